This is an optimization exercise on Yosys and OpenROAD, whose aim is small area and a short achievable clock period, not a production implementation. The RTL was checked by simulation tests, not by an equivalence proof against the original design. Runs are listed by start time; runs that overlapped did not see each other's results, and the first one shown may already differ from the original design. Not every run is shown, and edits may drop behaviour that the tests do not exercise. No activity file was given, so power comes from the tool's default toggle rates.

==> design/flow/design.v <==
package cpuPkg;
    typedef logic [32-1:0]   wordT;
    typedef logic [5-1:0] regAddrT;
    typedef enum logic [3:0] {
        aluAdd,
        aluSub,
        aluAnd,
        aluOr,
        aluXor,
        aluSlt,
        aluSll,
        aluSrl,
        aluLui
    } aluOpE;
    typedef struct packed {
        logic [5:0] opcode;
        regAddrT    rs;
        regAddrT    rt;
        regAddrT    rd;
        logic [4:0] shamt;
        logic [5:0] funct;
    } rFieldsT;
    typedef struct packed {
        logic [5:0]  opcode;
        regAddrT     rs;
        regAddrT     rt;
        logic [15:0] imm;
    } iFieldsT;
    typedef union packed {
        rFieldsT r;
        iFieldsT i;
    } instrU;
endpackage
`timescale 1ns/1ps
module instrDecode (
    input  logic             clk,
    input  logic             rstN,
    input  logic             instrValid,
    input  cpuPkg::wordT     instr,
    input  cpuPkg::wordT     rdDataA,
    input  cpuPkg::wordT     rdDataB,
    output cpuPkg::regAddrT  rdAddrA,
    output cpuPkg::regAddrT  rdAddrB,
    output logic             exValid,
    output cpuPkg::aluOpE    aluOp,
    output cpuPkg::wordT     opA,
    output cpuPkg::wordT     opB,
    output cpuPkg::wordT     imm,
    output logic             useImm,
    output logic [4:0]       shamt,
    output cpuPkg::regAddrT  rsAddr,
    output cpuPkg::regAddrT  rtAddr,
    output cpuPkg::regAddrT  dstReg,
    output logic             dstWrite
);
    cpuPkg::instrU   instrReg;
    logic    decValid;
    cpuPkg::aluOpE   aluOpNext;
    cpuPkg::wordT    immNext;
    logic    useImmNext;
    logic    supported;
    cpuPkg::regAddrT srcA;
    cpuPkg::regAddrT srcB;
    cpuPkg::regAddrT dstNext;
    always_ff @(posedge clk) begin
        if (!rstN) begin
            decValid <= 1'b0;
        end else begin
            decValid <= instrValid;
        end
        if (instrValid) begin
            instrReg <= instr;
        end
    end
    always_comb begin
        aluOpNext  = cpuPkg::aluAdd;
        immNext    = '0;
        useImmNext = 1'b0;
        supported  = 1'b1;
        srcA       = instrReg.i.rs;
        srcB       = instrReg.i.rt;
        dstNext    = instrReg.i.rt;
        case (instrReg.r.opcode)
            6'h00: begin
                srcA    = instrReg.r.rs;
                srcB    = instrReg.r.rt;
                dstNext = instrReg.r.rd;
                case (instrReg.r.funct)
                    6'h20: aluOpNext = cpuPkg::aluAdd;
                    6'h22: aluOpNext = cpuPkg::aluSub;
                    6'h24: aluOpNext = cpuPkg::aluAnd;
                    6'h25:  aluOpNext = cpuPkg::aluOr;
                    6'h26: aluOpNext = cpuPkg::aluXor;
                    6'h2A: aluOpNext = cpuPkg::aluSlt;
                    6'h00: aluOpNext = cpuPkg::aluSll;
                    6'h02: aluOpNext = cpuPkg::aluSrl;
                    default:     supported = 1'b0;
                endcase
            end
            6'h08: begin
                aluOpNext  = cpuPkg::aluAdd;
                useImmNext = 1'b1;
                immNext    = {{(32-16){instrReg.i.imm[15]}}, instrReg.i.imm};
            end
            6'h0C: begin
                aluOpNext  = cpuPkg::aluAnd;
                useImmNext = 1'b1;
                immNext    = {{(32-16){1'b0}}, instrReg.i.imm};
            end
            6'h0D: begin
                aluOpNext  = cpuPkg::aluOr;
                useImmNext = 1'b1;
                immNext    = {{(32-16){1'b0}}, instrReg.i.imm};
            end
            6'h0F: begin
                aluOpNext  = cpuPkg::aluLui;
                useImmNext = 1'b1;
                immNext    = {instrReg.i.imm, {(32-16){1'b0}}};
            end
            default: supported = 1'b0;
        endcase
    end
    assign rdAddrA = srcA;
    assign rdAddrB = srcB;
    always_ff @(posedge clk) begin
        if (!rstN) begin
            exValid  <= 1'b0;
            dstWrite <= 1'b0;
        end else begin
            exValid  <= decValid;
            dstWrite <= decValid && supported && (dstNext != '0);
        end
        aluOp  <= aluOpNext;
        opA    <= rdDataA;
        opB    <= rdDataB;
        imm    <= immNext;
        useImm <= useImmNext;
        shamt  <= instrReg.r.shamt;
        rsAddr <= srcA;
        rtAddr <= srcB;
        dstReg <= dstNext;
    end
endmodule
`timescale 1ns/1ps
module execStage (
    input  logic             clk,
    input  logic             rstN,
    input  logic             exValid,
    input  cpuPkg::aluOpE    aluOp,
    input  cpuPkg::wordT     opA,
    input  cpuPkg::wordT     opB,
    input  cpuPkg::wordT     imm,
    input  logic             useImm,
    input  logic [4:0]       shamt,
    input  cpuPkg::regAddrT  rsAddr,
    input  cpuPkg::regAddrT  rtAddr,
    input  cpuPkg::regAddrT  dstReg,
    input  logic             dstWrite,
    input  logic             fwdValid,
    input  cpuPkg::regAddrT  fwdReg,
    input  cpuPkg::wordT     fwdData,
    output logic             resValid,
    output cpuPkg::wordT     resData,
    output cpuPkg::regAddrT  resReg,
    output logic             resWrite
);
    logic fwdA;
    logic fwdB;
    cpuPkg::wordT srcA;
    cpuPkg::wordT srcRt;
    cpuPkg::wordT srcB;
    cpuPkg::wordT aluOut;
    assign fwdA  = fwdValid && (fwdReg == rsAddr);
    assign fwdB  = fwdValid && (fwdReg == rtAddr);
    assign srcA  = fwdA ? fwdData : opA;
    assign srcRt = fwdB ? fwdData : opB;
    assign srcB  = useImm ? imm : srcRt;
    always_comb begin
        case (aluOp)
            cpuPkg::aluAdd:  aluOut = srcA + srcB;
            cpuPkg::aluSub:  aluOut = srcA - srcB;
            cpuPkg::aluAnd:  aluOut = srcA & srcB;
            cpuPkg::aluOr:   aluOut = srcA | srcB;
            cpuPkg::aluXor:  aluOut = srcA ^ srcB;
            cpuPkg::aluSlt:  aluOut = {{(32-1){1'b0}}, $signed(srcA) < $signed(srcB)};
            cpuPkg::aluSll:  aluOut = srcB << shamt;
            cpuPkg::aluSrl:  aluOut = srcB >> shamt;
            cpuPkg::aluLui:  aluOut = srcB;
            default: aluOut = '0;
        endcase
    end
    always_ff @(posedge clk) begin
        if (!rstN) begin
            resValid <= 1'b0;
            resWrite <= 1'b0;
        end else begin
            resValid <= exValid;
            resWrite <= exValid && dstWrite;
        end
        resData <= aluOut;
        resReg  <= dstReg;
    end
endmodule
`timescale 1ns/1ps
module resultStage (
    input  logic             clk,
    input  logic             rstN,
    input  logic             resValid,
    input  cpuPkg::wordT     resData,
    input  cpuPkg::regAddrT  resReg,
    input  logic             resWrite,
    input  cpuPkg::regAddrT  rdAddrA,
    input  cpuPkg::regAddrT  rdAddrB,
    output cpuPkg::wordT     rdDataA,
    output cpuPkg::wordT     rdDataB,
    output logic             fwdValid,
    output cpuPkg::regAddrT  fwdReg,
    output cpuPkg::wordT     fwdData,
    output logic             wbValid,
    output cpuPkg::regAddrT  wbReg,
    output cpuPkg::wordT     wbData
);
    cpuPkg::wordT regFile [32];
    logic retire;
    assign retire = resValid && resWrite;
    assign fwdValid = retire;
    assign fwdReg   = resReg;
    assign fwdData  = resData;
    assign wbValid = retire;
    assign wbReg   = resReg;
    assign wbData  = resData;
    always_ff @(posedge clk) begin
        if (!rstN) begin
            for (int i = 0; i < 32; i++) begin
                regFile[i] <= '0;
            end
        end else if (retire && (resReg != '0)) begin
            regFile[resReg] <= resData;
        end
    end
    always_comb begin
        if (rdAddrA == '0) begin
            rdDataA = '0;
        end else if (retire && (resReg == rdAddrA)) begin
            rdDataA = resData;
        end else begin
            rdDataA = regFile[rdAddrA];
        end
    end
    always_comb begin
        if (rdAddrB == '0) begin
            rdDataB = '0;
        end else if (retire && (resReg == rdAddrB)) begin
            rdDataB = resData;
        end else begin
            rdDataB = regFile[rdAddrB];
        end
    end
endmodule
`timescale 1ns/1ps
module pipeCpu (
    input  logic             clk,
    input  logic             rstN,
    input  logic             instrValid,
    input  logic [31:0]      instr,
    output logic             wbValid,
    output logic [4:0]       wbReg,
    output logic [31:0]      wbData
);
    cpuPkg::regAddrT rdAddrA;
    cpuPkg::regAddrT rdAddrB;
    cpuPkg::wordT    rdDataA;
    cpuPkg::wordT    rdDataB;
    logic    exValid;
    cpuPkg::aluOpE   aluOp;
    cpuPkg::wordT    opA;
    cpuPkg::wordT    opB;
    cpuPkg::wordT    imm;
    logic    useImm;
    logic [4:0] shamt;
    cpuPkg::regAddrT rsAddr;
    cpuPkg::regAddrT rtAddr;
    cpuPkg::regAddrT dstReg;
    logic    dstWrite;
    logic    resValid;
    cpuPkg::wordT    resData;
    cpuPkg::regAddrT resReg;
    logic    resWrite;
    logic    fwdValid;
    cpuPkg::regAddrT fwdReg;
    cpuPkg::wordT    fwdData;
    instrDecode decode (
        .clk        (clk),
        .rstN       (rstN),
        .instrValid (instrValid),
        .instr      (instr),
        .rdDataA    (rdDataA),
        .rdDataB    (rdDataB),
        .rdAddrA    (rdAddrA),
        .rdAddrB    (rdAddrB),
        .exValid    (exValid),
        .aluOp      (aluOp),
        .opA        (opA),
        .opB        (opB),
        .imm        (imm),
        .useImm     (useImm),
        .shamt      (shamt),
        .rsAddr     (rsAddr),
        .rtAddr     (rtAddr),
        .dstReg     (dstReg),
        .dstWrite   (dstWrite)
    );
    execStage exec (
        .clk        (clk),
        .rstN       (rstN),
        .exValid    (exValid),
        .aluOp      (aluOp),
        .opA        (opA),
        .opB        (opB),
        .imm        (imm),
        .useImm     (useImm),
        .shamt      (shamt),
        .rsAddr     (rsAddr),
        .rtAddr     (rtAddr),
        .dstReg     (dstReg),
        .dstWrite   (dstWrite),
        .fwdValid   (fwdValid),
        .fwdReg     (fwdReg),
        .fwdData    (fwdData),
        .resValid   (resValid),
        .resData    (resData),
        .resReg     (resReg),
        .resWrite   (resWrite)
    );
    resultStage result (
        .clk        (clk),
        .rstN       (rstN),
        .resValid   (resValid),
        .resData    (resData),
        .resReg     (resReg),
        .resWrite   (resWrite),
        .rdAddrA    (rdAddrA),
        .rdAddrB    (rdAddrB),
        .rdDataA    (rdDataA),
        .rdDataB    (rdDataB),
        .fwdValid   (fwdValid),
        .fwdReg     (fwdReg),
        .fwdData    (fwdData),
        .wbValid    (wbValid),
        .wbReg      (wbReg),
        .wbData     (wbData)
    );
endmodule
==> design/flow/run.sh <==
#!/bin/bash
# synth_recipe.tcl (not shown) runs the flow's synth.tcl, then flattens the netlist and writes it again
# the make line also repeats each setting of config.mk as NAME=value (left out here)
make -C /OpenROAD-flow-scripts/flow DESIGN_CONFIG=/design/flow/config.mk WORK_HOME=/design/flow/orfs CLKGATE_MAP_FILE= SYNTH_SCRIPT=/design/flow/synth_recipe.tcl finish
==> design/flow/config.mk <==
export PLATFORM = sky130hd
export DESIGN_NAME = pipeCpu
export DESIGN_NICKNAME = pipeCpu
export VERILOG_FILES = /design/flow/design.v
export SDC_FILE = /design/flow/constraint.sdc
export NUM_CORES = 4
export LEC_CHECK = 0
export CAP_MARGIN = 20
export CORE_MARGIN = 2
export CORE_UTILIZATION = 45
export PLACE_DENSITY = 0.6
export SLEW_MARGIN = 20
==> design/flow/constraint.sdc <==
create_clock -name core_clock -period 6.0 [get_ports {clk}]
set_input_delay 1.2000 -clock core_clock [delete_from_list [all_inputs] [get_ports {clk}]]
set_output_delay 1.2000 -clock core_clock [all_outputs]
set_load 0.01 [all_outputs]
==> results of run 1 <==
## cell usage in the layout (no fill, tap or decap), drive strengths merged, types with 60 or more instances in the layout
cell type	n
a211oi	77
a21oi	84
and2	988
buf	212
clkbuf	187
clkdlybuf4s50	70
dfxtp	173
edfxtp	1056
ha	96
inv	112
mux2	60
mux2i	114
mux4	674
nand2	116
nor2	230
o21ai	114
## routing by layer
metal | vias up | routed length (um)
met2 | 2718 | 123700
met5 | - | 7
met1 | 24540 | 99810
met3 | 581 | 22880
li1 | 19410 | -
met4 | 2 | 13770
## cell families after synthesis
logic type / synth area share (%)
muxes: 24.39
other: 0.005382
buffers and inverters: 3.272
AOI/OAI and AO/OA: 6.538
DFF: 50.48
and+or+nand+nor: 13.08
xor gates and xnor gates: 0.4543
adders and majority gates: 1.781
## synthesized netlist by cell type, drive strengths merged, types with 44 or more instances
cell type     n
buf          75
and3         50
ha           96
dfxtp       173
mux4        674
mux2i       114
edfxtp     1056
o21ai       114
clkbuf      417
a21oi        84
and2        988
a221oi       44
nor3         50
inv         104
nor2        230
a211oi       77
nand2       116
mux2         60
## metrics by stage
stage / setup slack, ps / total power [uW] / cells / cell area, um2
floorplan: 812.5 / 14720 / 5080 / 69790
CTS: 680.5 / 26690 / 7164 / 78240
global route: 189.2 / 27580 / 7165 / 78240
detailed placement: 693.3 / 18120 / 6914 / 73710
global placement: 710.6 / 18130 / 6908 / 73580
finish: 580.5 / 26800 / 7168 / 78250
## power by group
| part | switching (uW) | internal, uW | total [uW] |
|---|---|---|---|
| clock | 3670 | 4960 | 8630 |
| combinational | 5140 | 2720 | 7850 |
| sequential | 531 | 9780 | 10300 |
## worst paths after layout
check,slack [ps],endpoint,cells past startpoint
setup reg to reg,580,exec.resData[25]$_DFF_P_,18
hold reg to reg,330,exec.resReg[3]$_DFF_P_,0
hold / removal,330,exec.resReg[3]$_DFF_P_,0
setup / recovery,580,exec.resData[25]$_DFF_P_,18
## cell type report
| cell class | count | area (um2) | share of cell area [%] |
|---|---|---|---|
| Timing Repair Buffer | 282 | 2560 | 3.272 |
| Sequential cell | 1229 | 35220 | 45.00 |
| Multi-Input combinational cell | 3255 | 32990 | 42.16 |
| Clock buffer | 187 | 3844 | 4.912 |
| Inverter | 104 | 390.4 | 0.4989 |
| Tap cell | 2044 | 2557 | 3.268 |
| Antenna cell | 4 | 10.01 | 0.01279 |
| Clock inverter | 63 | 686.9 | 0.8778 |
## state kept, by name, indices dropped and copies added, names as in the netlist, 4 cells and up, named ones only
name and cells:
decode.rsAddr 5, decode.dstReg 5, decode.imm 32, decode.rtAddr 5
decode.shamt 5, decode.aluOp 4, decode.opA 32, exec.resData 32
decode.opB 32, exec.resReg 5, result.regFile 1024, decode.instrReg 32
==> run notes, run 1 <==
register area share after synthesis=roughly half; Vias=47250; CTS hold repair buffers=0; P per Cell Area=342.5 nW/um2; synth top area cells=edfxtp_1, mux4_2, and2_1; post-synth top area cell=edfxtp_1; busiest layer in global routing=met2; Core Region=153900 um2; Yosys warning count=3; hold crit path type=flip-flop to flip-flop; root buf cell=clkbuf_16; Seq cells post-synth=1229; Final Max Slew Viols=0; Clk Latency, worst-skew pair=790 ps; die area=158000 um2; status=finished clean; # setup viols final=0; skew final=20.06 ps; Max Cap Violations=0; delay-heaviest family, CP=compound AO/OA/AOI/OAI gates; Max-slew headroom=21.69%; met1 usage=43.75%; Post-Synthesis Mean Instance Area=13.80 um2; I/O Pins=between 70 and 80; fillcell total=12890; M2 GR Usage=52.89%; Yosys top cell area share=a little under half; Max FO, Critical Path=14; Antenna Violating Nets Remaining=0; Setup Fix Bufs, Post-CTS=0; slew of the pin with the lowest slew margin=approximately 1200 ps; Overall Global Routing Usage=32.91%; type of the worst setup path=flip-flop to flip-flop; Reg-to-Reg Start=exec.resReg[4]$_DFF_P_; Most Frequent Cell on Critical Path=buf_4; period utilization=~90%; FP Rows=144; post-layout util=50.86%; WP data arrival=6070 ps; gr ovfl total=0; Synth Instances=5049; initial antenna violation count=14; area delta synth->final=12.30%; Initial Utilization=between 40% and 50%; CP max-delay cell=a2111oi_0; DRT iter0 DRCs=6802; CTS tree=done; total iterations of the first detailed-routing run=9; wire length per cell=around 36 um; number of synthesized flops with an enable pin=1056; mapped cell area=69680 um2; first-pass GRT wire length=363900 um; Setup TNS Final=0 ps; TritonCTS buffer count=138; min cycle time layout=5419 ps; RSZ-0062 raised after global routing=false; ys flop type=edfxtp_1; final wirelength=roughly 260000 um; vias per cell=6.592; CP startpoint=exec.resReg[4]$_DFF_P_; IR drop worst, VDD=0.2416 mV; Clock Tree Buf Depth=3; Worst-path clk slew=60 ps; crit path buf inv count=4; CP startpoint kind=flip-flop; GP Congestion=1.055; fmax=184.5 MHz; Die Height=397.5 um; Final Hold Viols=0; Async S/R FF share, synth=0%; port buffer count=72; clock sink count=1229; Nets=a little over 5000; Post-CTS Resized=0; worst hold slack=328.6 ps; share of cells above drive strength 1=around a quarter; critical-path cell list=buf_4 -> xnor2_1 -> nand4_1 -> nor3_2 -> buf_4 -> a221o_1 -> inv_1 -> buf_4 -> ha_1 -> nor2b_1 -> a2111oi_0 -> a211oi_1 -> o21ai_0 -> a31oi_1 -> a21boi_0 -> o31ai_1 -> a221oi_1 -> o211ai_1; Cell variety after synth=83; vias in the first global route=46710; worst hold start=decode.dstReg[3]$_DFF_P_; P_leak=0.02825 uW; maximum number of pins on one net before global-route repair=a little under 100; Horiz. Die Dim=between 300 and 400 um; Worst path max stage delay=570 ps; endpoint class of the critical path=flip-flop; met3 Usage GRT=5.689%; CTS HTree Levels=4; DP HPWL=170300 um; WP data required=6650 ps; DRC Markers=0
==> run 2: changes to the inputs <==
==> design/flow/design.v (replaced) <==
package cpuPkg;
    typedef logic [32-1:0]   wordT;
    typedef logic [5-1:0] regAddrT;
    typedef enum logic [3:0] {
        aluAdd,
        aluSub,
        aluAnd,
        aluOr,
        aluXor,
        aluSlt,
        aluSll,
        aluSrl,
        aluLui
    } aluOpE;
    typedef struct packed {
        logic [5:0] opcode;
        regAddrT    rs;
        regAddrT    rt;
        regAddrT    rd;
        logic [4:0] shamt;
        logic [5:0] funct;
    } rFieldsT;
    typedef struct packed {
        logic [5:0]  opcode;
        regAddrT     rs;
        regAddrT     rt;
        logic [15:0] imm;
    } iFieldsT;
    typedef union packed {
        rFieldsT r;
        iFieldsT i;
    } instrU;
endpackage
`timescale 1ns/1ps
module pipeCpu (
    input  logic             clk,
    input  logic             rstN,
    input  logic             instrValid,
    input  logic [31:0]      instr,
    output logic             wbValid,
    output logic [4:0]       wbReg,
    output logic [31:0]      wbData
);
    logic        dValid;
    logic [31:0] dInstr;
    logic [31:1] dSelA;
    logic [31:1] dSelB;
    logic        dBypA;
    logic        dBypB;
    logic        dFwdA;
    logic        dFwdB;
    logic        eWr;
    logic [4:0]  eDst;
    logic [31:0] eA;
    logic [31:0] eB;
    logic        eFwdA;
    logic        eFwdB;
    logic        eCSum;
    logic        eCG;
    logic        eCP;
    logic        eSub;
    logic        eSlt;
    logic        eSll;
    logic        eSrl;
    logic [4:0]  eSh;
    logic        rValid;
    logic [4:0]  rReg;
    logic [31:0] rData;
    logic [31:1][31:0] regs;
    logic        clrN;
    logic [5:0]  op;
    logic [5:0]  fn;
    logic [4:0]  rs;
    logic [4:0]  rt;
    logic [4:0]  rd;
    logic [15:0] imm;
    logic        isR;
    logic        rAdd, rSub, rAnd, rOr, rXor, rSlt, rSll, rSrl;
    logic        iAddi, iAndi, iOri, iLui;
    logic        supported;
    logic [4:0]  dst;
    logic        wr;
    logic [31:0] immExt;
    logic [31:0] rdA;
    logic [31:0] rdB;
    always_comb begin
        op  = dInstr[31:26];
        rs  = dInstr[25:21];
        rt  = dInstr[20:16];
        rd  = dInstr[15:11];
        fn  = dInstr[5:0];
        imm = dInstr[15:0];
        isR   = (op == 6'h00);
        rAdd  = isR && (fn == 6'h20);
        rSub  = isR && (fn == 6'h22);
        rAnd  = isR && (fn == 6'h24);
        rOr   = isR && (fn == 6'h25);
        rXor  = isR && (fn == 6'h26);
        rSlt  = isR && (fn == 6'h2A);
        rSll  = isR && (fn == 6'h00);
        rSrl  = isR && (fn == 6'h02);
        iAddi = (op == 6'h08);
        iAndi = (op == 6'h0C);
        iOri  = (op == 6'h0D);
        iLui  = (op == 6'h0F);
        supported = rAdd | rSub | rAnd | rOr | rXor | rSlt | rSll | rSrl |
                    iAddi | iAndi | iOri | iLui;
        dst = isR ? rd : rt;
        wr  = dValid && supported && (dst != 5'd0);
        immExt = '0;
        if (iAddi)        immExt = {{16{imm[15]}}, imm};
        if (iAndi | iOri) immExt = {16'h0000, imm};
        if (iLui)         immExt = {imm, 16'h0000};
        rdA = dBypA ? rData : '0;
        rdB = dBypB ? rData : '0;
        for (int i = 1; i < 32; i++) begin
            rdA = rdA | (dSelA[i] ? regs[i] : '0);
            rdB = rdB | (dSelB[i] ? regs[i] : '0);
        end
        rdB = rdB | immExt;
    end
    always_ff @(posedge clk) begin
        if (!rstN) eWr <= 1'b0;
        else       eWr <= wr;
        eDst   <= dst;
        eA     <= rdA;
        eB     <= rdB;
        eFwdA  <= dFwdA;
        eFwdB  <= dFwdB;
        eCSum  <= rAdd | rSub | iAddi;
        eCG    <= rAnd | iAndi | rOr | iOri | iLui;
        eCP    <= rXor | rOr | iOri | iLui;
        eSub   <= rSub | rSlt;
        eSlt   <= rSlt;
        eSll   <= rSll;
        eSrl   <= rSrl;
        eSh    <= dInstr[10:6];
    end
    logic [4:0]  pRs;
    logic [4:0]  pRt;
    logic        pUseA;
    logic        pUseB;
    logic        pFwdA;
    logic        pFwdB;
    logic        pBypA;
    logic        pBypB;
    always_comb begin
        pRs   = instr[25:21];
        pRt   = instr[20:16];
        pUseA = (instr[31:26] != 6'h0F) && (pRs != 5'd0);
        pUseB = (instr[31:26] == 6'h00) && (pRt != 5'd0);
        pFwdA = pUseA && wr && (dst == pRs);
        pFwdB = pUseB && wr && (dst == pRt);
        pBypA = pUseA && !pFwdA && eWr && (eDst == pRs);
        pBypB = pUseB && !pFwdB && eWr && (eDst == pRt);
    end
    always_ff @(posedge clk) begin
        if (!rstN) dValid <= 1'b0;
        else       dValid <= instrValid;
        dInstr <= instr;
        dFwdA  <= pFwdA;
        dFwdB  <= pFwdB;
        dBypA  <= pBypA;
        dBypB  <= pBypB;
        for (int i = 1; i < 32; i++) begin
            dSelA[i] <= pUseA && !pFwdA && !pBypA && (pRs == i[4:0]);
            dSelB[i] <= pUseB && !pFwdB && !pBypB && (pRt == i[4:0]);
        end
    end
    logic [31:0] srcA;
    logic [31:0] srcB;
    logic [31:0] bx;
    logic [31:0] p;
    logic [31:0] g;
    logic [31:0] gp [0:5];
    logic [31:0] pp [0:5];
    logic [32:0] c;
    logic [31:0] sum;
    logic        lt;
    logic [31:0] shIn;
    logic [31:0] shOut;
    logic [31:0] aluOut;
    always_comb begin
        srcA = eA | (eFwdA ? rData : '0);
        srcB = eB | (eFwdB ? rData : '0);
        bx = srcB ^ {32{eSub}};
        p  = srcA ^ bx;
        g  = srcA & bx;
        gp[0] = g;
        pp[0] = p;
        gp[0][0] = g[0] | (p[0] & eSub);
        for (int l = 1; l <= 5; l++) begin
            for (int i = 0; i < 32; i++) begin
                if (i[l-1]) begin
                    gp[l][i] = gp[l-1][i] | (pp[l-1][i] & gp[l-1][((i >> (l-1)) << (l-1)) - 1]);
                    pp[l][i] = pp[l-1][i] & pp[l-1][((i >> (l-1)) << (l-1)) - 1];
                end else begin
                    gp[l][i] = gp[l-1][i];
                    pp[l][i] = pp[l-1][i];
                end
            end
        end
        c   = {gp[5], eSub};
        sum = p ^ c[31:0];
        lt  = p[31] ? sum[31] : srcA[31];
        for (int j = 0; j < 32; j++) shIn[j] = eSll ? srcB[31-j] : srcB[j];
        shOut = shIn >> eSh;
        for (int j = 0; j < 32; j++) begin
            aluOut[j] = (eCSum & sum[j]) | (eCG & g[j]) | (eCP & p[j])
                      | (eSrl & shOut[j]) | (eSll & shOut[31-j]);
        end
        aluOut[0] = aluOut[0] | (eSlt & lt);
    end
    always_ff @(posedge clk) begin
        if (!rstN) rValid <= 1'b0;
        else       rValid <= eWr;
        rReg  <= eDst;
        rData <= aluOut;
    end
    assign wbValid = rValid;
    assign wbReg   = rReg;
    assign wbData  = rData;
    logic [31:0] wrData;
    assign wrData = clrN ? rData : '0;
    always_ff @(posedge clk) begin
        clrN <= rstN;
        for (int i = 1; i < 32; i++) begin
            if (!clrN || (rValid && (rReg == i[4:0]))) regs[i] <= wrData;
        end
    end
endmodule
--- a/design/flow/config.mk
+++ b/design/flow/config.mk
@@ -9,4 +9,6 @@
 export CORE_MARGIN = 2
 export CORE_UTILIZATION = 45
+export CTS_BUF_LIST = sky130_fd_sc_hd__clkbuf_8
 export PLACE_DENSITY = 0.6
+export SETUP_SLACK_MARGIN = 3.0
 export SLEW_MARGIN = 20
==> run notes, run 2 <==
first-pass GRT wire length=354600 um (-2.5%); Horiz. Die Dim=346.1 um (-13%); slew of the pin with the lowest slew margin=1197 ps (+25.09 ps); CTS HTree Levels=4 (unchanged); gr ovfl total=0 (unchanged); post-layout util=52.70% (+1.8 points); Yosys top cell area share=56.55% (+11 points); commonest non-fill, non-tap cell in the layout=edfxtp_1; Antenna Violating Nets Remaining=0 (unchanged); ys flop type=edfxtp_1; Max FO, Critical Path=10 (-4); Final Max Slew Viols=0 (unchanged); power share of the clock group=40.0% (+7.8 points); most frequent cells in the layout=edfxtp_1, a22oi_1, clkbuf_8; Max Cap Violations=0 (unchanged); DRT iter0 DRCs=11220 (+65%); P_leak=0.02187 uW (-23%); Cell variety after synth=83 (unchanged); Die Height=346.1 um (-13%); fmax=304.6 MHz (+65%); Synth Instances=3843 (-24%); xor/xnor cell area share of the yosys netlist=1.197% (+0.74 points); part of the power in registers=53.8% (+15 points); IR drop worst, VDD=0.1993 mV (-17%); # setup viols final=0 (unchanged); status=finished clean; initial antenna violation count=27 (+13); Worst path max stage delay=410 ps (-160 ps); hold crit path type=flip-flop to flip-flop; root buf cell=clkbuf_8; TritonCTS buffer count=193 (+40%); number of synthesized flops with an enable pin=992 (-6.1%); share of cells above drive strength 1=19.84% (-4.9 points); Top reg by flops=regs; count leader, synth=edfxtp_1; switching fraction of total power=26.24% (-8.6 points); total iterations of the first detailed-routing run=9 (unchanged); CP max-delay cell=dfxtp_4; area delta synth->final=16.27%; CP startpoint kind=flip-flop; worst hold slack=332.2 ps (+3.603 ps); largest family of logic cells by synthesized area=compound AO/OA/AOI/OAI gates; WP data arrival=4050 ps (-2020 ps); CTS tree=done; mapped cell area=52680 um2 (-24%); final wirelength=267200 um (+2.7%); FP Rows=125 (-13%); Yosys warning count=3 (unchanged); clock sink count=1209 (-1.6%); post-synthesis adder-cell area fraction=0.9501% (-0.83 points); compound-cell area share of the yosys netlist=20.34% (+14 points); Clk Latency, worst-skew pair=940 ps (+150 ps); DP HPWL=140900 um (-17%); RSZ-0062 raised after global routing=true; Post-Synthesis Mean Instance Area=13.71 um2 (-0.68%); post-synth top area cell=edfxtp_1; Seq cells post-synth=1209 (-1.6%); Initial Utilization=45.33% (+0.045 points); Max-slew headroom=20.21% (-1.5 points); synth cell count leaders=edfxtp_1, a22oi_1, clkbuf_1; P per Cell Area=296.5 nW/um2 (-13%); dpl ws=2134 ps (+1441 ps); Worst-path clk slew=60 ps (about the same); die area=119800 um2 (-24%); worst hold start=dFwdB$_DFF_P_; reg2reg end=rData[16]$_DFF_P_; min cycle time layout=3283 ps (-2136 ps); Final Hold Viols=0 (unchanged); CTS hold repair buffers=0 (unchanged); Nets=4122 (-20%); Worst Hold Path Cells=0 (unchanged); synth top area cells=edfxtp_1, a22oi_1, dfxtp_1; Clock Tree Buf Depth=3 (unchanged); DRC Markers=0 (unchanged); Core Region=116200 um2 (-24%); Comb power frac=6.2% (-23 points); Setup TNS Final=0 ps (unchanged); critical-path cell list=buf_12 -> a21oi_4 -> xnor2_2 -> ha_1 -> nor2b_4 -> o31ai_4 -> a21oi_2 -> a31o_2 -> nand4_1 -> nand2_1 -> a21o_1 -> fa_2 -> a222oi_1 -> o211ai_1; Reg-to-Reg Start=eFwdB$_DFF_P_; maximum number of pins on one net before global-route repair=40 (-60%); endpoint class of the critical path=flip-flop; I/O Pins=73 (unchanged); skew final=45.26 ps (+25.21 ps); Reg2Reg Setup Slack=2720 ps (+2140 ps); port buffer count=72 (unchanged); type of the worst setup path=flip-flop to flip-flop; Register-to-Register Path Depth=14 (-4); Psw=4764 uW (-49%); max reg flops=992 (-3.1%); WHS Endpoint=eFwdB$_DFF_P_; vias in the first global route=42100 (-9.9%); fin worst setup slack=2717 ps (+2136 ps); Vias=46240 (-2.1%); GP Congestion=1.010 (-4.2%); WP data required=6770 ps (+120 ps); Int Power=13390 uW (-23%); register area share after synthesis=64.80% (+14 points); mux contribution to synthesized area=2.829% (-22 points); wire length per cell=46.29 um (+28%); vias per cell=8.011 (+22%); fraction of the mapped netlist area in simple logic gates=7.527% (-5.5 points); Overall Global Routing Usage=43.20% (+10 points); Async S/R FF share, synth=0% (unchanged); period utilization=54.72% (-36 points)
## run 2: cell count changes after synthesis, sizes merged, moves of 163 or more
cell	previous run	this run
a221oi	44	207
a22o	1	180
a22oi	24	686
and2	988	46
clkbuf	417	229
mux4	674	19
## run 2: stage by stage
step	power, uW	area, um2	cells
final	18160	61250	5772
after global routing	18460	61190	5749
after CTS	17970	60700	5728
after detailed placement	10920	55760	5290
after global placement	10920	55750	5290
after floorplan	10280	52840	3843
## run 2: cell type report
cell class | instances | area [um2]
fill | 9677 | 54960
clock inverter | 156 | 992.2
multi-input combinational | 2326 | 18270
tap | 1524 | 1907
antenna | 25 | 62.56
inverter | 30 | 117.6
sequential | 1209 | 34380
clock buffer | 212 | 2918
timing repair buffer | 290 | 2601
## run 2: power groups by stage
stage / sequential [uW] / combinational (uW) / clock [uW]
final: 9770 / 1130 / 7250
after global routing: 9780 / 1120 / 7560
after floorplan: 9780 / 508 / 0
after global placement: 9930 / 992 / 0
after detailed placement: 9930 / 993 / 0
after CTS: 9740 / 1040 / 7200
## run 2: cells by family after synthesis
| family | Yosys count |
|---|---|
| adder cells (fa/ha/maj) | 37 |
| flip-flops | 1209 |
| buffers and inverters | 308 |
| AO/OA/AOI/OAI | 1378 |
| XOR/XNOR | 72 |
| multiplexers | 115 |
| AND/OR/NAND/NOR | 724 |
## run 2: worst max path at each step
stage / start / endpoint / cells after the start
detailed placement: eFwdB$_DFF_P_ / rData[16]$_DFF_P_ / 14
global placement: eSll$_DFF_P_ / rData[30]$_DFF_P_ / 9
floorplan: rValid$_SDFF_PN0_ / regs[192]$_DFFE_PP_ / 3
finish: eFwdB$_DFF_P_ / rData[16]$_DFF_P_ / 14
CTS: eFwdB$_DFF_P_ / rData[16]$_DFF_P_ / 14
global route: eFwdB$_DFF_P_ / rData[16]$_DFF_P_ / 14
## run 2: metal layers
metal / wire length, um / vias up / global-route usage (%) / part of all wire (%)
met3: 50300 / 1535 / 22.19 / 19
met4: 22400 / 32 / 28.91 / 8.4
met5: 374 / - / 1.361 / 0.14
met1: 88630 / 22380 / 53.39 / 33
met2: 105500 / 5641 / 58.42 / 39
li1: - / 16650 / - / -
## run 2: timing repair
action	4_1_cts	5_1_grt
cloned	1	2
endpoints found under the setup margin	85	370
gates resized for setup	177	69
setup buffers	69	17
endpoints found under the hold margin	0	0
pin swaps	29	18
## run 2: worst max-delay path: cells and delay by family, from the launching register on
family	cells	cell delay [ps]
buffers and inverters	1	170
flip-flops	1	410
adder cells (fa/ha/maj)	2	670
AO/OA/AOI/OAI	7	1340
AND/OR/NAND/NOR	3	330
XOR/XNOR	1	200
==> run 3: changes to the inputs <==
--- a/design/flow/design.v
+++ b/design/flow/design.v
@@ -54,6 +54,4 @@
     logic [31:0] eA;
     logic [31:0] eB;
-    logic        eFwdA;
-    logic        eFwdB;
     logic        eCSum;
     logic        eCG;
@@ -63,8 +61,22 @@
     logic        eSll;
     logic        eSrl;
-    logic [4:0]  eSh;
+    logic [7:0]  eShLo;
+    logic [3:0]  eShHi;
     logic        rValid;
     logic [4:0]  rReg;
     logic [31:0] rData;
+    logic [31:0] srcA;
+    logic [31:0] bx;
+    logic [31:0] p;
+    logic [31:0] g;
+    logic [31:0] sum;
+    logic [32:0] sum33;
+    logic        lt;
+    logic [31:0] shIn;
+    logic [31:0] shMid;
+    logic [31:0] shOut;
+    logic [31:0] cin;
+    logic [31:0] rest;
+    logic [31:0] aluOut;
     logic [31:1][31:0] regs;
     logic        clrN;
@@ -124,8 +136,6 @@
         else       eWr <= wr;
         eDst   <= dst;
-        eA     <= rdA;
-        eB     <= rdB;
-        eFwdA  <= dFwdA;
-        eFwdB  <= dFwdB;
+        eA     <= dFwdA ? aluOut : rdA;
+        eB     <= (dFwdB ? aluOut : rdB) ^ {32{rSub | rSlt}};
         eCSum  <= rAdd | rSub | iAddi;
         eCG    <= rAnd | iAndi | rOr | iOri | iLui;
@@ -135,5 +145,6 @@
         eSll   <= rSll;
         eSrl   <= rSrl;
-        eSh    <= dInstr[10:6];
+        for (int k = 0; k < 8; k++) eShLo[k] <= (dInstr[8:6] == k[2:0]);
+        for (int k = 0; k < 4; k++) eShHi[k] <= (dInstr[10:9] == k[1:0]);
     end
     logic [4:0]  pRs;
@@ -168,47 +179,26 @@
         end
     end
-    logic [31:0] srcA;
-    logic [31:0] srcB;
-    logic [31:0] bx;
-    logic [31:0] p;
-    logic [31:0] g;
-    logic [31:0] gp [0:5];
-    logic [31:0] pp [0:5];
-    logic [32:0] c;
-    logic [31:0] sum;
-    logic        lt;
-    logic [31:0] shIn;
-    logic [31:0] shOut;
-    logic [31:0] aluOut;
     always_comb begin
-        srcA = eA | (eFwdA ? rData : '0);
-        srcB = eB | (eFwdB ? rData : '0);
-        bx = srcB ^ {32{eSub}};
+        srcA = eA;
+        bx   = eB;
         p  = srcA ^ bx;
         g  = srcA & bx;
-        gp[0] = g;
-        pp[0] = p;
-        gp[0][0] = g[0] | (p[0] & eSub);
-        for (int l = 1; l <= 5; l++) begin
-            for (int i = 0; i < 32; i++) begin
-                if (i[l-1]) begin
-                    gp[l][i] = gp[l-1][i] | (pp[l-1][i] & gp[l-1][((i >> (l-1)) << (l-1)) - 1]);
-                    pp[l][i] = pp[l-1][i] & pp[l-1][((i >> (l-1)) << (l-1)) - 1];
-                end else begin
-                    gp[l][i] = gp[l-1][i];
-                    pp[l][i] = pp[l-1][i];
-                end
-            end
-        end
-        c   = {gp[5], eSub};
-        sum = p ^ c[31:0];
+        sum33 = {srcA, 1'b1} + {bx, eSub};
+        sum   = sum33[32:1];
         lt  = p[31] ? sum[31] : srcA[31];
-        for (int j = 0; j < 32; j++) shIn[j] = eSll ? srcB[31-j] : srcB[j];
-        shOut = shIn >> eSh;
+        for (int j = 0; j < 32; j++) shIn[j] = eSll ? eB[31-j] : eB[j];
+        shMid = '0;
+        for (int k = 0; k < 8; k++) shMid = shMid | (eShLo[k] ? (shIn >> k) : '0);
+        shOut = '0;
+        for (int k = 0; k < 4; k++) shOut = shOut | (eShHi[k] ? (shMid >> (8 * k)) : '0);
+        cin = sum ^ p;
         for (int j = 0; j < 32; j++) begin
-            aluOut[j] = (eCSum & sum[j]) | (eCG & g[j]) | (eCP & p[j])
-                      | (eSrl & shOut[j]) | (eSll & shOut[31-j]);
-        end
-        aluOut[0] = aluOut[0] | (eSlt & lt);
+            rest[j] = (eCG & g[j]) | (eCP & p[j])
+                    | (eSrl & shOut[j]) | (eSll & shOut[31-j]);
+        end
+        rest[0] = rest[0] | (eSlt & lt);
+        for (int j = 0; j < 32; j++) begin
+            aluOut[j] = cin[j] ? (rest[j] | (eCSum & !p[j])) : (rest[j] | (eCSum & p[j]));
+        end
     end
     always_ff @(posedge clk) begin
--- a/design/flow/config.mk
+++ b/design/flow/config.mk
@@ -9,6 +9,7 @@
 export CORE_MARGIN = 2
 export CORE_UTILIZATION = 45
-export CTS_BUF_LIST = sky130_fd_sc_hd__clkbuf_8
+export CTS_CLUSTER_DIAMETER = 120
+export CTS_CLUSTER_SIZE = 25
 export PLACE_DENSITY = 0.6
-export SETUP_SLACK_MARGIN = 3.0
+export SETUP_SLACK_MARGIN = 3.5
 export SLEW_MARGIN = 20
==> run notes, run 3 <==
WP data required=6660 ps (-110 ps); Clock Tree Buf Depth=3 (unchanged); Core Region=115900 um2 (-0.27%); # setup viols final=0 (unchanged); Antenna Violating Nets Remaining=0 (unchanged); gr ovfl total=0 (unchanged); CTS tree=done; P_leak=0.02095 uW (-4.2%); root buf cell=clkbuf_16; Nets=4121 (-0.024%); hold crit path type=flip-flop to flip-flop; # placed instances=5342 (+0.98%); Top reg by flops=regs; slew of the pin with the lowest slew margin=1343 ps (+145.9 ps); register area share after synthesis=65.32% (+0.52 points); Seq cells post-synth=1214 (+0.41%); DRC Markers=0 (unchanged); count leader, synth=edfxtp_1; total iterations of the first detailed-routing run=14 (+5); post-synth top area cell=edfxtp_1; Clk Latency, worst-skew pair=740 ps (-200 ps); fin worst setup slack=2898 ps (+181.5 ps); Reg2Reg Setup Slack=2900 ps (+180 ps); wire length per cell=48.78 um (+5.4%); DRT iter0 DRCs=12900 (+15%); most frequent cells in the layout=edfxtp_1, a22oi_1, a22o_1; clock sink count=1214 (+0.41%); FP Rows=125 (unchanged); share of cells above drive strength 1=22.98% (+3.1 points); Worst-path clk slew=100 ps (+40 ps); port buffer count=72 (unchanged); die area=119200 um2 (-0.50%); final std cells w/o fill=5636 (-2.4%); vias per cell=8.248 (+3.0%); Max FO, Critical Path=14 (+4); Yosys top cell area share=56.84% (+0.28 points); Setup TNS Final=0 ps (unchanged); number of synthesized flops with an enable pin=992 (unchanged); Vias=46480 (+0.53%); Die Height=345.3 um (-0.25%); synth top area cells=edfxtp_1, dfxtp_1, a22oi_1; Synth Instances=3909 (+1.7%); Horiz. Die Dim=345.3 um (-0.25%); period utilization=51.70% (-3.0 points); synth cell count leaders=edfxtp_1, a22oi_1, a221oi_1; Overall Global Routing Usage=44.56% (+1.4 points); vias in the first global route=43060 (+2.3%); Final Hold Viols=0 (unchanged); first-pass GRT wire length=364500 um (+2.8%); initial antenna violation count=11 (-59%); skew final=27.07 ps (-18.19 ps); P per Cell Area=257.4 nW/um2 (-13%); min cycle time layout=3102 ps (-181.5 ps); CTS HTree Levels=2 (-2); fillcell total=9609 (-0.70%); Max Cap Violations=0 (unchanged); area delta synth->final=16.45%; final wirelength=274900 um (+2.9%); Post-Synthesis Mean Instance Area=13.41 um2 (-2.2%); DP HPWL=153100 um (+8.6%); dpl ws=2105 ps (-29.20 ps); Cell variety after synth=79 (-4.8%); max reg flops=992 (unchanged); ys flop type=edfxtp_1; status=finished clean; endpoint class of the critical path=flip-flop; RSZ-0062 raised after global routing=true; maximum number of pins on one net before global-route repair=40 (unchanged); Async S/R FF share, synth=0% (unchanged); Final Max Slew Viols=0 (unchanged); CTS hold repair buffers=0 (unchanged); type of the worst setup path=flip-flop to flip-flop; IR drop worst, VDD=0.2350 mV (+18%); Yosys warning count=1 (-2); CP startpoint kind=flip-flop; fmax=322.4 MHz (+5.8%); commonest non-fill, non-tap cell in the layout=edfxtp_1; I/O Pins=73 (unchanged); WP data arrival=3760 ps (-290 ps); GP Congestion=1.060 (+4.9%); mapped cell area=52410 um2 (-0.50%); TritonCTS buffer count=55 (-72%); Initial Utilization=45.22% (-0.11 points); Max-slew headroom=10.49% (-9.7 points)
run 3: path summary, 6_finish.rpt:
path	from	end	depth (start not counted)
setup / recovery	dSelB[1]$_DFF_P_	eB[20]$_DFF_P_	8
hold / removal	eDst[4]$_DFF_P_	rReg[4]$_DFF_P_	0
setup reg to reg	dSelB[1]$_DFF_P_	eB[20]$_DFF_P_	8
hold reg to reg	eDst[4]$_DFF_P_	rReg[4]$_DFF_P_	0
run 3: logic make-up (layout without fill, tap and decap cells):
group / count (synthesis) / count (layout) / synth area share (%)
AO/OA/AOI/OAI: 1486 / 1486 / 22.12
XOR/XNOR: 67 / 67 / 1.120
adder cells (fa/ha/maj): 33 / 33 / 0.8021
buffers and inverters: 323 / 513 / 2.361
flip-flops: 1214 / 1214 / 65.32
multiplexers: 43 / 43 / 0.9191
other: 0 / 13 / 0
AND/OR/NAND/NOR: 743 / 743 / 7.360
run 3: metal layers:
| metal | track usage [%] | share of wire (%) | vias up |
|---|---|---|---|
| met3 | 24.13 | 19 | 1706 |
| met4 | 29.74 | 9.0 | 17 |
| li1 | - | - | 16690 |
| met2 | 59.71 | 38 | 5637 |
| met1 | 54.77 | 33 | 22440 |
| met5 | 1.641 | 0.12 | - |
run 3: layout make-up:
type / instances / area [um2] / share of cell area, %
Multi-Input combinational cell: 2372 / 19330 / 31.67
Clock buffer: 101 / 1602 / 2.624
Timing Repair Buffer: 384 / 3462 / 5.673
Sequential cell: 1214 / 34560 / 56.62
Inverter: 26 / 105.1 / 0.1722
Antenna cell: 13 / 32.53 / 0.05330
Clock inverter: 2 / 36.28 / 0.05945
Tap cell: 1524 / 1907 / 3.124
run 3: what timing repair did:
| action | 4_1_cts | 5_1_grt |
|---|---|---|
| pin swaps | 167 | 115 |
| resized for setup | 658 | 145 |
| endpoints found under the setup margin | 1413 | 524 |
| endpoints found under the hold margin | 0 | 0 |
| setup buffers | 144 | 32 |
| gates cloned | 2 | 0 |
run 3: through the flow:
| step | area [um2] | hold WS [ps] | utilization (%) | total power, uW |
|---|---|---|---|---|
| 2_1_floorplan | 52830 | 373.0 | - | 10370 |
| 3_3_place_gp | 55650 | 419.9 | 48.02 | 11030 |
| 3_5_place_dp | 55650 | 419.7 | 48.02 | 11030 |
| 4_1_cts | 60180 | 428.0 | 51.93 | 15460 |
| 5_1_grt | 61000 | 439.5 | 52.64 | 15930 |
| 6_report | 61030 | 428.6 | 52.66 | 15710 |
run 3: where the power goes:
group	internal, uW	switching [uW]
sequential	9480	365
clock	1830	2770
combinational	366	905
total	11700	4040
run 3: worst max-delay path, cell delays in order, from the launching register on:
cell and delay [ps]:
dfxtp_2 470, buf_4 310, buf_4 350, a22oi_1 250, nand4_1 150, nor4_1 990
nand3_1 200, o21ai_2 120, xnor2_1 130
==> run 4: changes to the inputs <==
--- a/design/flow/design.v
+++ b/design/flow/design.v
@@ -44,4 +44,6 @@
     logic        dValid;
     logic [31:0] dInstr;
+    logic [4:0]  dDst;
+    logic        dWrOk;
     logic [31:1] dSelA;
     logic [31:1] dSelB;
@@ -90,5 +92,4 @@
     logic        rAdd, rSub, rAnd, rOr, rXor, rSlt, rSll, rSrl;
     logic        iAddi, iAndi, iOri, iLui;
-    logic        supported;
     logic [4:0]  dst;
     logic        wr;
@@ -116,8 +117,6 @@
         iOri  = (op == 6'h0D);
         iLui  = (op == 6'h0F);
-        supported = rAdd | rSub | rAnd | rOr | rXor | rSlt | rSll | rSrl |
-                    iAddi | iAndi | iOri | iLui;
-        dst = isR ? rd : rt;
-        wr  = dValid && supported && (dst != 5'd0);
+        dst = dDst;
+        wr  = dValid && dWrOk;
         immExt = '0;
         if (iAddi)        immExt = {{16{imm[15]}}, imm};
@@ -148,4 +147,7 @@
         for (int k = 0; k < 4; k++) eShHi[k] <= (dInstr[10:9] == k[1:0]);
     end
+    logic        pIsR;
+    logic        pSupported;
+    logic [4:0]  pDst;
     logic [4:0]  pRs;
     logic [4:0]  pRt;
@@ -157,4 +159,12 @@
     logic        pBypB;
     always_comb begin
+        pIsR  = (instr[31:26] == 6'h00);
+        pSupported = pIsR ? ((instr[5:0] == 6'h20) || (instr[5:0] == 6'h22) ||
+                             (instr[5:0] == 6'h24) || (instr[5:0] == 6'h25)  ||
+                             (instr[5:0] == 6'h26) || (instr[5:0] == 6'h2A) ||
+                             (instr[5:0] == 6'h00) || (instr[5:0] == 6'h02))
+                          : ((instr[31:26] == 6'h08) || (instr[31:26] == 6'h0C) ||
+                             (instr[31:26] == 6'h0D)  || (instr[31:26] == 6'h0F));
+        pDst  = pIsR ? instr[15:11] : instr[20:16];
         pRs   = instr[25:21];
         pRt   = instr[20:16];
@@ -170,4 +180,6 @@
         else       dValid <= instrValid;
         dInstr <= instr;
+        dDst   <= pDst;
+        dWrOk  <= pSupported && (pDst != 5'd0);
         dFwdA  <= pFwdA;
         dFwdB  <= pFwdB;
--- a/design/flow/config.mk
+++ b/design/flow/config.mk
@@ -8,8 +8,9 @@
 export CAP_MARGIN = 20
 export CORE_MARGIN = 2
-export CORE_UTILIZATION = 45
+export CORE_UTILIZATION = 35
 export CTS_CLUSTER_DIAMETER = 120
 export CTS_CLUSTER_SIZE = 25
-export PLACE_DENSITY = 0.6
+export PLACE_DENSITY = 0.5
 export SETUP_SLACK_MARGIN = 3.5
 export SLEW_MARGIN = 20
+export TNS_END_PERCENT = 10
==> run notes, run 4 <==
gr ovfl total=0 (unchanged); TritonCTS buffer count=56 (+1.8%); Seq cells post-synth=1215 (+0.082%); Setup TNS Final=0 ps (unchanged); commonest non-fill, non-tap cell in the layout=edfxtp_1; DRT iter0 DRCs=10960 (-15%); Initial Utilization=35.23% (-10 points); fmax=331.4 MHz (+2.8%); WP data arrival=1820 ps (-1940 ps); I/O Pins=73 (unchanged); hold crit path type=flip-flop to flip-flop; WP data required=4800 ps (-1860 ps); Power Total=15660 uW (-0.32%); Yosys warning count=1 (unchanged); Core Region=149600 um2 (+29%); number of synthesized flops with an enable pin=992 (unchanged); type of the worst setup path=flip-flop to primary output; total iterations of the first detailed-routing run=11 (-3); Max-slew headroom=15.86% (+5.4 points); crit path buf inv count=1 (-1); post-layout util=40.77% (-12 points); Top reg by flops=regs; ys flop type=edfxtp_1; vias per cell=7.504 (-9.0%); CP max-delay cell=clkdlybuf4s50_1; Worst-path clk slew=100 ps (about the same); Final Max Slew Viols=0 (unchanged); Async S/R FF share, synth=0% (unchanged); GP Congestion=1.016 (-4.2%); Worst path max stage delay=590 ps (-400 ps); Clock Tree Buf Depth=3 (unchanged); skew final=72.52 ps (+45.45 ps); Post-Synthesis Mean Instance Area=13.30 um2 (-0.81%); max reg flops=992 (unchanged); min cycle time layout=3017 ps (-84.48 ps); Reg-to-Reg Start=dSelB[27]$_DFF_P_; # setup viols final=0 (unchanged); FP Rows=142 (+14%); period utilization=50.29% (-1.4 points); Yosys top cell area share=56.52% (-0.32 points); initial antenna violation count=12 (+1); synth cell count leaders=edfxtp_1, a22oi_1, a22o_1; count leader, synth=edfxtp_1; fin worst setup slack=2983 ps (+84.48 ps); vias in the first global route=43140 (+0.18%); DRC Markers=0 (unchanged); CTS HTree Levels=2 (unchanged); Horiz. Die Dim=392.1 um (+14%); status=finished clean; post-synth top area cell=edfxtp_1; Antenna Violating Nets Remaining=0 (unchanged); critical-path cell list=clkdlybuf4s50_1; Vias=46250 (-0.51%); final wirelength=292700 um (+6.5%); most frequent cells in the layout=edfxtp_1, a22oi_1, a22o_1; wire length per cell=47.49 um (-2.6%); RSZ-0062 raised after global routing=true; Overall Global Routing Usage=36.98% (-7.6 points); root buf cell=clkbuf_16; worst hold start=dDst[4]$_DFF_P_; CP startpoint kind=flip-flop; Final Hold Viols=0 (unchanged); mapped cell area=52700 um2 (+0.56%); worst hold slack=394.1 ps (-34.51 ps); Cell variety after synth=78 (-1.3%); DP HPWL=170400 um (+11%); area delta synth->final=15.74%; clock sink count=1215 (+0.082%); register area share after synthesis=64.99% (-0.32 points); first-pass GRT wire length=384600 um (+5.5%); delay-heaviest family, CP=buffers and inverters; Nets=4152 (+0.75%); maximum number of pins on one net before global-route repair=41 (+2.5%); endpoint class of the critical path=primary output; Clk Latency, worst-skew pair=770 ps (+30 ps); P per Cell Area=256.7 nW/um2 (-0.26%); CTS hold repair buffers=0 (unchanged); die area=153700 um2 (+29%); dpl ws=1849 ps (-255.9 ps); Synth Instances=3963 (+1.4%); synth top area cells=edfxtp_1, dfxtp_1, a22oi_1; port buffer count=72 (unchanged); Max FO, Critical Path=4 (-10); CTS tree=done; share of cells above drive strength 1=19.60% (-3.4 points); P_leak=0.02079 uW (-0.77%); IR drop worst, VDD=0.2454 mV (+4.4%); Die Height=392.1 um (+14%); Reg2Reg Setup Slack=2990 ps (+90 ps); Max Cap Violations=0 (unchanged); CP startpoint=rData[22]$_DFF_P_; slew of the pin with the lowest slew margin=1262 ps (-80.54 ps)
==> run 4: cell count changes after synthesis, moves of 5 or more <==
cell       change
a21oi_1        +9
a22o_1         +6
a31o_2         -7
a31oi_1        -5
inv_1          +9
mux2_4         +8
mux2i_1        -7
nand2_1        +9
nand2b_1       +8
o2111ai_1      +6
o21ai_0       +17
==> run 4: cell families after synthesis <==
logic type / after synthesis / share of synthesized area, %
AO/OA/AOI/OAI: 1513 / 22.28
flip-flops: 1215 / 64.99
AND/OR/NAND/NOR: 757 / 7.383
buffers and inverters: 336 / 2.469
XOR/XNOR: 67 / 1.113
multiplexers: 42 / 0.9662
adder cells (fa/ha/maj): 33 / 0.7977
==> run 4: final timing paths <==
kind | end | cells after the start
worst min-delay path | eDst[4]$_DFF_P_ | 0
worst max register to register | eB[29]$_DFF_P_ | 9
worst min register to register | eDst[4]$_DFF_P_ | 0
worst max-delay path | wbData[22] | 1
==> run 4: final cells by class <==
| cell class | count | area [um2] |
|---|---|---|
| Antenna cell | 15 | 37.54 |
| Clock buffer | 98 | 1580 |
| Clock inverter | 8 | 126.4 |
| Fill cell | 14000 | 88600 |
| Inverter | 34 | 138.9 |
| Multi-Input combinational cell | 2414 | 18880 |
| Sequential cell | 1215 | 34460 |
| Tap cell | 2016 | 2522 |
| Timing Repair Buffer | 363 | 3252 |
==> run 4: metrics by stage <==
| step | std cells | instance area (um2) |
|---|---|---|
| final | 6163 | 61000 |
| after global routing | 6148 | 60960 |
| after CTS | 6141 | 60800 |
| after detailed placement | 5920 | 56600 |
| after global placement | 5918 | 56540 |
| after floorplan | 3963 | 52760 |
==> run 4: metal layers <==
layer | part of all wire (%) | GRT usage [%]
met1 | 36 | 48.44
met3 | 17 | 16.06
met4 | 6.8 | 20.22
met5 | 0.097 | 0.6380
met2 | 40 | 50.86
==> run 4: report_power, final <==
group          switching [uW]  internal, uW  total (uW)  leakage, uW
Combinational             873           303        1180      0.00786
Clock                    2900          1840        4740     0.000804
Sequential                320          9430        9750       0.0121
==> run 4: what timing repair did <==
action,in CTS,in global routing
pin swaps,172,10
setup buffers,110,6
gates cloned,5,0
endpoints found under the setup margin,1441,1540
hold endpoints to repair,0,0
gates resized for setup,483,41
==> run 5: changes to the inputs <==
--- a/design/flow/config.mk
+++ b/design/flow/config.mk
@@ -8,9 +8,8 @@
 export CAP_MARGIN = 20
 export CORE_MARGIN = 2
-export CORE_UTILIZATION = 35
+export CORE_UTILIZATION = 45
 export CTS_CLUSTER_DIAMETER = 120
 export CTS_CLUSTER_SIZE = 25
-export PLACE_DENSITY = 0.5
+export PLACE_DENSITY = 0.55
 export SETUP_SLACK_MARGIN = 3.5
 export SLEW_MARGIN = 20
-export TNS_END_PERCENT = 10
==> run notes, run 5 <==
post-synth top area cell=edfxtp_1; hold crit path type=flip-flop to flip-flop; Max Cap Violations=0 (unchanged); WP data arrival=3630 ps (+1810 ps); wire length per cell=49.76 um (+4.8%); Yosys warning count=1 (unchanged); Async S/R FF share, synth=0% (unchanged); gr ovfl total=0 (unchanged); die area=119900 um2 (-22%); CP startpoint kind=flip-flop; Worst path max stage delay=410 ps (-180 ps); Final Max Slew Viols=0 (unchanged); Overall Global Routing Usage=45.35% (+8.4 points); Max-slew headroom=9.769% (-6.1 points); P per Cell Area=255.3 nW/um2 (-0.55%); GP Congestion=1.059 (+4.3%); Top reg by flops=regs; status=finished clean; area delta synth->final=15.43%; DRC Markers=0 (unchanged); IR drop worst, VDD=0.2364 mV (-3.7%); register area share after synthesis=64.99% (unchanged); Core Region=116200 um2 (-22%); FP Rows=125 (-12%); Reg2Reg Setup Slack=3000 ps (about the same); min cycle time layout=3002 ps (-15.52 ps); Horiz. Die Dim=346.2 um (-12%); CP max-delay cell=dfxtp_4; count leader, synth=edfxtp_1; most frequent cells in the layout=edfxtp_1, a22oi_1, a22o_1; synth top area cells=edfxtp_1, dfxtp_1, a22oi_1; dpl ws=2076 ps (+227.3 ps); Worst-path clk slew=110 ps (about the same); Worst Hold Path Cells=0 (unchanged); TritonCTS buffer count=55 (-1.8%); root buf cell=clkbuf_16; reg2reg end=eA[31]$_DFF_P_; clock sink count=1215 (unchanged); CTS hold repair buffers=0 (unchanged); Reg-to-Reg Start=eA[0]$_DFF_P_; Nets=4154 (+0.048%); critical-path cell list=fa_2 -> a21oi_4 -> o211ai_1 -> a311oi_1 -> a211oi_2 -> buf_4 -> a211oi_4 -> o21a_1 -> o211ai_1 -> buf_4 -> nor2_2 -> a21oi_1; initial antenna violation count=12 (unchanged); maximum number of pins on one net before global-route repair=38 (-7.3%); Seq cells post-synth=1215 (unchanged); Cell variety after synth=78 (unchanged); CTS tree=done; Initial Utilization=45.35% (+10 points); RSZ-0062 raised after global routing=true; WP data required=6630 ps (+1830 ps); fin worst setup slack=2998 ps (+15.52 ps); period utilization=50.03% (-0.26 points); Yosys top cell area share=56.52% (unchanged); port buffer count=72 (unchanged); final wirelength=282000 um (-3.7%); slew of the pin with the lowest slew margin=1353 ps (+91.36 ps); fmax=333.1 MHz (+0.52%); Placed Area=55830 um2 (-1.4%); synth cell count leaders=edfxtp_1, a22oi_1, a22o_1; worst hold slack=409.0 ps (+14.95 ps); P_leak=0.02101 uW (+1.1%); worst hold start=dDst[2]$_DFF_P_; Synth Instances=3963 (unchanged); CTS HTree Levels=2 (unchanged); # setup viols final=0 (unchanged); type of the worst setup path=flip-flop to flip-flop; number of synthesized flops with an enable pin=992 (unchanged); Power Total=15530 uW (-0.81%); skew final=36.28 ps (-36.24 ps); mapped cell area=52700 um2 (unchanged); Setup TNS Final=0 ps (unchanged); Clk Latency, worst-skew pair=740 ps (-30 ps); DRT iter0 DRCs=11770 (+7.4%); commonest non-fill, non-tap cell in the layout=edfxtp_1; endpoint class of the critical path=flip-flop; vias in the first global route=42880 (-0.59%); Max FO, Critical Path=3 (-1); vias per cell=8.256 (+10%); DP HPWL=156600 um (-8.1%); crit path buf inv count=2 (+1); first-pass GRT wire length=371200 um (-3.5%); total iterations of the first detailed-routing run=13 (+2); Antenna Violating Nets Remaining=0 (unchanged); max reg flops=992 (unchanged); I/O Pins=73 (unchanged); Final Hold Viols=0 (unchanged); share of cells above drive strength 1=21.82% (+2.2 points); Finished Cell Area=60840 um2 (-0.26%); Register-to-Register Path Depth=12 (+3); Die Height=346.2 um (-12%); Post-Synthesis Mean Instance Area=13.30 um2 (unchanged); ys flop type=edfxtp_1; Clock Tree Buf Depth=3 (unchanged); Vias=46790 (+1.2%); delay-heaviest family, CP=compound AO/OA/AOI/OAI gates; WHS Endpoint=eDst[2]$_DFF_P_
==> run 5: cell families (layout without fill, tap and decap cells) <==
family	Yosys count	in the layout	share of synthesized area, %
adder cells (fa/ha/maj)	33	33	0.7977
AND/OR/NAND/NOR	757	757	7.383
XOR/XNOR	67	67	1.113
buffers and inverters	336	506	2.469
multiplexers	42	42	0.9662
flip-flops	1215	1215	64.99
AO/OA/AOI/OAI	1513	1513	22.28
other	0	10	0
==> run 5: cell type report <==
cell class                      instances  area, um2
Antenna cell                           10      25.02
Clock buffer                           99       1573
Clock inverter                          5      61.31
Fill cell                            9920      55370
Inverter                               34      148.9
Multi-Input combinational cell       2412      19350
Sequential cell                      1215      34550
Tap cell                             1524       1907
Timing Repair Buffer                  368       3228
==> run 5: where the power goes <==
group          internal, uW  leakage [uW]  total (uW)  switching [uW]
sequential             9420        0.0121        9740             319
clock                  1810      0.000778        4600            2790
combinational           316       0.00810        1190             877
total                 11500        0.0210       15500            3990
==> run 5: worst max path at each step <==
stage | start | endpoint | slack, ps | cells past startpoint
floorplan | instr[21] | dSelA[2]$_DFF_P_ | 3220 | 10
global placement | eSll$_DFF_P_ | eB[8]$_DFF_P_ | 2100 | 10
detailed placement | eSll$_DFF_P_ | eB[8]$_DFF_P_ | 2080 | 10
CTS | eB[7]$_DFF_P_ | eB[12]$_DFF_P_ | 3130 | 11
global route | eSll$_DFF_P_ | eB[8]$_DFF_P_ | 2960 | 12
finish | eA[0]$_DFF_P_ | eA[31]$_DFF_P_ | 3000 | 12
==> run 5: what timing repair did <==
action / in CTS / in global routing
setup buffers: 127 / 26
resized for setup: 645 / 118
pin swaps: 176 / 103
endpoints found under the hold margin: 0 / 0
setup endpoints to repair: 1038 / 222
cloned: 5 / 0
==> run 5: per-layer routing <==
metal | global-route usage, % | part of all wire (%)
met2 | 60.91 | 39
met4 | 24.59 | 7.4
met1 | 60.09 | 35
met5 | 0.6002 | 0.054
met3 | 21.28 | 19
==> run 5: through the flow <==
step           utilization [%]  std cells
2_1_floorplan                -       3963
3_3_place_gp             48.02       5393
3_5_place_dp             48.05       5395
4_1_cts                  51.81       5631
5_1_grt                  52.33       5657
6_report                 52.35       5667
==> run 6: changes to the inputs <==
--- a/design/flow/config.mk
+++ b/design/flow/config.mk
@@ -8,8 +8,9 @@
 export CAP_MARGIN = 20
 export CORE_MARGIN = 2
-export CORE_UTILIZATION = 45
+export CORE_UTILIZATION = 35
 export CTS_CLUSTER_DIAMETER = 120
 export CTS_CLUSTER_SIZE = 25
-export PLACE_DENSITY = 0.55
-export SETUP_SLACK_MARGIN = 3.5
+export PLACE_DENSITY = 0.5
+export SETUP_SLACK_MARGIN = 4.0
 export SLEW_MARGIN = 20
+export TNS_END_PERCENT = 5
==> run notes, run 6 <==
die area=153700 um2 (+28%); mapped cell area=52700 um2 (unchanged); share of cells above drive strength 1=19.98% (-1.8 points); CTS tree=done; endpoint class of the critical path=flip-flop; maximum number of pins on one net before global-route repair=33 (-13%); area delta synth->final=16.30%; slew of the pin with the lowest slew margin=1203 ps (-150.1 ps); first-pass GRT wire length=380700 um (+2.6%); vias in the first global route=42710 (-0.40%); Overall Global Routing Usage=36.57% (-8.8 points); gr ovfl total=0 (unchanged); P_leak=0.02108 uW (+0.34%); RSZ-0062 raised after global routing=true; synth cell count leaders=edfxtp_1, a22oi_1, a22o_1; I/O Pins=73 (unchanged); Setup TNS Final=0 ps (unchanged); vias per cell=7.501 (-9.1%); Clk Latency, worst-skew pair=800 ps (+60 ps); max reg flops=992 (unchanged); post-layout util=40.97% (-11 points); Clock Tree Buf Depth=3 (unchanged); synth top area cells=edfxtp_1, dfxtp_1, a22oi_1; period utilization=51.30% (+1.3 points); Vias=46190 (-1.3%); skew final=84.58 ps (+48.30 ps); Max Cap Violations=0 (unchanged); WP data arrival=3710 ps (+80 ps); Top reg by flops=regs; root buf cell=clkbuf_16; hold crit path type=flip-flop to flip-flop; register area share after synthesis=64.99% (unchanged); Yosys warning count=1 (unchanged); Horiz. Die Dim=392.1 um (+13%); GP Congestion=0.9984 (-5.7%); count leader, synth=edfxtp_1; Max FO, Critical Path=20 (+17); DRT iter0 DRCs=11410 (-3.1%); type of the worst setup path=flip-flop to flip-flop; Placed Area=56700 um2 (+1.5%); port buffer count=72 (unchanged); Cell variety after synth=78 (unchanged); Yosys top cell area share=56.52% (unchanged); wire length per cell=47.16 um (-5.2%); Die Height=392.1 um (+13%); Seq cells post-synth=1215 (unchanged); DRC Markers=0 (unchanged); min cycle time layout=3078 ps (+75.85 ps); FP Rows=142 (+14%); Post-Synthesis Mean Instance Area=13.30 um2 (unchanged); commonest non-fill, non-tap cell in the layout=edfxtp_1; clock sink count=1215 (unchanged); # setup viols final=0 (unchanged); fmax=324.9 MHz (-2.5%); Worst-path clk slew=110 ps (about the same); fillcell total=14040 (+41%); Nets=4154 (unchanged); post-synth top area cell=edfxtp_1; final wirelength=290400 um (+3.0%); Initial Utilization=35.23% (-10 points); Antenna Violating Nets Remaining=0 (unchanged); WP data required=6630 ps (about the same); initial antenna violation count=15 (+3); Synth Instances=3963 (unchanged); number of synthesized flops with an enable pin=992 (unchanged); Final Max Slew Viols=0 (unchanged); ys flop type=edfxtp_1; Async S/R FF share, synth=0% (unchanged); most frequent cells in the layout=edfxtp_1, a22oi_1, a22o_1; Core Region=149600 um2 (+29%); total iterations of the first detailed-routing run=10 (-3); Finished Cell Area=61300 um2 (+0.75%); DP HPWL=168500 um (+7.6%); TritonCTS buffer count=57 (+3.6%); CTS hold repair buffers=0 (unchanged); P per Cell Area=256.9 nW/um2 (+0.63%); status=finished clean; CTS HTree Levels=2 (unchanged); IR drop worst, VDD=0.2792 mV (+18%); CP startpoint kind=flip-flop; Final Hold Viols=0 (unchanged); Max-slew headroom=19.77% (+10 points)
[run 6: cell count changes in the layout (fill, tap and decap cells not counted), moves of 14 or more]
| cell | delta |
|---|---|
| nand2_2 | -14 |
| a22oi_2 | -15 |
| buf_2 | -18 |
| a22oi_1 | +15 |
| buf_4 | +22 |
| dlygate4sd2_1 | +14 |
| nand2_1 | +19 |
| buf_6 | -38 |
[run 6: power by group]
group | total [uW] | leakage (uW) | internal [uW] | switching (uW)
Clock | 4810 | 0.000835 | 1880 | 2920
Sequential | 9730 | 0.0121 | 9420 | 310
Combinational | 1210 | 0.00812 | 317 | 893
[run 6: path summary, 6_finish.rpt]
| kind | slack (ps) | to | startpoint | depth (start not counted) |
|---|---|---|---|---|
| max | 2920 | eB[29]$_DFF_P_ | dSelB[1]$_DFF_P_ | 9 |
| min | 400 | eDst[4]$_DFF_P_ | dDst[4]$_DFF_P_ | 0 |
| max reg2reg | 2920 | eB[29]$_DFF_P_ | dSelB[1]$_DFF_P_ | 9 |
| min reg2reg | 400 | eDst[4]$_DFF_P_ | dDst[4]$_DFF_P_ | 0 |
[run 6: critical path: stages (launching register included)]
cell	delay, ps
dfxtp_2	580
buf_4	470
a22o_1	290
a221oi_1	220
nand3_1	130
nor4_1	330
nand2_1	100
a21oi_1	510
a31oi_1	110
xnor2_1	160
[run 6: layer usage]
metal	vias to the layer above	track usage, %	wire length [um]
met5	-	0	206
met3	1154	14.95	49840
met1	22970	48.89	105100
li1	16780	-	-
met4	24	18.96	19590
met2	5269	50.39	115700
[run 6: repair_timing]
item                                    4_1_cts  5_1_grt
cloned                                        4        2
resized for setup                           391      195
setup buffers                                81       27
pin swaps                                   106       77
endpoints found under the setup margin     2192     2174
[run 6: cells by family after synthesis]
| family | count (synthesis) | synth area share [%] |
|---|---|---|
| AO/OA/AOI/OAI | 1513 | 22.28 |
| flip-flops | 1215 | 64.99 |
| adder cells (fa/ha/maj) | 33 | 0.7977 |
| XOR/XNOR | 67 | 1.113 |
| AND/OR/NAND/NOR | 757 | 7.383 |
| multiplexers | 42 | 0.9662 |
| buffers and inverters | 336 | 2.469 |
[run 6: cell type report]
class | instances | area [um2] | area share (%)
sequential | 1215 | 34510 | 56.29
multi-input combinational | 2413 | 19020 | 31.03
timing repair buffer | 365 | 3331 | 5.434
clock buffer | 97 | 1598 | 2.607
inverter | 34 | 133.9 | 0.2184
clock inverter | 11 | 165.2 | 0.2694
tap | 2016 | 2522 | 4.115
antenna | 7 | 17.52 | 0.02858
[run 6: through the flow]
step                worst slack, ps  instances  hold WS (ps)  power (uW)
floorplan                      3184       3963         373.0       10250
global placement               1752       5924         387.9       10950
detailed placement             1710       5929         389.1       10940
CTS                            3042       6122         404.8       15610
global route                   2933       6151         416.0       16000
finish                         2922       6158         404.8       15750
==> run 7: changes to the inputs <==
--- a/design/flow/config.mk
+++ b/design/flow/config.mk
@@ -8,9 +8,9 @@
 export CAP_MARGIN = 20
 export CORE_MARGIN = 2
-export CORE_UTILIZATION = 35
+export CORE_UTILIZATION = 40
 export CTS_CLUSTER_DIAMETER = 120
 export CTS_CLUSTER_SIZE = 25
 export PLACE_DENSITY = 0.5
-export SETUP_SLACK_MARGIN = 4.0
+export SETUP_SLACK_MARGIN = 3.3
 export SLEW_MARGIN = 20
-export TNS_END_PERCENT = 5
+export TNS_END_PERCENT = 10
==> run notes, run 7 <==
status=finished clean; Async S/R FF share, synth=0% (unchanged); synth top area cells=edfxtp_1, dfxtp_1, a22oi_1; Psw=4025 uW (-2.5%); area delta synth->final=14.66%; mapped cell area=52700 um2 (unchanged); Register-to-Register Path Depth=6 (-3); Reg-to-Reg Start=dSelA[5]$_DFF_P_; Worst path max stage delay=830 ps (+250 ps); post-synth top area cell=edfxtp_1; Yosys top cell area share=56.52% (unchanged); fmax=322.6 MHz (-0.71%); Post-Synthesis Mean Instance Area=13.30 um2 (unchanged); IR drop worst, VDD=0.2299 mV (-18%); Top reg by flops=regs; Yosys warning count=1 (unchanged); CP startpoint=dSelA[5]$_DFF_P_; most frequent cells in the layout=edfxtp_1, a22oi_1, a22o_1; root buf cell=clkbuf_16; Clock Tree Buf Depth=3 (unchanged); Synth Instances=3963 (unchanged); DRT iter0 DRCs=11100 (-2.7%); Cell variety after synth=78 (unchanged); CTS hold repair buffers=0 (unchanged); Horiz. Die Dim=367.0 um (-6.4%); first-pass GRT wire length=381500 um (+0.23%); CP max-delay cell=nor3_1; crit path capture=eA[28]$_DFF_P_; crit path buf inv count=1 (unchanged); Overall Global Routing Usage=41.54% (+5.0 points); Vias=46380 (+0.40%); Critical Path Stages=6 (-3); share of cells above drive strength 1=18.20% (-1.8 points); register area share after synthesis=64.99% (unchanged); gr ovfl total=0 (unchanged); total iterations of the first detailed-routing run=10 (unchanged); Reg2Reg Setup Slack=2900 ps (-20 ps); switching fraction of total power=25.78% (-0.42 points); Final Max Slew Viols=0 (unchanged); DP HPWL=169500 um (+0.59%); GP Congestion=1.016 (+1.8%); Seq cells post-synth=1215 (unchanged); die area=134700 um2 (-12%); period utilization=51.66% (+0.37 points); ys flop type=edfxtp_1; Setup TNS Final=0 ps (unchanged); min cycle time layout=3100 ps (+22.00 ps); Antenna Violating Nets Remaining=0 (unchanged); skew final=72.46 ps (-12.12 ps); number of synthesized flops with an enable pin=992 (unchanged); vias per cell=7.877 (+5.0%); Core Region=131100 um2 (-12%); Initial Utilization=40.19% (+5.0 points); type of the worst setup path=flip-flop to flip-flop; CTS HTree Levels=2 (unchanged); CP startpoint kind=flip-flop; port buffer count=72 (unchanged); part of the power in registers=62.4% (+0.6 points); synth cell count leaders=edfxtp_1, a22oi_1, a22o_1; final wirelength=289900 um (-0.16%); Int Power=11590 uW (-0.31%); commonest non-fill, non-tap cell in the layout=edfxtp_1; P_leak=0.02095 uW (-0.62%); WP data arrival=3660 ps (-50 ps); P per Cell Area=258.3 nW/um2 (+0.55%); initial antenna violation count=13 (-2); DRC Markers=0 (unchanged); endpoint class of the critical path=flip-flop; Max Cap Violations=0 (unchanged); power share of the clock group=30.0% (-0.5 points); Die Height=367.0 um (-6.4%); wire length per cell=49.24 um (+4.4%); Clk Latency, worst-skew pair=760 ps (-40 ps); I/O Pins=73 (unchanged); delay-heaviest family, CP=simple AND/OR/NAND/NOR gates; FP Rows=133 (-6.3%); reg2reg end=eA[28]$_DFF_P_; maximum number of pins on one net before global-route repair=38 (+15%); clock sink count=1215 (unchanged); Worst-path clk slew=110 ps (about the same); TritonCTS buffer count=55 (-3.5%); Max FO, Critical Path=18 (-10%); fillcell total=11850 (-16%); critical-path cell list=buf_4 -> a22o_1 -> a221oi_1 -> nand4_1 -> nor3_1 -> a21oi_1; worst hold slack=409.9 ps (+5.119 ps); # setup viols final=0 (unchanged); Comb power frac=7.6% (about the same); Max-slew headroom=14.88% (-4.9 points); hold crit path type=flip-flop to flip-flop; max reg flops=992 (unchanged); WP data required=6560 ps (-70 ps); Final Hold Viols=0 (unchanged); CTS tree=done; Nets=4141 (-0.31%); slew of the pin with the lowest slew margin=1277 ps (+73.38 ps); RSZ-0062 raised after global routing=true; count leader, synth=edfxtp_1; vias in the first global route=42980 (+0.64%)
-- run 7: repair_timing --
item | 4_1_cts | 5_1_grt
pin swaps | 141 | 41
endpoints found under the setup margin | 547 | 1255
setup buffers | 74 | 27
gates resized for setup | 288 | 129
cloned | 1 | 0
-- run 7: worst min-delay path by stage --
stage	start	endpoint	slack (ps)	depth (start not counted)
2_1_floorplan	dDst[0]$_DFF_P_	eDst[0]$_DFF_P_	370	0
3_3_place_gp	dDst[4]$_DFF_P_	eDst[4]$_DFF_P_	400	0
3_5_place_dp	dDst[4]$_DFF_P_	eDst[4]$_DFF_P_	400	0
4_1_cts	dDst[4]$_DFF_P_	eDst[4]$_DFF_P_	410	0
5_1_grt	eDst[1]$_DFF_P_	rReg[1]$_DFF_P_	420	0
6_report	eDst[3]$_DFF_P_	rReg[3]$_DFF_P_	410	0
-- run 7: power by group through the flow --
stage	sequential [uW]	clock (uW)	combinational, uW
after global placement	9910	0	1010
after detailed placement	9910	0	1010
after floorplan	9770	0	484
after CTS	9720	4660	1080
after global routing	9760	4920	1180
final	9750	4680	1190
-- run 7: cell type report --
class / instances / area [um2] / share of cell area [%]
Multi-Input combinational cell: 2412 / 18780 / 31.08
Antenna cell: 13 / 32.53 / 0.05383
Clock buffer: 99 / 1563 / 2.586
Tap cell: 1755 / 2196 / 3.634
Clock inverter: 5 / 91.34 / 0.1511
Sequential cell: 1215 / 34470 / 57.04
Timing Repair Buffer: 355 / 3164 / 5.236
Inverter: 34 / 131.4 / 0.2174
-- run 7: cell families after synthesis --
logic type | synth area share (%)
compound gates | 22.28
xor+xnor | 1.113
fa+ha+maj | 0.7977
buf+inv | 2.469
flops | 64.99
mux | 0.9662
simple gates | 7.383
-- run 7: through the flow --
stage / setup slack [ps] / area [um2] / utilization, % / power (uW) / instances
3_3_place_gp: 1733 / 56250 / 42.90 / 10930 / 5666
6_report: 2900 / 60430 / 46.08 / 15610 / 5888
2_1_floorplan: 2442 / 52700 / - / 10260 / 3963
5_1_grt: 2876 / 60400 / 46.06 / 15870 / 5876
3_5_place_dp: 1725 / 56280 / 42.92 / 10920 / 5667
4_1_cts: 2860 / 59660 / 45.50 / 15460 / 5846
-- run 7: metal layers --
metal	part of all wire [%]	global-route usage [%]
met1	37	55.38
met3	17	18.40
met5	0.028	0.2849
met2	39	55.75
met4	7.1	23.27

-- static timing again, ports no longer ideal --
Ports are ideal in the flow. The routed layouts listed here were re-timed in OpenROAD. Step 1: set_driving_cell puts a clkbuf_16 on clk and a buf_2 on each other input, an assumption about the parent block. Step 2 also shifts input and output timing later by t, the mid clock arrival at the registers, as if the neighbouring blocks saw the same clock. Slacks: ideal / step 1 / step 2; pairs: ideal / step 1.
run | t, ns | slack for setup (ns) | worst register clock-pin slew, ns
run 1 | 0.871 | 0.581 / 0.581 / 0.581 | 0.07 / 0.07
run 2 | 0.987 | 2.717 / 2.717 / 2.402 | 0.08 / 0.08
run 3 | 0.806 | 2.898 / 2.898 / 2.779 | 0.11 / 0.11
run 4 | 0.817 | 2.983 / 2.898 / 2.419 | 0.11 / 0.11
run 5 | 0.801 | 2.998 / 2.998 / 2.901 | 0.11 / 0.11
run 6 | 0.848 | 2.922 / 2.922 / 2.512 | 0.12 / 0.12
run 7 | 0.801 | 2.900 / 2.844 / 2.430 | 0.11 / 0.11
After both steps setup and hold are still met in every run listed. For run 4, which loses most, drivers alone change the setup slack by -0.085 ns; drivers and shift together by -0.564 ns.
